Background: an optimization exercise with open tools, aiming at small area. Do not read the settings as production practice.
At most, simulation tests tie the RTL to the original design; equivalence was not proved.
The runs stand in the order in which they began. Some may have run side by side, so a run need not build on the results above it, and the first need not be the original design.
Not every run is shown, and edits may drop behaviour that the tests do not exercise.
The RTL of run 5 was laid out without a check of its function.
Power and IR drop assume default switching activity. The flow treats the clock pin as an ideal source, which a real chip does not have.

==> config.mk <==
export PLATFORM = sky130hd
export DESIGN_NAME = cpuCore
export DESIGN_NICKNAME = cpuCore
export VERILOG_FILES = /design/flow/design.v
export SDC_FILE = /design/flow/constraint.sdc
export NUM_CORES = 4
export LEC_CHECK = 0
export CAP_MARGIN = 20
export CORE_MARGIN = 2
export CORE_UTILIZATION = 40
export SLEW_MARGIN = 20
export SYNTH_MEMORY_MAX_BITS = 65536
==> run.sh <==
#!/bin/bash
# synth_recipe.tcl (not shown) runs the flow's synth.tcl, then flattens the netlist and writes it again
# the make line also repeats each setting of config.mk as NAME=value (left out here)
make -C /OpenROAD-flow-scripts/flow DESIGN_CONFIG=/design/flow/config.mk WORK_HOME=/design/flow/orfs CLKGATE_MAP_FILE= SYNTH_SCRIPT=/design/flow/synth_recipe.tcl finish
==> design.v <==
`default_nettype none
package cpuPkg;
	typedef logic [32-1:0] word_t;
	typedef logic [12-1:0] pcAddr_t;
	typedef logic [5-1:0] regAddr_t;
	typedef enum logic [8-1:0] {
		opNop = 8'h00,
		opAdd = 8'h01,
		opSub = 8'h02,
		opMul = 8'h03,
		opXor = 8'h04,
		opOr = 8'h05,
		opAnd = 8'h06,
		opSll = 8'h07,
		opSra = 8'h08,
		opSrl = 8'h09,
		opSle = 8'h0A,
		opAddi = 8'h10,
		opSlli = 8'h11,
		opLw = 8'h20,
		opSw = 8'h21
	} opcode_t;
	typedef enum logic [3:0] {
		aluAdd, aluSub, aluMul, aluXor, aluOr,
		aluAnd, aluSll, aluSra, aluSrl, aluSle
	} aluOp_t;
	typedef enum logic [1:0] {srcReg, srcImm, srcShamt} operandSrc_t;
endpackage
`default_nettype wire
`default_nettype none
module fetchStage (
	input wire logic clk,
	input wire logic reset,
	input wire logic icacheReady,
	input cpuPkg::word_t icacheInstr,
	input wire logic hold,
	input wire logic memBusy,
	output cpuPkg::pcAddr_t icacheAddress,
	output logic icacheRequest,
	output cpuPkg::word_t ifInstr
);
	cpuPkg::pcAddr_t pc;
	logic frozen;
	logic accept;
	assign frozen = hold || memBusy;
	assign accept = icacheReady && !frozen;  
	assign icacheAddress = pc;
	assign icacheRequest = !reset;  
	always_ff @(posedge clk) begin
		if (reset)
			pc <= cpuPkg::pcAddr_t'(0);
		else if (accept)
			pc <= pc + cpuPkg::pcAddr_t'(4);
	end
	always_ff @(posedge clk) begin
		if (reset) begin
			ifInstr <= cpuPkg::word_t'(cpuPkg::opNop);
		end else if (!frozen) begin
			if (icacheReady)
				ifInstr <= icacheInstr;
			else
				ifInstr <= cpuPkg::word_t'(cpuPkg::opNop);  
		end
	end
endmodule
`default_nettype wire
`default_nettype none
module decodeStage (
	input wire logic clk,
	input wire logic reset,
	input cpuPkg::word_t ifInstr,
	input wire logic memBusy,
	input wire logic wbEnable,
	input cpuPkg::regAddr_t wbAddr,
	input cpuPkg::word_t wbData,
	output logic hold,
	output cpuPkg::aluOp_t idAluOp,
	output cpuPkg::operandSrc_t idSrc,
	output logic idRegWrite,
	output logic idMemRead,
	output logic idMemWrite,
	output cpuPkg::regAddr_t idRd,
	output cpuPkg::regAddr_t idRa,
	output cpuPkg::regAddr_t idRb,
	output cpuPkg::word_t idA,
	output cpuPkg::word_t idB,
	output cpuPkg::word_t idImm,
	output cpuPkg::regAddr_t idShamt
);
	cpuPkg::word_t regFile [2**5];
	cpuPkg::opcode_t opcode;
	cpuPkg::regAddr_t rdField;
	cpuPkg::regAddr_t raField;
	cpuPkg::regAddr_t rbField;
	cpuPkg::regAddr_t rbSel;
	logic [14-1:0] immField;
	cpuPkg::aluOp_t aluOp;
	cpuPkg::operandSrc_t src;
	logic regWrite;
	logic memRead;
	logic memWrite;
	cpuPkg::word_t aData;
	cpuPkg::word_t bData;
	function automatic cpuPkg::word_t readReg(cpuPkg::regAddr_t addr);
		if (addr == '0)
			readReg = '0;
		else if (wbEnable && addr == wbAddr)
			readReg = wbData;
		else
			readReg = regFile[addr];
	endfunction
	assign opcode = cpuPkg::opcode_t'(ifInstr[8-1:0]);
	assign rdField = ifInstr[27 +: 5];
	assign raField = ifInstr[22 +: 5];
	assign rbField = ifInstr[17 +: 5];
	assign immField = ifInstr[8 +: 14];
	assign rbSel = memWrite ? rdField : rbField;  
	always_comb begin
		src = cpuPkg::srcReg;
		regWrite = 1'b0;
		memRead = 1'b0;
		memWrite = 1'b0;
		case (opcode)
			cpuPkg::opAdd, cpuPkg::opSub, cpuPkg::opMul, cpuPkg::opXor, cpuPkg::opOr, cpuPkg::opAnd, cpuPkg::opSll, cpuPkg::opSra, cpuPkg::opSrl, cpuPkg::opSle:
				regWrite = 1'b1;
			cpuPkg::opAddi: begin
				regWrite = 1'b1;
				src = cpuPkg::srcImm;
			end
			cpuPkg::opSlli: begin
				regWrite = 1'b1;
				src = cpuPkg::srcShamt;
			end
			cpuPkg::opLw: begin
				regWrite = 1'b1;
				memRead = 1'b1;
				src = cpuPkg::srcImm;
			end
			cpuPkg::opSw: begin
				memWrite = 1'b1;
				src = cpuPkg::srcImm;  
			end
			default: ;
		endcase
	end
	always_comb begin
		case (opcode)
			cpuPkg::opSub: aluOp = cpuPkg::aluSub;
			cpuPkg::opMul: aluOp = cpuPkg::aluMul;
			cpuPkg::opXor: aluOp = cpuPkg::aluXor;
			cpuPkg::opOr: aluOp = cpuPkg::aluOr;
			cpuPkg::opAnd: aluOp = cpuPkg::aluAnd;
			cpuPkg::opSll, cpuPkg::opSlli: aluOp = cpuPkg::aluSll;
			cpuPkg::opSra: aluOp = cpuPkg::aluSra;
			cpuPkg::opSrl: aluOp = cpuPkg::aluSrl;
			cpuPkg::opSle: aluOp = cpuPkg::aluSle;
			default: aluOp = cpuPkg::aluAdd;
		endcase
	end
	always_comb begin
		aData = readReg(raField);
		bData = readReg(rbSel);
	end
	always_ff @(posedge clk) begin
		if (wbEnable && wbAddr != '0)
			regFile[wbAddr] <= wbData;
	end
	assign hold = idMemRead && (idRd == raField || idRd == rbSel);
	always_ff @(posedge clk) begin
		if (reset) begin
			idRegWrite <= 1'b0;
			idMemRead <= 1'b0;
			idMemWrite <= 1'b0;
		end else if (!memBusy) begin
			idRegWrite <= regWrite && !hold;
			idMemRead <= memRead && !hold;
			idMemWrite <= memWrite && !hold;
		end
	end
	always_ff @(posedge clk) begin
		if (!memBusy) begin
			idAluOp <= aluOp;
			idSrc <= src;
			idRd <= rdField;
			idRa <= raField;
			idRb <= rbSel;
			idA <= aData;
			idB <= bData;
			idImm <= {{(32 - 14){immField[14-1]}}, immField};
			idShamt <= ifInstr[12 +: 5];
		end
	end
endmodule
`default_nettype wire
`default_nettype none
module executeStage (
	input wire logic clk,
	input wire logic reset,
	input wire logic memBusy,
	input cpuPkg::aluOp_t idAluOp,
	input cpuPkg::operandSrc_t idSrc,
	input wire logic idRegWrite,
	input wire logic idMemRead,
	input wire logic idMemWrite,
	input cpuPkg::regAddr_t idRd,
	input cpuPkg::regAddr_t idRa,
	input cpuPkg::regAddr_t idRb,
	input cpuPkg::word_t idA,
	input cpuPkg::word_t idB,
	input cpuPkg::word_t idImm,
	input cpuPkg::regAddr_t idShamt,
	input wire logic wbEnable,
	input cpuPkg::regAddr_t wbAddr,
	input cpuPkg::word_t wbData,
	output logic exRegWrite,
	output logic exMemRead,
	output logic exMemWrite,
	output cpuPkg::regAddr_t exRd,
	output cpuPkg::word_t exResult,
	output cpuPkg::word_t exStoreData
);
	cpuPkg::word_t opA;
	cpuPkg::word_t regB;
	cpuPkg::word_t opB;
	cpuPkg::word_t aluResult;
	cpuPkg::regAddr_t shiftAmount;
	function automatic cpuPkg::word_t forwardValue(cpuPkg::regAddr_t addr, cpuPkg::word_t decoded);
		if (exRegWrite && exRd != '0 && exRd == addr)
			forwardValue = exResult;
		else if (wbEnable && wbAddr != '0 && wbAddr == addr)
			forwardValue = wbData;
		else
			forwardValue = decoded;
	endfunction
	always_comb begin
		opA = forwardValue(idRa, idA);
		regB = forwardValue(idRb, idB);  
		case (idSrc)
			cpuPkg::srcImm: opB = idImm;
			cpuPkg::srcShamt: opB = cpuPkg::word_t'(idShamt);
			default: opB = regB;
		endcase
	end
	assign shiftAmount = cpuPkg::regAddr_t'(opB);
	always_comb begin
		case (idAluOp)
			cpuPkg::aluSub: aluResult = opA - opB;
			cpuPkg::aluMul: aluResult = opA * opB;
			cpuPkg::aluXor: aluResult = opA ^ opB;
			cpuPkg::aluOr: aluResult = opA | opB;
			cpuPkg::aluAnd: aluResult = opA & opB;
			cpuPkg::aluSll: aluResult = opA << shiftAmount;
			cpuPkg::aluSra: aluResult = cpuPkg::word_t'($signed(opA) >>> shiftAmount);
			cpuPkg::aluSrl: aluResult = opA >> shiftAmount;
			cpuPkg::aluSle: aluResult = cpuPkg::word_t'(opA <= opB);  
			default: aluResult = opA + opB;
		endcase
	end
	always_ff @(posedge clk) begin
		if (reset) begin
			exRegWrite <= 1'b0;
			exMemRead <= 1'b0;
			exMemWrite <= 1'b0;
		end else if (!memBusy) begin
			exRegWrite <= idRegWrite;
			exMemRead <= idMemRead;
			exMemWrite <= idMemWrite;
		end
	end
	always_ff @(posedge clk) begin
		if (!memBusy) begin
			exRd <= idRd;
			exResult <= aluResult;
			exStoreData <= regB;
		end
	end
endmodule
`default_nettype wire
`default_nettype none
module memoryStage (
	input wire logic clk,
	input wire logic reset,
	input wire logic exRegWrite,
	input wire logic exMemRead,
	input wire logic exMemWrite,
	input cpuPkg::regAddr_t exRd,
	input cpuPkg::word_t exResult,
	input cpuPkg::word_t exStoreData,
	input wire logic dcacheReady,
	input cpuPkg::word_t dcacheReadData,
	output cpuPkg::pcAddr_t dcacheAddress,
	output logic dcacheRead,
	output logic dcacheWrite,
	output logic memBusy,
	output cpuPkg::word_t dcacheWriteData,
	output logic wbEnable,
	output cpuPkg::regAddr_t wbAddr,
	output cpuPkg::word_t wbData
);
	assign dcacheAddress = exResult[12-1:0];
	assign dcacheRead = exMemRead;  
	assign dcacheWrite = exMemWrite;
	assign dcacheWriteData = exStoreData;
	assign memBusy = dcacheRead && !dcacheReady;
	always_ff @(posedge clk) begin
		if (reset)
			wbEnable <= 1'b0;
		else if (!memBusy)
			wbEnable <= exRegWrite;
	end
	always_ff @(posedge clk) begin
		if (!memBusy) begin
			wbAddr <= exRd;
			wbData <= exMemRead ? dcacheReadData : exResult;
		end
	end
endmodule
`default_nettype wire
`default_nettype none
module cpuCore (
	input wire logic clk,
	input wire logic reset,
	input wire logic icacheReady,
	input cpuPkg::word_t icacheInstr,
	output cpuPkg::pcAddr_t icacheAddress,
	output logic icacheRequest,
	input wire logic dcacheReady,
	input cpuPkg::word_t dcacheReadData,
	output cpuPkg::pcAddr_t dcacheAddress,
	output logic dcacheRead,
	output logic dcacheWrite,
	output cpuPkg::word_t dcacheWriteData
);
	logic hold;
	logic memBusy;
	cpuPkg::word_t ifInstr;  
	cpuPkg::aluOp_t idAluOp;
	cpuPkg::operandSrc_t idSrc;
	logic idRegWrite;
	logic idMemRead;
	logic idMemWrite;
	cpuPkg::regAddr_t idRd;
	cpuPkg::regAddr_t idRa;
	cpuPkg::regAddr_t idRb;
	cpuPkg::word_t idA;
	cpuPkg::word_t idB;
	cpuPkg::word_t idImm;
	cpuPkg::regAddr_t idShamt;
	logic exRegWrite;
	logic exMemRead;
	logic exMemWrite;
	cpuPkg::regAddr_t exRd;
	cpuPkg::word_t exResult;
	cpuPkg::word_t exStoreData;
	logic wbEnable;
	cpuPkg::regAddr_t wbAddr;
	cpuPkg::word_t wbData;
	fetchStage fetch (.*);
	decodeStage decode (.*);
	executeStage execute (.*);
	memoryStage memory (.*);
endmodule
`default_nettype wire
==> constraint.sdc <==
create_clock -name core_clock -period 20.0 [get_ports {clk}]
set_input_delay 4.0000 -clock core_clock [delete_from_list [all_inputs] [get_ports {clk}]]
set_output_delay 4.0000 -clock core_clock [all_outputs]
set_load 0.01 [all_outputs]
==> flow_summary.toml, run 1 <==
[logic_synthesis]
ys_top_cells_by_area = "edfxtp_1 (44%), fa_1 (9.8%), mux4_2 (8.7%)"
yosys_warnings = 4
synth_cell_type_count = 101
ys_seq_area_share_pct = 45.26
synth_area_mm2 = 0.08392
yosysTopAreaCell = "edfxtp_1"
ys_ff_latch = 1283
synth.top_cell.area_share_pct = 43.98
postSynthCellCount = 7654
syn-mean-instance-area_um2 = 10.96
synth_top_flop_cell = "edfxtp_1"
synth_edf_count = 1229
async_flop_share_pct = 0

[grt]
grt_max_degree = 155
grt_pass1_vias = 64712
antenna_found_initial = 21
met3_usage_pct = 5.945
busiest_layer = "met2"
grt_pass1_wl_mm = 464.1
grt.overflow.total = 0
grtUsageMet1_pct = 36.42
track_usage_pct = 30.24
use_met2_pct = 49.41

[finish]
area_growth_pct = 11.56
final_cell_mix = "nand2_1 (1416), edfxtp_1 (1229), nand3_1 (594), nor2_1 (556), inv_1 (474)"
mostFrequentLayoutCell = "nand2_1"
drive_above_1_share_pct = 11.96
nets = 8317
fillers = 19071

[sta]
skew_ns = 0.06180
slew_headroom_pct = 18.36
fmax_mhz = 86.04
min_period_over_period_pct = 58.11
period_needed_ns = 11.62
setup_violations = 0
rsz0062_at_grt = "false"
layout_setup_ws_ns = 8.377
setup_tns_ns = 0
slew_viol_final = 0
hold_viol_final = 0
tightestPinTransition_ns = 1.194

[clock_tree]
cts_tree = "built"
ctsHoldBuffers = 0
clock-root-buffer = "clkbuf_16"
cts.clk_slew.worst_paths_ns = 0.07
ctsResizeCount = 0
cts_setup_buffers = 0
clkSinkCount = 1283
clk_latency_ns = 0.83
cts_made_buffers = 143
htree_levels = 4
cts.path.max_buffers = 3

[place]
port_buffers = 124
dp_hpwl_mm = 214.3
pre_cts_ws_ns = 8.766
gp_congestion = 1.017

[power_and_ir_drop]
p_int_uw = 7147
combPwrFrac_pct = 49.2
p_sw_uw = 5373
leakagePower_uw = 0.03481
power.share.clock_pct = 21.7
p_seq_share_pct = 29.1
p_per_area_mw_per_mm2 = 133.7
vdd_ir_drop_max_v = 0.0001826
p_sw_share_pct = 42.91

[setup_path]
cp_slowest_cell = "fa_1"
path_class = "reg -> reg"
cpLargestDelayFamily = "adder cells"
crit_fanout = 51
critPathRequiredTime_ns = 20.51
critical_path.max_stage_delay_ns = 0.83
r2r-end = "execute.exResult[30]$_DFFE_PN_"
r2r-start = "memory.wbAddr[4]$_DFFE_PN_"
worstSetupStartpoint = "memory.wbAddr[4]$_DFFE_PN_"
arrival_ns = 12.13
crit_buf_inv = 8
cp.depth = 29
start_kind = "flip-flop"
worstRegToRegCells = 29
cp_common_cell = "fa_1"
r2r_setup_slack_ns = 8.38
cp-end-kind = "flip-flop"
critPathCapture = "execute.exResult[30]$_DFFE_PN_"

[detailed_routing]
dr.first_iter.drc_count = 7377
routed_wl_mm = 324.8
dr.pass1.iters = 6
wl_per_cell_um = 30.82
vias = 64595
ant_nets = 0
route.detailed.drc = 0
vias_per_cell = 6.130

[die]
ios = 127
dieArea_mm2 = 0.2135
die_w_um = 462.0
die_h_um = 462.0
start_util_pct = 40.13
rows = 168
core_area_mm2 = 0.2092

[worst_hold_path]
hp-class = "reg -> reg"

[run]
max_cap_viol_count = 0

[outcome]
status = "finished clean"
-- Yosys cell counts (10+ instances only) --
cell type,n
a221oi_1,15
inv_2,28
xnor2_1,119
a22oi_1,22
o21bai_1,25
mux2i_1,168
o21ai_1,35
o21a_1,10
edfxtp_1,1229
o21ai_0,127
a311oi_1,165
o31ai_1,23
buf_2,31
ha_1,228
nand4_1,21
clkbuf_1,429
a211oi_1,118
o2111ai_1,11
o221ai_1,24
a21oi_2,17
nor2_1,591
a31oi_1,82
buf_4,26
xor2_1,38
mux4_2,325
fa_1,410
o22ai_1,12
nand2b_1,20
nor3_1,57
inv_1,478
nor4_1,22
a21o_1,53
and2_1,17
mux2_2,26
o211ai_1,15
buf_1,73
and3_1,88
nand3_1,595
dfxtp_1,54
nand2_1,1417
a21oi_1,253
or3_1,17
-- worst min path at each step --
stage	startpoint	end	slack [ns]	depth (start not counted)
after floorplan	fetch.ifInstr[22]$_SDFFE_PP0N_	decode.idRa[0]$_DFFE_PN_	0.41	0
after global placement	fetch.ifInstr[8]$_SDFFE_PP0N_	decode.idImm[0]$_DFFE_PN_	0.42	0
after detailed placement	fetch.ifInstr[12]$_SDFFE_PP0N_	decode.idShamt[0]$_DFFE_PN_	0.42	0
after CTS	fetch.ifInstr[9]$_SDFFE_PP0N_	decode.idImm[1]$_DFFE_PN_	0.44	0
after global routing	fetch.ifInstr[13]$_SDFFE_PP0N_	decode.idShamt[1]$_DFFE_PN_	0.46	0
final	fetch.ifInstr[9]$_SDFFE_PP0N_	decode.idImm[1]$_DFFE_PN_	0.43	0
-- state kept, by name, indices dropped and copies added, names as in the netlist, 2 cells and up, named ones only --
signal / count
decode.regFile: 1024
execute.exStoreData: 32
decode.idRd: 5
fetch.ifInstr: 32
execute.exRd: 5
decode.idAluOp: 4
decode.idSrc: 2
decode.idRb: 5
decode.idImm: 10
execute.exResult: 32
memory.wbData: 32
decode.idRa: 5
decode.idB: 32
fetch.pc: 10
decode.idA: 32
decode.idShamt: 4
memory.wbAddr: 5
-- metal layers --
metal,vias up,part of all wire [%]
li1,27419,-
met1,32545,36
met2,3639,47
met3,974,8.7
met4,18,7.6
met5,-,0.038
-- power groups by stage --
stage                     Clock [µW]  Combinational [µW]  Sequential, µW
final                           2720                6160            3640
after global routing            2850                6560            3650
after CTS                       2740                5970            3690
after detailed placement           0                5930            3740
after global placement             0                5870            3780
after floorplan                    0                3610            3700
-- logic make-up after synthesis --
group | after synthesis | share of synthesized area [%]
buffers and inverters | 1079 | 5.090
other | 1 | 0.004468
multiplexers | 519 | 11.07
AND/OR/NAND/NOR | 2884 | 14.64
adder cells (fa/ha/maj) | 638 | 13.18
AO/OA/AOI/OAI | 1085 | 8.904
flip-flops | 1283 | 45.26
XOR/XNOR | 165 | 1.847
-- metrics by stage --
stage / std cells / power [µW] / util, % / cell area, µm² / hold slack (ns)
6_report: 10538 / 12520 / 44.76 / 93620 / 0.4319
5_1_grt: 10533 / 13060 / 44.76 / 93610 / 0.4554
4_1_cts: 10524 / 12410 / 44.70 / 93480 / 0.4373
3_5_place_dp: 10263 / 9674 / 42.39 / 88660 / 0.4206
3_3_place_gp: 10255 / 9647 / 42.34 / 88550 / 0.4201
2_1_floorplan: 7687 / 7309 / - / 84050 / 0.4064
-- final cells by class --
type / instances / area [µm²] / area share, %
Timing Repair Buffer: 348 / 3117 / 3.329
Tap cell: 2805 / 3510 / 3.749
Antenna cell: 6 / 15.01 / 0.01604
Inverter: 510 / 1939 / 2.071
Multi-Input combinational cell: 5325 / 42220 / 45.10
Clock inverter: 92 / 1110 / 1.185
Clock buffer: 169 / 3707 / 3.960
Sequential cell: 1283 / 38010 / 40.59
-- worst register-to-register path, delay by kind of cell, from the launching register on --
family,cells,cell delay [ns]
AO/OA/AOI/OAI,9,3.17
flip-flops,1,0.57
adder cells (fa/ha/maj),9,4.93
AND/OR/NAND/NOR,3,1.07
buffers and inverters,8,1.58
==> run 2, diff against run 1 <==
==> design.v (replaced) <==
`default_nettype none
package cpuPkg;
	typedef logic [32-1:0] word_t;
	typedef logic [12-1:0] pcAddr_t;
	typedef logic [5-1:0] regAddr_t;
	typedef enum logic [8-1:0] {
		opNop = 8'h00,
		opAdd = 8'h01,
		opSub = 8'h02,
		opMul = 8'h03,
		opXor = 8'h04,
		opOr = 8'h05,
		opAnd = 8'h06,
		opSll = 8'h07,
		opSra = 8'h08,
		opSrl = 8'h09,
		opSle = 8'h0A,
		opAddi = 8'h10,
		opSlli = 8'h11,
		opLw = 8'h20,
		opSw = 8'h21
	} opcode_t;
	typedef enum logic [3:0] {
		aluAdd, aluSub, aluMul, aluXor, aluOr,
		aluAnd, aluSll, aluSra, aluSrl, aluSle
	} aluOp_t;
	typedef enum logic [1:0] {srcReg, srcImm, srcShamt} operandSrc_t;
endpackage
`default_nettype wire
`default_nettype none
module cpuCore (
	input wire logic clk,
	input wire logic reset,
	input wire logic icacheReady,
	input wire logic [31:0] icacheInstr,
	output logic [11:0] icacheAddress,
	output logic icacheRequest,
	input wire logic dcacheReady,
	input wire logic [31:0] dcacheReadData,
	output logic [11:0] dcacheAddress,
	output logic dcacheRead,
	output logic dcacheWrite,
	output logic [31:0] dcacheWriteData
);
	localparam logic [3:0] cNop = 4'd0, cAdd = 4'd1, cSub = 4'd2, cMul = 4'd3,
		cXor = 4'd4, cOr = 4'd5, cAnd = 4'd6, cSll = 4'd7, cSra = 4'd8,
		cSrl = 4'd9, cSle = 4'd10, cAddi = 4'd11, cSlli = 4'd12, cLw = 4'd13,
		cSw = 4'd14;
	logic [32*10-1:0] bank0;
	logic [32*11-1:0] bank1;
	logic [32*10-1:0] bank2;
	logic [4:0] h1, h2, h0;
	logic [9:0] pc;
	logic irValid;
	logic [3:0] cls;
	logic [4:0] rd, ra;
	logic [13:0] fld;  
	logic aOk, bOk;
	logic [31:0] a, b, r;
	logic [4:0] cnt;
	logic pendValid;
	logic [4:0] pendRd;
	logic [3:0] fCls;
	always_comb begin
		case (icacheInstr[7:0])
			8'h01: fCls = cAdd;
			8'h02: fCls = cSub;
			8'h03: fCls = cMul;
			8'h04: fCls = cXor;
			8'h05: fCls = cOr;
			8'h06: fCls = cAnd;
			8'h07: fCls = cSll;
			8'h08: fCls = cSra;
			8'h09: fCls = cSrl;
			8'h0A: fCls = cSle;
			8'h10: fCls = cAddi;
			8'h11: fCls = cSlli;
			8'h20: fCls = cLw;
			8'h21: fCls = cSw;
			default: fCls = cNop;
		endcase
	end
	logic fNeedB;
	assign fNeedB = (fCls <= cSle && fCls != cNop) || fCls == cSw;
	assign h0 = h2 + 5'd1;
	logic we0, we1, we2, weAny;
	assign we0 = pendValid && pendRd == h0;
	assign we1 = pendValid && pendRd == h1;
	assign we2 = pendValid && pendRd == h2;
	assign weAny = we0 || we1 || we2;
	logic [31:0] tail0, tail1, tail2;
	assign tail0 = we0 ? r : bank0[31:0];
	assign tail1 = we1 ? r : bank1[31:0];
	assign tail2 = we2 ? r : bank2[31:0];
	always_ff @(posedge clk) begin
		bank0 <= {tail0, bank0[32*10-1:32]};
		bank1 <= {tail1, bank1[32*11-1:32]};
		bank2 <= {tail2, bank2[32*10-1:32]};
	end
	always_ff @(posedge clk) begin
		if (reset) begin
			h1 <= 5'd1;
			h2 <= 5'd2;
		end else begin
			h1 <= (h1 == 5'd31) ? 5'd1 : h1 + 5'd3;
			h2 <= (h2 == 5'd29) ? 5'd2 : h2 + 5'd3;
		end
	end
	logic [4:0] rbSel;
	assign rbSel = (cls == cSw) ? rd : fld[13:9];
	logic aHit, bHit;
	logic [31:0] tA, tB;
	assign aHit = ra == 5'd0 || ra == h0 || ra == h1 || ra == h2;
	assign bHit = rbSel == 5'd0 || rbSel == h0 || rbSel == h1 || rbSel == h2;
	assign tA = ({32{ra == h0}} & tail0) | ({32{ra == h1}} & tail1) | ({32{ra == h2}} & tail2);
	assign tB = ({32{rbSel == h0}} & tail0) | ({32{rbSel == h1}} & tail1) | ({32{rbSel == h2}} & tail2);
	logic capA, capB;
	assign capA = irValid && !aOk && aHit;
	assign capB = irValid && !bOk && bHit;
	logic ready, rFree;
	assign ready = irValid && aOk && bOk;
	assign rFree = !pendValid || weAny;
	logic isShift, isMul, isAlu;
	assign isShift = cls == cSll || cls == cSra || cls == cSrl || cls == cSlli;
	assign isMul = cls == cMul;
	assign isAlu = cls == cAdd || cls == cSub || cls == cXor || cls == cOr ||
		cls == cAnd || cls == cSle || cls == cAddi;
	logic mulStep, shStep, loadR, done, writesRd;
	assign mulStep = ready && isMul && (cnt != 5'd31 || rFree);
	assign shStep = ready && isShift && cnt != 5'd0;
	assign dcacheRead = ready && cls == cLw && rFree;
	assign dcacheWrite = ready && cls == cSw;
	assign loadR = (ready && isAlu && rFree) ||
		(ready && isShift && cnt == 5'd0 && rFree) ||
		(dcacheRead && dcacheReady);
	assign done = (irValid && cls == cNop) || loadR || (mulStep && cnt == 5'd1) || dcacheWrite;
	assign writesRd = cls != cSw && cls != cNop;
	logic [31:0] immExt;
	assign immExt = {{18{fld[13]}}, fld};
	logic useImm, invB, cin;
	assign useImm = cls == cAddi || cls == cLw || cls == cSw;
	assign invB = cls == cSub || cls == cSle;
	assign cin = cls == cSub;
	logic [31:0] x0, x1, x2, cs, cc;
	logic [32:0] sum;
	always_comb begin
		if (isMul) begin
			x0 = (cnt == 5'd31) ? 32'd0 : {r[29:0], 2'b00};
			x1 = b[30] ? a : 32'd0;
			x2 = b[31] ? {a[30:0], 1'b0} : 32'd0;
		end else begin
			x0 = 32'd0;
			x1 = a;
			if (useImm)
				x2 = immExt;
			else if (isShift)
				x2 = 32'd0;
			else
				x2 = invB ? ~b : b;
		end
	end
	assign cs = x0 ^ x1 ^ x2;
	assign cc = (x0 & x1) | (x0 & x2) | (x1 & x2);
	assign sum = {1'b0, cs} + {cc, cin};
	logic [31:0] res;
	always_comb begin
		case (cls)
			cXor: res = cs;
			cAnd: res = cc;
			cOr: res = cs | cc;
			cSle: res = {31'd0, ~sum[32]};
			default: res = sum[31:0];
		endcase
	end
	assign dcacheAddress = sum[11:0];
	assign dcacheWriteData = b;
	logic fetch;
	assign fetch = (!irValid || done) && icacheReady;
	assign icacheAddress = {pc, 2'b00};
	assign icacheRequest = !reset;
	always_ff @(posedge clk) begin
		if (reset) begin
			pc <= 10'd0;
			irValid <= 1'b0;
		end else begin
			if (fetch)
				pc <= pc + 10'd1;
			if (fetch)
				irValid <= 1'b1;
			else if (done)
				irValid <= 1'b0;
		end
	end
	always_ff @(posedge clk) begin
		if (fetch) begin
			cls <= fCls;
			rd <= icacheInstr[31:27];
			ra <= icacheInstr[26:22];
			fld <= icacheInstr[21:8];
		end
	end
	always_ff @(posedge clk) begin
		if (fetch) begin
			aOk <= 1'b0;
			bOk <= !fNeedB;
		end else begin
			if (capA)
				aOk <= 1'b1;
			if (capB)
				bOk <= 1'b1;
		end
	end
	always_ff @(posedge clk) begin
		if (fetch)
			cnt <= (fCls == cMul) ? 5'd31 : icacheInstr[16:12];
		else if (capB && (cls == cSll || cls == cSra || cls == cSrl))
			cnt <= tB[4:0];
		else if (mulStep || shStep)
			cnt <= (cnt == 5'd1) ? 5'd0 : cnt - 5'd2;
	end
	logic shTwo, fill;
	assign shTwo = cnt != 5'd1;
	assign fill = cls == cSra && a[31];
	always_ff @(posedge clk) begin
		if (capA)
			a <= tA;
		else if (shStep) begin
			if (cls == cSll || cls == cSlli)
				a <= shTwo ? {a[29:0], 2'b00} : {a[30:0], 1'b0};
			else
				a <= shTwo ? {{2{fill}}, a[31:2]} : {fill, a[31:1]};
		end
	end
	always_ff @(posedge clk) begin
		if (capB)
			b <= tB;
		else if (mulStep)
			b <= {b[29:0], 2'b00};
	end
	always_ff @(posedge clk) begin
		if (dcacheRead && dcacheReady)
			r <= dcacheReadData;
		else if (loadR || mulStep)
			r <= res;
	end
	always_ff @(posedge clk) begin
		if (reset)
			pendValid <= 1'b0;
		else if (done && writesRd && rd != 5'd0)
			pendValid <= 1'b1;
		else if (weAny)
			pendValid <= 1'b0;
	end
	always_ff @(posedge clk) begin
		if (done && writesRd)
			pendRd <= rd;
	end
endmodule
`default_nettype wire
==> flow_summary.toml, run 2 <==
[logic_synthesis]
post-synth-top-count-cell = "dfxtp_1"
synth_area_mm2 = 0.03421
synth_common_cells = "dfxtp_1 (1015), a21oi_1 (189), edfxtp_1 (135), nand2_1 (135), nor2_1 (131)"
ys_top_cells_by_area = "dfxtp_1 (59%), edfxtp_1 (12%), mux2_2 (3.2%)"
ys_seq_area_share_pct = 71.25
postSynthCellCount = 2551
synth_top_flop_cell = "dfxtp_1"
yosysTopAreaCell = "dfxtp_1"
yosys_warnings = 1
async_flop_share_pct = 0
synth_edf_count = 135
syn-mean-instance-area_um2 = 13.41
synth_cell_type_count = 73
ys_ff_latch = 1150
synth.top_cell.area_share_pct = 59.40

[place]
placed_cells = 3729
placed_area_mm2 = 0.03670
gp_congestion = 0.8563
port_buffers = 124
dp_hpwl_mm = 50.96

[clock_tree]
cts_made_buffers = 105
clock-root-buffer = "clkbuf_16"
cts.clk_slew.worst_paths_ns = 0.06
cts.path.max_buffers = 3
ctsResizeCount = 0
clkSinkCount = 1150
ctsHoldBuffers = 0
htree_levels = 3
clk_latency_ns = 0.68
cts_setup_buffers = 0
cts_tree = "built"

[setup_path]
crit_buf_inv = 2
cp_cell_sequence = "nand2_1, or3_1, nor2_2, nand2_1, fa_1, inv_1, ha_1, o211ai_1, o211a_1, o21ai_0, nand2_1, and2_1, xnor2_1, clkdlybuf4s50_1"
worstRegToRegCells = 15
critPathCapture = "dcacheAddress[11]"
crit_fanout = 26
cpLargestDelayFamily = "simple AND/OR/NAND/NOR gates"
critPathRequiredTime_ns = 16.00
r2r_setup_slack_ns = 13.70
r2r-end = "r[30]$_DFFE_PP_"
start_kind = "flip-flop"
cp.depth = 14
path_class = "reg -> out"
critical_path.max_stage_delay_ns = 1.00
arrival_ns = 6.08
cp-end-kind = "output pin"
cp_common_cell = "nand2_1"
cp_slowest_cell = "edfxtp_1"
r2r-start = "cls[0]$_DFFE_PP_"
worstSetupStartpoint = "cls[0]$_DFFE_PP_"

[die]
ios = 127
start_util_pct = 40.24
core_area_mm2 = 0.08501
dieArea_mm2 = 0.08787
die_h_um = 296.4
rows = 107
die_w_um = 296.4

[detailed_routing]
dr.pass1.iters = 6
dr.first_iter.drc_count = 1948
routed_wl_mm = 77.07
routed.top_layer = "met5"
vias = 19763
vias_per_cell = 5.030
wl_met3_mm = 5.224
route.detailed.drc = 0
met2WireLength_mm = 33.76
wl_met1_mm = 35.81
ant_nets = 0
wl_per_cell_um = 19.62

[sta]
period_needed_ns = 10.08
slew_viol_final = 0
fmax_mhz = 99.24
hold_viol_final = 0
setup_tns_ns = 0
rsz0062_at_grt = "false"
min_period_over_period_pct = 50.38
tightestPinTransition_ns = 1.131
skew_ns = 0.02810
setup_violations = 0
slew_headroom_pct = 24.33

[finish]
largest_reg_flops = 352
reg_top3 = "bank1 (352), bank0 (320), bank2 (320)"
fillers = 7426
final_cell_count_no_fill = 3929
mostFrequentLayoutCell = "dfxtp_1"
stdcell_area_mm2 = 0.04048
final_cell_mix = "dfxtp_1 (1015), a21oi_1 (189), edfxtp_1 (135), nand2_1 (133), nor2_1 (129)"
drive_above_1_share_pct = 13.54
nets = 2834
diodes = 0
top_register = "bank1"
area_growth_pct = 18.34

[grt]
track_usage_pct = 17.61
antenna_found_initial = 5
grt_pass1_vias = 19598
grt_max_degree = 65
grt_pass1_wl_mm = 117.6
grt.overflow.total = 0

[power_and_ir_drop]
leakagePower_uw = 0.01578
vdd_ir_drop_max_v = 0.00007876
p_per_area_mw_per_mm2 = 123.5

[run]
max_cap_viol_count = 0

[worst_hold_path]
hp-class = "reg -> reg"

[outcome]
status = "finished clean"
run 2: per-stage QoR:
| step | util (%) | total power [µW] | worst slack, ns | hold WS (ns) |
|---|---|---|---|---|
| finish | 47.62 | 4999 | 9.923 | 0.3053 |
| global route | 47.62 | 5188 | 9.479 | 0.3179 |
| CTS | 47.61 | 5039 | 9.959 | 0.3083 |
| global placement | 43.17 | 2952 | 10.56 | 0.3097 |
| floorplan | - | 2784 | 11.91 | 0.3096 |
| detailed placement | 43.17 | 2959 | 10.53 | 0.3121 |
run 2: cell type report:
| class | count | area [µm²] | share of cell area, % |
|---|---|---|---|
| clock buffer | 147 | 3157 | 7.799 |
| clock inverter | 53 | 615.6 | 1.521 |
| inverter | 75 | 281.5 | 0.6955 |
| multi-input combinational | 1209 | 9176 | 22.67 |
| sequential | 1150 | 24370 | 60.21 |
| tap | 1144 | 1431 | 3.536 |
| timing repair buffer | 151 | 1444 | 3.567 |
run 2: logic make-up after synthesis:
logic type               Yosys count  share of synthesized area [%]
flip-flops                      1150                          71.25
AO/OA/AOI/OAI                    461                          8.987
AND/OR/NAND/NOR                  429                          5.900
buffers and inverters            193                          2.217
multiplexers                     136                          5.417
XOR/XNOR                         107                          2.827
adder cells (fa/ha/maj)           74                          3.387
other                              1                        0.01096
run 2: worst min path at each step:
| stage | endpoint | from | cells after the start |
|---|---|---|---|
| 6_report | bank0[247]$_DFF_P_ | bank0[279]$_DFF_P_ | 0 |
| 4_1_cts | bank0[4]$_DFF_P_ | bank0[36]$_DFF_P_ | 0 |
| 3_5_place_dp | bank0[256]$_DFF_P_ | bank0[288]$_DFF_P_ | 0 |
| 5_1_grt | bank0[4]$_DFF_P_ | bank0[36]$_DFF_P_ | 0 |
| 2_1_floorplan | bank0[0]$_DFF_P_ | bank0[32]$_DFF_P_ | 0 |
| 3_3_place_gp | bank1[207]$_DFF_P_ | bank1[239]$_DFF_P_ | 0 |
run 2: metal layers:
metal / up-vias / track usage (%)
met4: 4 / 6.418
met2: 693 / 26.72
met3: 148 / 3.415
met5: - / 0
met1: 9685 / 25.02
li1: 9233 / -
run 2: worst reg2reg max path: cells and delay by family, from the launching register on:
family / cells / cell delay (ns)
AND/OR/NAND/NOR: 4 / 1.65
XOR/XNOR: 1 / 0.17
adder cells (fa/ha/maj): 2 / 0.82
AO/OA/AOI/OAI: 8 / 2.48
flip-flops: 1 / 1.00
run 2: where the power goes:
part           switching, µW  leakage (µW)  internal, µW
clock network            881       0.00185          1200
logic                    289       0.00452           209
registers               34.8       0.00941          2380
==> run 3, diff against run 2 <==
==> flow/run.sh (new file) <==
#!/bin/bash
# The standard layout (standard.sh), with two changes:
#  - clock tree: no dummy loads, and clusters of up to 30 flip-flops per leaf buffer;
#  - ports buffered with buf_1 instead of the larger cell buffer_ports picks by itself.
# make's full output goes to standard.log; ORFS's per-step logs stay under orfs/logs.
set -euo pipefail
export CTS_ARGS="-sink_clustering_enable -repair_clock_nets -dont_use_dummy_load -sink_clustering_size 30 -sink_clustering_max_diameter 100"
export BUFFER_PORTS_ARGS="-buffer_cell sky130_fd_sc_hd__buf_1"
bash standard.sh > standard.log 2>&1
==> standard.sh (new file) <==
#!/bin/bash
# synth_recipe.tcl (not shown) runs the flow's synth.tcl, then flattens the netlist and writes it again
# the make line also repeats each setting of config.mk as NAME=value (left out here)
make -C /OpenROAD-flow-scripts/flow DESIGN_CONFIG=/design/flow/config.mk WORK_HOME=/design/flow/orfs CLKGATE_MAP_FILE= SYNTH_SCRIPT=/design/flow/synth_recipe.tcl "${@:-finish}"
removed: run.sh
==> flow_summary.toml, run 3 <==
[outcome]
status = "finished clean"

[worst_hold_path]
hp-class = "reg -> reg"
holdCritStartpoint = "bank2[143]$_DFF_P_"

[power_and_ir_drop]
leakagePower_uw = 0.01419
p_seq_share_pct = 61.0
vdd_ir_drop_max_v = 0.00005582
p_sw_share_pct = 24.55
p_int_uw = 2985
p_sw_uw = 971.6
p_per_area_mw_per_mm2 = 106.6
power.share.clock_pct = 27.1
combPwrFrac_pct = 11.9

[finish]
largest_reg_flops = 352
multiInputGateArea_mm2 = 0.009175
fillers = 7725
fin_util_pct = 43.68
nets = 2778
final_cell_mix = "dfxtp_1 (1015), a21oi_1 (189), edfxtp_1 (135), nand2_1 (133), nor2_1 (129)"
drive_above_1_share_pct = 9.150
seqCellArea_mm2 = 0.02437
area_growth_pct = 8.548
top_register = "bank1"
mostFrequentLayoutCell = "dfxtp_1"
reg_top3 = "bank1 (352), bank0 (320), bank2 (320)"

[detailed_routing]
routed_wl_mm = 75.51
ant_nets = 0
dr.first_iter.drc_count = 1874
route.detailed.drc = 0
vias_per_cell = 5.073
vias = 19169
wl_per_cell_um = 19.98
dr.pass1.iters = 8

[sta]
min_period_over_period_pct = 48.73
period_needed_ns = 9.745
tightestPinTransition_ns = 1.063
slew_viol_final = 0
slew_headroom_pct = 28.88
skew_ns = 0.07344
fmax_mhz = 102.6
setup_violations = 0
rsz0062_at_grt = "false"
setup_tns_ns = 0
hold_viol_final = 0

[logic_synthesis]
yosys_warnings = 1
synth_top_flop_cell = "dfxtp_1"
synth_comb_area_leader = "compound AO/OA/AOI/OAI gates"
ys_seq_area_share_pct = 71.25
synth_cell_type_count = 73
synth.top_cell.area_share_pct = 59.40
async_flop_share_pct = 0
synth_compound_area_share_pct = 8.987
ys_ff_latch = 1150
postSynthCellCount = 2551
synth_edf_count = 135
muxShareOfSynthArea_pct = 5.417
synth-xor-area-share_pct = 2.827
syn-mean-instance-area_um2 = 13.41
synth_area_mm2 = 0.03421
yosysTopAreaCell = "dfxtp_1"
synth-simple-area-share_pct = 5.900
synth_fa_ha_area_share_pct = 3.387
post-synth-top-count-cell = "dfxtp_1"
synth_common_cells = "dfxtp_1 (1015), a21oi_1 (189), edfxtp_1 (135), nand2_1 (135), nor2_1 (131)"
ys_top_cells_by_area = "dfxtp_1 (59%), edfxtp_1 (12%), mux2_2 (3.2%)"

[setup_path]
start_kind = "flip-flop"
crit_fanout = 26
arrival_ns = 5.75
r2r-start = "cls[0]$_DFFE_PP_"
critPathRequiredTime_ns = 16.00
path_class = "reg -> out"
cp-end-kind = "output pin"
worstSetupStartpoint = "cls[0]$_DFFE_PP_"

[run]
max_cap_viol_count = 0

[grt]
grt_pass1_wl_mm = 114.9
grt.overflow.total = 0
grt_max_degree = 65
grt_pass1_vias = 18660
track_usage_pct = 17.08
antenna_found_initial = 5

[clock_tree]
cts_made_buffers = 47
ctsHoldBuffers = 0
clkSinkCount = 1150
cts.clk_slew.worst_paths_ns = 0.10
cts_tree = "built"
ctsResizeCount = 0
cts.path.max_buffers = 3
clock-root-buffer = "clkbuf_16"
clk_latency_ns = 0.64
cts_setup_buffers = 0
htree_levels = 2

[die]
die_h_um = 296.4
rows = 107
die_w_um = 296.4
ios = 127
dieArea_mm2 = 0.08787
core_area_mm2 = 0.08501
start_util_pct = 40.24

[place]
gp_congestion = 0.8747
port_buffers = 124
dp_hpwl_mm = 50.96
[run 3: cell types whose count changed in the layout (fill, tap and decap cells not counted), moves of 4 or more]
cell / before / now
clkbuf_1: 15 / 0
clkinv_4: 4 / 0
clkbuf_16: 114 / 47
clkinvlp_4: 5 / 0
clkinv_16: 5 / 0
clkdlybuf4s50_1: 124 / 0
bufinv_16: 6 / 0
inv_6: 7 / 0
buf_1: 0 / 124
clkinv_2: 21 / 0
clkbuf_8: 18 / 0
[run 3: cell families after synthesis]
family / count (synthesis)
multiplexers: 136
AND/OR/NAND/NOR: 429
adder cells (fa/ha/maj): 74
other: 1
XOR/XNOR: 107
flip-flops: 1150
buffers and inverters: 193
AO/OA/AOI/OAI: 461
[run 3: final cells by class]
| cell class | instances | area share [%] |
|---|---|---|
| inverter | 75 | 0.7582 |
| timing repair buffer | 153 | 1.860 |
| tap | 1144 | 3.855 |
| clock buffer | 47 | 3.168 |
| multi-input combinational | 1209 | 24.71 |
| antenna | 1 | 0.006739 |
| sequential | 1150 | 65.64 |
[run 3: path summary, 6_finish.rpt]
check / to / slack [ns] / cells after the start
min reg2reg: bank2[111]$_DFF_P_ / 0.27 / 0
max: dcacheAddress[11] / 10.25 / 13
max reg2reg: r[30]$_DFFE_PP_ / 13.76 / 15
min: bank2[111]$_DFF_P_ / 0.27 / 0
[run 3: critical path, cell delays in order, from the launching register on]
cell	delay [ns]
edfxtp_1	0.78
xnor2_1	1.00
o22ai_1	0.18
a221oi_1	0.56
a21oi_1	0.19
fa_1	0.53
ha_1	0.37
o21a_1	0.18
o2111ai_1	0.11
o21ai_0	0.42
nand2_1	0.14
and2_1	0.20
xnor2_1	0.21
buf_1	0.28
[run 3: per-stage QoR]
stage | worst slack [ns] | hold slack, ns | total power (µW) | std cells | cell area (µm²)
detailed placement | 10.88 | 0.3121 | 2932 | 3730 | 35930
CTS | 10.23 | 0.2749 | 3986 | 3777 | 37110
global placement | 11.16 | 0.3096 | 2925 | 3730 | 35930
finish | 10.25 | 0.2747 | 3957 | 3779 | 37130
global route | 9.803 | 0.2779 | 4123 | 3779 | 37130
floorplan | 11.91 | 0.3096 | 2784 | 2552 | 34210
[run 3: power groups by stage]
stage          sequential [µW]  combinational [µW]  clock (µW)
6_report                  2410                 471        1070
5_1_grt                   2420                 519        1180
4_1_cts                   2410                 467        1100
3_5_place_dp              2470                 464           0
3_3_place_gp              2470                 458           0
2_1_floorplan             2450                 336           0
[run 3: metal layers]
layer / vias to the layer above / GRT usage [%] / wire length (µm)
met5: - / 0 / 42
met4: 6 / 3.708 / 1371
met3: 93 / 3.429 / 4880
met2: 513 / 26.38 / 33100
met1: 9540 / 24.78 / 36110
li1: 9017 / - / -
==> run 4, diff against run 3 <==
--- a/design.v
+++ b/design.v
@@ -121,56 +121,56 @@
 	assign ready = irValid && aOk && bOk;
 	assign rFree = !pendValid || weAny;
-	logic isShift, isMul, isAlu;
-	assign isShift = cls == cSll || cls == cSra || cls == cSrl || cls == cSlli;
+	logic isMul, isSll, isShr, isAlu;
 	assign isMul = cls == cMul;
+	assign isSll = cls == cSll || cls == cSlli;
+	assign isShr = cls == cSra || cls == cSrl;
 	assign isAlu = cls == cAdd || cls == cSub || cls == cXor || cls == cOr ||
 		cls == cAnd || cls == cSle || cls == cAddi;
-	logic mulStep, shStep, loadR, done, writesRd;
-	assign mulStep = ready && isMul && (cnt != 5'd31 || rFree);
-	assign shStep = ready && isShift && cnt != 5'd0;
+	logic started;  
+	logic mulStep, mulDone, shStep, loadR, done, writesRd;
+	assign mulStep = ready && (isMul || isSll) && (started || rFree);
+	assign mulDone = mulStep && (started ? cnt[4:1] == 4'd1 : cnt[4:1] == 4'd0);
+	assign shStep = ready && isShr && cnt != 5'd0;
 	assign dcacheRead = ready && cls == cLw && rFree;
 	assign dcacheWrite = ready && cls == cSw;
 	assign loadR = (ready && isAlu && rFree) ||
-		(ready && isShift && cnt == 5'd0 && rFree) ||
+		(ready && isShr && cnt == 5'd0 && rFree) ||
 		(dcacheRead && dcacheReady);
-	assign done = (irValid && cls == cNop) || loadR || (mulStep && cnt == 5'd1) || dcacheWrite;
+	assign done = (irValid && cls == cNop) || loadR || mulDone || dcacheWrite;
 	assign writesRd = cls != cSw && cls != cNop;
 	logic [31:0] immExt;
 	assign immExt = {{18{fld[13]}}, fld};
-	logic useImm, invB, cin;
-	assign useImm = cls == cAddi || cls == cLw || cls == cSw;
+	logic mulR, m30, m31, eB, eI, invB, cin, sS, sC, sSum, sSle;
+	assign mulR = started;
+	assign m30 = isMul ? b[30] : isSll ? !started && !cnt[0] : 1'b1;
+	assign m31 = isMul ? b[31] : isSll && !started && cnt[0];
+	assign eB = cls == cAdd || cls == cSub || cls == cSle || cls == cXor || cls == cOr || cls == cAnd;
+	assign eI = cls == cAddi || cls == cLw || cls == cSw;
 	assign invB = cls == cSub || cls == cSle;
 	assign cin = cls == cSub;
-	logic [31:0] x0, x1, x2, cs, cc;
-	logic [32:0] sum;
-	always_comb begin
-		if (isMul) begin
-			x0 = (cnt == 5'd31) ? 32'd0 : {r[29:0], 2'b00};
-			x1 = b[30] ? a : 32'd0;
-			x2 = b[31] ? {a[30:0], 1'b0} : 32'd0;
-		end else begin
-			x0 = 32'd0;
-			x1 = a;
-			if (useImm)
-				x2 = immExt;
-			else if (isShift)
-				x2 = 32'd0;
-			else
-				x2 = invB ? ~b : b;
-		end
-	end
+	assign sS = cls == cXor || cls == cOr;
+	assign sC = cls == cAnd || cls == cOr;
+	assign sSle = cls == cSle;
+	assign sSum = !(sS || sC || sSle);
+	logic [31:0] x0, x1, x2, cs, cc, cc1, sum;
+	logic [32:0] k;
+	assign x0 = {32{mulR}} & {r[29:0], 2'b00};
+	assign x1 = {32{m30}} & a;
+	assign x2 = ({32{m31}} & {a[30:0], 1'b0}) | ({32{eB}} & (b ^ {32{invB}})) | ({32{eI}} & immExt);
 	assign cs = x0 ^ x1 ^ x2;
 	assign cc = (x0 & x1) | (x0 & x2) | (x1 & x2);
-	assign sum = {1'b0, cs} + {cc, cin};
+	assign cc1 = {cc[30:0], cin};
+	assign k[0] = 1'b0;
+	genvar gi;
+	generate
+		for (gi = 0; gi < 32; gi++) begin : ripple
+			assign sum[gi] = cs[gi] ^ cc1[gi] ^ k[gi];
+			assign k[gi+1] = (cs[gi] & cc1[gi]) | (cs[gi] & k[gi]) | (cc1[gi] & k[gi]);
+		end
+	endgenerate
+	logic gt;
+	assign gt = k[32] ^ cc[31];
 	logic [31:0] res;
-	always_comb begin
-		case (cls)
-			cXor: res = cs;
-			cAnd: res = cc;
-			cOr: res = cs | cc;
-			cSle: res = {31'd0, ~sum[32]};
-			default: res = sum[31:0];
-		endcase
-	end
+	assign res = ({32{sSum}} & sum) | ({32{sS}} & cs) | ({32{sC}} & cc) | {31'd0, sSle & !gt};
 	assign dcacheAddress = sum[11:0];
 	assign dcacheWriteData = b;
@@ -216,25 +216,27 @@
 		else if (capB && (cls == cSll || cls == cSra || cls == cSrl))
 			cnt <= tB[4:0];
-		else if (mulStep || shStep)
-			cnt <= (cnt == 5'd1) ? 5'd0 : cnt - 5'd2;
-	end
-	logic shTwo, fill;
-	assign shTwo = cnt != 5'd1;
+		else if ((mulStep && started) || shStep)
+			cnt <= (cnt[4:1] == 4'd0) ? 5'd0 : cnt - 5'd2;
+	end
+	always_ff @(posedge clk) begin
+		if (fetch)
+			started <= 1'b0;
+		else if (mulStep)
+			started <= 1'b1;
+	end
+	logic fill, sR1, sR2;
 	assign fill = cls == cSra && a[31];
-	always_ff @(posedge clk) begin
-		if (capA)
-			a <= tA;
-		else if (shStep) begin
-			if (cls == cSll || cls == cSlli)
-				a <= shTwo ? {a[29:0], 2'b00} : {a[30:0], 1'b0};
-			else
-				a <= shTwo ? {{2{fill}}, a[31:2]} : {fill, a[31:1]};
-		end
-	end
-	always_ff @(posedge clk) begin
-		if (capB)
-			b <= tB;
-		else if (mulStep)
-			b <= {b[29:0], 2'b00};
+	assign sR2 = shStep && cnt != 5'd1;
+	assign sR1 = shStep && cnt == 5'd1;
+	logic [31:0] aNext;
+	assign aNext = ({32{capA}} & tA) |
+		({32{sR2}} & {{2{fill}}, a[31:2]}) | ({32{sR1}} & {fill, a[31:1]});
+	always_ff @(posedge clk) begin
+		if (capA || shStep)
+			a <= aNext;
+	end
+	always_ff @(posedge clk) begin
+		if (capB || mulStep)
+			b <= ({32{capB}} & tB) | ({32{!capB}} & {b[29:0], 2'b00});
 	end
 	always_ff @(posedge clk) begin
==> flow_summary.toml, run 4 <==
[finish]
fillers = 7304
multiInputGateArea_mm2 = 0.007590
fin_util_pct = 43.82
final_cell_mix = "dfxtp_1 (1016), nor2_1 (199), edfxtp_1 (135), buf_1 (124), a21oi_1 (113)"
area_growth_pct = 8.468
diodes = 0
nets = 2540
drive_above_1_share_pct = 8.292
seqCellArea_mm2 = 0.02439
mostFrequentLayoutCell = "dfxtp_1"
top_register = "bank1"
reg_top3 = "bank1 (352), bank0 (320), bank2 (320)"
stdcell_area_mm2 = 0.03524
largest_reg_flops = 352

[sta]
skew_ns = 0.07385
layout_setup_ws_ns = 1.737
min_period_over_period_pct = 91.31
slew_headroom_pct = 26.96
slew_viol_final = 0
period_needed_ns = 18.26
hold_viol_final = 0
fmax_mhz = 54.76
tightestPinTransition_ns = 1.096
rsz0062_at_grt = "false"
setup_tns_ns = 0
setup_violations = 0

[grt]
grt_max_degree = 65
track_usage_pct = 16.82
antenna_found_initial = 1
grt_pass1_wl_mm = 106.2
grt_pass1_vias = 17131
grt.overflow.total = 0

[clock_tree]
ctsHoldBuffers = 0
clock-root-buffer = "clkbuf_16"
cts_tree = "built"
cts.path.max_buffers = 3
clkSinkCount = 1151
cts_setup_buffers = 0
cts.clk_slew.worst_paths_ns = 0.11
ctsResizeCount = 0
clk_latency_ns = 0.63
cts_made_buffers = 46
htree_levels = 2

[die]
rows = 104
start_util_pct = 40.40
die_w_um = 289
ios = 127
dieArea_mm2 = 0.08352
core_area_mm2 = 0.08042
die_h_um = 289

[detailed_routing]
dr.pass1.iters = 6
route.detailed.drc = 0
vias_per_cell = 5.058
routed_wl_mm = 70.94
ant_nets = 0
dr.first_iter.drc_count = 1758
vias = 17501
wl_per_cell_um = 20.50

[logic_synthesis]
synth.top_cell.area_share_pct = 62.60
yosysTopAreaCell = "dfxtp_1"
ys_seq_area_share_pct = 75.08
synth_top_flop_cell = "dfxtp_1"
async_flop_share_pct = 0
postSynthCellCount = 2309
synth_edf_count = 135
synth_common_cells = "dfxtp_1 (1016), nor2_1 (202), edfxtp_1 (135)"
synth_area_mm2 = 0.03249
ys_top_cells_by_area = "dfxtp_1 (63%), edfxtp_1 (12%), fa_1 (3.8%)"
synth_cell_type_count = 74
ys_ff_latch = 1151
syn-mean-instance-area_um2 = 14.07
post-synth-top-count-cell = "dfxtp_1"
yosys_warnings = 1

[setup_path]
start_kind = "flip-flop"
r2r-start = "cls[0]$_DFFE_PP_"
cp_slowest_cell = "edfxtp_1"
worstSetupStartpoint = "cls[0]$_DFFE_PP_"
crit_fanout = 32
critical_path.max_stage_delay_ns = 1.03
cp_common_cell = "fa_1"
cp-end-kind = "flip-flop"
arrival_ns = 18.62
path_class = "reg -> reg"
critPathRequiredTime_ns = 20.36

[power_and_ir_drop]
vdd_ir_drop_max_v = 0.00006315
p_per_area_mw_per_mm2 = 104.4
leakagePower_uw = 0.01294

[place]
pre_cts_ws_ns = 1.721
port_buffers = 124
placed_area_mm2 = 0.03409
gp_congestion = 0.8422
dp_hpwl_mm = 46.65

[worst_hold_path]
hp-class = "reg -> reg"
holdCritStartpoint = "bank1[100]$_DFF_P_"

[outcome]
status = "finished clean"

[run]
max_cap_viol_count = 0
-- run 4: layer usage --
layer / up-vias / part of all wire [%] / global-route usage, %
met3: 104 / 6.1 / 2.811
met2: 590 / 44 / 25.85
met1: 8684 / 47 / 24.48
li1: 8123 / - / -
met5: - / 0 / 0
met4: 0 / 2.7 / 4.832
-- run 4: power breakdown --
group | switching [µW] | internal [µW]
clock | 642 | 415
sequential | 25.7 | 2370
combinational | 140 | 84.9
total | 808 | 2870
-- run 4: path summary, 6_finish.rpt --
kind	slack [ns]	cells after the start	to
hold reg to reg	0.29	0	bank1[68]$_DFF_P_
setup / recovery	1.74	45	r[0]$_DFFE_PP_
hold / removal	0.29	0	bank1[68]$_DFF_P_
setup reg to reg	1.74	45	r[0]$_DFFE_PP_
-- run 4: cells by family after synthesis --
kind of cell             count (synthesis)  share of synthesized area [%]
multiplexers                           105                          3.697
XOR/XNOR                                58                          1.652
AO/OA/AOI/OAI                          389                          8.318
flip-flops                            1151                          75.08
other                                    1                        0.01154
adder cells (fa/ha/maj)                 70                          4.105
buffers and inverters                  137                          1.745
AND/OR/NAND/NOR                        398                          5.392
-- run 4: through the flow --
| step | power (µW) | std cells | hold slack (ns) |
|---|---|---|---|
| after floorplan | 2591 | 2310 | 0.3096 |
| after global placement | 2669 | 3414 | 0.3096 |
| after detailed placement | 2676 | 3414 | 0.3121 |
| after CTS | 3714 | 3460 | 0.2976 |
| after global routing | 3817 | 3460 | 0.2987 |
| final | 3679 | 3460 | 0.2930 |
-- run 4: area by class of cell --
cell class	count	share of cell area (%)
repair buffers	151	1.896
well taps	1060	3.763
flip-flops and latches	1151	69.22
clock buffers	46	3.266
multi-input cells	1022	21.54
inverters	30	0.3195
-- run 4: worst max-delay path: cells and delay by family, from the launching register on --
family / cells / cell delay, ns
adders and majority gates: 33 / 15.08
buffers and inverters: 2 / 0.30
AOI/OAI and AO/OA: 4 / 0.73
xor gates and xnor gates: 1 / 0.14
and+or+nand+nor: 5 / 0.71
DFF: 1 / 1.03
==> run 5, diff against run 4 <==
--- a/design.v
+++ b/design.v
@@ -50,5 +50,6 @@
 	logic [32*11-1:0] bank1;
 	logic [32*10-1:0] bank2;
-	logic [4:0] h1, h2, h0;
+	logic [4:0] h1;
+	logic [3:0] hc;
 	logic [9:0] pc;
 	logic irValid;
@@ -83,9 +84,8 @@
 	logic fNeedB;
 	assign fNeedB = (fCls <= cSle && fCls != cNop) || fCls == cSw;
-	assign h0 = h2 + 5'd1;
 	logic we0, we1, we2, weAny;
-	assign we0 = pendValid && pendRd == h0;
+	assign we0 = pendValid && pendRd == {hc, 1'b1};
 	assign we1 = pendValid && pendRd == h1;
-	assign we2 = pendValid && pendRd == h2;
+	assign we2 = pendValid && pendRd == {hc, 1'b0};
 	assign weAny = we0 || we1 || we2;
 	logic [31:0] tail0, tail1, tail2;
@@ -101,8 +101,8 @@
 		if (reset) begin
 			h1 <= 5'd1;
-			h2 <= 5'd2;
+			hc <= 4'd1;
 		end else begin
-			h1 <= (h1 == 5'd31) ? 5'd1 : h1 + 5'd3;
-			h2 <= (h2 == 5'd29) ? 5'd2 : h2 + 5'd3;
+			h1 <= (h1 == 5'd31) ? 5'd1 : (h1 == 5'd1) ? 5'd22 : h1 + 5'd1;
+			hc <= (hc == 4'd10) ? 4'd1 : hc + 4'd1;
 		end
 	end
@@ -111,8 +111,13 @@
 	logic aHit, bHit;
 	logic [31:0] tA, tB;
-	assign aHit = ra == 5'd0 || ra == h0 || ra == h1 || ra == h2;
-	assign bHit = rbSel == 5'd0 || rbSel == h0 || rbSel == h1 || rbSel == h2;
-	assign tA = ({32{ra == h0}} & tail0) | ({32{ra == h1}} & tail1) | ({32{ra == h2}} & tail2);
-	assign tB = ({32{rbSel == h0}} & tail0) | ({32{rbSel == h1}} & tail1) | ({32{rbSel == h2}} & tail2);
+	logic aC, bC, a1, b1;
+	assign aC = ra[4:1] == hc;
+	assign bC = rbSel[4:1] == hc;
+	assign a1 = ra == h1;
+	assign b1 = rbSel == h1;
+	assign aHit = ra == 5'd0 || aC || a1;
+	assign bHit = rbSel == 5'd0 || bC || b1;
+	assign tA = ({32{aC && ra[0]}} & tail0) | ({32{a1}} & tail1) | ({32{aC && !ra[0]}} & tail2);
+	assign tB = ({32{bC && rbSel[0]}} & tail0) | ({32{b1}} & tail1) | ({32{bC && !rbSel[0]}} & tail2);
 	logic capA, capB;
 	assign capA = irValid && !aOk && aHit;
@@ -141,11 +146,11 @@
 	logic [31:0] immExt;
 	assign immExt = {{18{fld[13]}}, fld};
-	logic mulR, m30, m31, eB, eI, invB, cin, sS, sC, sSum, sSle;
+	logic mulR, m30, m31, eB, eNB, eI, cin, sS, sC, sSum, sSle;
 	assign mulR = started;
 	assign m30 = isMul ? b[30] : isSll ? !started && !cnt[0] : 1'b1;
 	assign m31 = isMul ? b[31] : isSll && !started && cnt[0];
-	assign eB = cls == cAdd || cls == cSub || cls == cSle || cls == cXor || cls == cOr || cls == cAnd;
+	assign eB = cls == cAdd || cls == cXor || cls == cOr || cls == cAnd;
+	assign eNB = cls == cSub || cls == cSle;
 	assign eI = cls == cAddi || cls == cLw || cls == cSw;
-	assign invB = cls == cSub || cls == cSle;
 	assign cin = cls == cSub;
 	assign sS = cls == cXor || cls == cOr;
@@ -155,7 +160,7 @@
 	logic [31:0] x0, x1, x2, cs, cc, cc1, sum;
 	logic [32:0] k;
-	assign x0 = {32{mulR}} & {r[29:0], 2'b00};
+	assign x0 = ({32{mulR}} & {r[29:0], 2'b00}) | ({32{eNB}} & ~b);
 	assign x1 = {32{m30}} & a;
-	assign x2 = ({32{m31}} & {a[30:0], 1'b0}) | ({32{eB}} & (b ^ {32{invB}})) | ({32{eI}} & immExt);
+	assign x2 = ({32{m31}} & {a[30:0], 1'b0}) | ({32{eB}} & b) | ({32{eI}} & immExt);
 	assign cs = x0 ^ x1 ^ x2;
 	assign cc = (x0 & x1) | (x0 & x2) | (x1 & x2);
==> flow/run.sh (replaced) <==
#!/bin/bash
# The standard layout (standard.sh), with three changes:
#  - synthesis: the standard flow's own synthesis script, except that the ABC step maps for
#    area with flow/abc_area.script instead of ORFS's speed script (registers,
#    their names and the rest of the synthesis are unchanged);
#  - clock tree: no dummy loads, and clusters of up to 30 flip-flops per leaf buffer;
#  - ports buffered with buf_1 instead of the larger cell buffer_ports picks by itself.
# make's full output goes to standard.log; ORFS's per-step logs stay under orfs/logs.
set -euo pipefail
W=$PWD
# ORFS's synth.tcl, with the ABC script swapped just before ABC runs
sed 's#^\(\s*\)log_cmd abc {\*}\$abc_args#\1lset abc_args 1 '"$W"'/flow/abc_area.script\n\1log_cmd abc {*}$abc_args#' \
	"$FLOW_HOME/scripts/synth.tcl" > "$W/synth_area.tcl"
grep -q "abc_area.script" "$W/synth_area.tcl"
# The standard flow's synthesis script, sourcing that copy
sed 's#source \$::env(SCRIPTS_DIR)/synth.tcl#source '"$W"'/synth_area.tcl#' "$W/synth_recipe.tcl" > "$W/synth_recipe_area.tcl"
grep -q "synth_area.tcl" "$W/synth_recipe_area.tcl"
# standard.sh, with that synthesis script
sed 's#SYNTH_SCRIPT=[^ ]*#SYNTH_SCRIPT='"$W"'/synth_recipe_area.tcl#' "$W/standard.sh" > "$W/standard_area.sh"
grep -q "synth_recipe_area.tcl" "$W/standard_area.sh"
export CTS_ARGS="-sink_clustering_enable -repair_clock_nets -dont_use_dummy_load -sink_clustering_size 30 -sink_clustering_max_diameter 100"
export BUFFER_PORTS_ARGS="-buffer_cell sky130_fd_sc_hd__buf_1"
bash "$W/standard_area.sh" > standard.log 2>&1
==> flow/abc_area.script (new file) <==
strash
dc2
dch -f
amap
strash
dc2
dch -f
amap
topo
stime -c
dnsize -c
==> flow_summary.toml, run 5 <==
[outcome]
status = "finished clean"

[logic_synthesis]
yosysTopAreaCell = "dfxtp_1"
synth_area_mm2 = 0.03132
syn-mean-instance-area_um2 = 13.84
ys_top_cells_by_area = "dfxtp_1 (65%), edfxtp_1 (13%), fa_1 (4.0%)"
async_flop_share_pct = 0
yosys_warnings = 1
ys_seq_area_share_pct = 77.83
post-synth-top-count-cell = "dfxtp_1"
postSynthCellCount = 2263
synth_common_cells = "dfxtp_1 (1015), clkinv_1 (244), o22ai_1 (149)"
synth_cell_type_count = 42
synth.top_cell.area_share_pct = 64.88
synth_edf_count = 135
ys_ff_latch = 1150
synth_top_flop_cell = "dfxtp_1"

[finish]
final_cell_mix = "dfxtp_1 (1015), clkinv_1 (241), o22ai_1 (149), edfxtp_1 (135), o21ai_0 (133)"
largest_reg_flops = 352
stdcell_area_mm2 = 0.03451
area_growth_pct = 10.20
nets = 2598
final_cell_count_no_fill = 3498
fin_util_pct = 44.55
fillers = 6987
top_register = "bank1"
drive_above_1_share_pct = 3.824
reg_top3 = "bank1 (352), bank0 (320), bank2 (320)"
mostFrequentLayoutCell = "dfxtp_1"
diodes = 0

[clock_tree]
cts.clk_slew.worst_paths_ns = 0.12
clk_latency_ns = 0.62
cts.path.max_buffers = 3
cts_made_buffers = 45
htree_levels = 2
cts_tree = "built"
ctsHoldBuffers = 0
clkSinkCount = 1150
clock-root-buffer = "clkbuf_16"
cts_setup_buffers = 0
ctsResizeCount = 0

[grt]
grt_pass1_wl_mm = 107.6
grt_pass1_vias = 17639
grt_max_degree = 53
antenna_found_initial = 0
track_usage_pct = 17.50
grt.overflow.total = 0

[setup_path]
cp_common_cell = "fa_1"
arrival_ns = 18.10
critPathRequiredTime_ns = 20.36
worstRegToRegCells = 45
start_kind = "flip-flop"
r2r_setup_slack_ns = 2.26
r2r-end = "r[0]$_DFFE_PP_"
r2r-start = "cls[3]$_DFFE_PP_"
path_class = "reg -> reg"
critical_path.max_stage_delay_ns = 0.62
cp_slowest_cell = "fa_1"
cp-end-kind = "flip-flop"
crit_fanout = 13

[die]
die_h_um = 283.8
ios = 127
rows = 102
core_area_mm2 = 0.07747
die_w_um = 283.8
dieArea_mm2 = 0.08055
start_util_pct = 40.43

[detailed_routing]
dr.pass1.iters = 6
vias_per_cell = 5.090
routed_wl_mm = 71.73
wl_per_cell_um = 20.51
route.detailed.drc = 0
ant_nets = 0
vias = 17805
dr.first_iter.drc_count = 1544

[sta]
skew_ns = 0.05869
layout_setup_ws_ns = 2.259
hold_viol_final = 0
slew_headroom_pct = 25.72
rsz0062_at_grt = "false"
slew_viol_final = 0
min_period_over_period_pct = 88.70
setup_tns_ns = 0
tightestPinTransition_ns = 1.104
setup_violations = 0
fmax_mhz = 56.37
period_needed_ns = 17.74

[place]
placed_area_mm2 = 0.03338
pre_cts_ws_ns = 2.171
gp_congestion = 0.8664
port_buffers = 124
dp_hpwl_mm = 47.47
placed_cells = 3452

[run]
max_cap_viol_count = 0

[worst_hold_path]
hp-class = "reg -> reg"
hold_path_depth = 0
holdCritStartpoint = "bank1[285]$_DFF_P_"
hold_end = "bank1[253]$_DFF_P_"

[power_and_ir_drop]
leakagePower_uw = 0.01229
vdd_ir_drop_max_v = 0.00005928
p_per_area_mw_per_mm2 = 105.9
[run 5: cell types whose count changed in the layout (fill, tap and decap cells not counted), moves of 29 or more]
cell	before	now
mux2_2	97	0
o22ai_1	40	149
a22oi_1	31	1
o22a_1	0	67
nor2_1	199	107
o21ai_0	31	133
xnor2_1	29	0
clkinv_1	0	241
a21oi_1	113	48
[run 5: layout make-up]
cell class | instances | area, µm² | share of cell area (%)
Sequential cell | 1150 | 24370 | 70.62
Multi-Input combinational cell | 868 | 6127 | 17.75
Tap cell | 1040 | 1301 | 3.770
Clock buffer | 45 | 1126 | 3.263
Inverter | 244 | 915.9 | 2.654
Timing Repair Buffer | 151 | 668.1 | 1.936
[run 5: logic make-up (layout without fill, tap and decap cells)]
family / count (synthesis) / in the layout / synth area share, %
and+or+nand+nor: 268 / 268 / 3.580
buffers and inverters: 246 / 440 / 2.972
adders and majority gates: 70 / 70 / 4.307
other: 1 / 2 / 0.01197
DFF: 1150 / 1150 / 77.83
AOI/OAI and AO/OA: 528 / 528 / 11.30
[run 5: how the worst max path moves through the flow]
| stage | from | to | slack [ns] | depth (start not counted) |
|---|---|---|---|---|
| floorplan | cls[3]$_DFFE_PP_ | r[0]$_DFFE_PP_ | 2.12 | 43 |
| finish | cls[3]$_DFFE_PP_ | r[0]$_DFFE_PP_ | 2.26 | 45 |
| detailed placement | cls[0]$_DFFE_PP_ | r[0]$_DFFE_PP_ | 2.17 | 44 |
| global route | cls[3]$_DFFE_PP_ | r[0]$_DFFE_PP_ | 1.40 | 45 |
| CTS | cls[3]$_DFFE_PP_ | r[0]$_DFFE_PP_ | 2.13 | 45 |
| global placement | cls[1]$_DFFE_PP_ | r[0]$_DFFE_PP_ | 2.34 | 45 |
[run 5: layer usage]
metal	global-route usage [%]	share of wire, %	up-vias
met5	0	0	-
met1	24.22	45	8674
li1	-	-	8215
met4	5.714	3.3	0
met3	4.108	8.2	158
met2	27.10	44	758
[run 5: report_power, final]
| part | internal [µW] | switching [µW] | total, µW |
|---|---|---|---|
| registers | 2360 | 19.3 | 2380 |
| logic | 79.5 | 150 | 229 |
| clock network | 407 | 635 | 1040 |
| total | 2850 | 803 | 3650 |
[run 5: through the flow]
step,hold WS [ns],power [µW]
detailed placement,0.3121,2665
global placement,0.3095,2658
CTS,0.2778,3686
finish,0.2727,3655
floorplan,0.3096,2574
global route,0.2707,3797
[run 5: worst max-delay path: cells and delay by family (launching register included)]
| family | cells | cell delay, ns |
|---|---|---|
| and+or+nand+nor | 5 | 0.94 |
| DFF | 1 | 0.52 |
| buffers and inverters | 2 | 0.50 |
| adders and majority gates | 33 | 14.77 |
| AOI/OAI and AO/OA | 5 | 0.76 |
==> run 6, diff against run 5 <==
--- a/design.v
+++ b/design.v
@@ -59,5 +59,4 @@
 	logic aOk, bOk;
 	logic [31:0] a, b, r;
-	logic [4:0] cnt;
 	logic pendValid;
 	logic [4:0] pendRd;
@@ -197,4 +196,6 @@
 		end
 	end
+	logic [4:0] cnt;
+	assign cnt = fld[13:9];
 	always_ff @(posedge clk) begin
 		if (fetch) begin
@@ -202,5 +203,5 @@
 			rd <= icacheInstr[31:27];
 			ra <= icacheInstr[26:22];
-			fld <= icacheInstr[21:8];
+			fld[8:0] <= icacheInstr[16:8];
 		end
 	end
@@ -218,9 +219,11 @@
 	always_ff @(posedge clk) begin
 		if (fetch)
-			cnt <= (fCls == cMul) ? 5'd31 : icacheInstr[16:12];
+			fld[13:9] <= (fCls == cSlli) ? icacheInstr[16:12] : icacheInstr[21:17];
+		else if (capB && cls == cMul)
+			fld[13:9] <= 5'd31;
 		else if (capB && (cls == cSll || cls == cSra || cls == cSrl))
-			cnt <= tB[4:0];
+			fld[13:9] <= tB[4:0];
 		else if ((mulStep && started) || shStep)
-			cnt <= (cnt[4:1] == 4'd0) ? 5'd0 : cnt - 5'd2;
+			fld[13:9] <= (cnt[4:1] == 4'd0) ? 5'd0 : cnt - 5'd2;
 	end
 	always_ff @(posedge clk) begin
@@ -238,6 +241,5 @@
 		({32{sR2}} & {{2{fill}}, a[31:2]}) | ({32{sR1}} & {fill, a[31:1]});
 	always_ff @(posedge clk) begin
-		if (capA || shStep)
-			a <= aNext;
+		a <= aNext | ({32{!(capA || shStep)}} & a);
 	end
 	always_ff @(posedge clk) begin
==> flow/abc_area.script (replaced) <==
strash
dc2
dch -f
amap
strash
dc2
dch -f
amap
strash
dc2
dch -f
amap
topo
stime -c
dnsize -c
--- a/config.mk
+++ b/config.mk
@@ -6,7 +6,7 @@
 export NUM_CORES = 4
 export LEC_CHECK = 0
-export CAP_MARGIN = 20
+export CAP_MARGIN = 0
 export CORE_MARGIN = 2
 export CORE_UTILIZATION = 40
-export SLEW_MARGIN = 20
+export SLEW_MARGIN = 0
 export SYNTH_MEMORY_MAX_BITS = 65536
==> flow_summary.toml, run 6 <==
[finish]
nets = 2711
drive_above_1_share_pct = 3.462
area_growth_pct = 10.28
reg_top3 = "bank1 (352), bank0 (320), bank2 (320)"
mostFrequentLayoutCell = "dfxtp_1"
top_register = "bank1"
final_cell_count_no_fill = 3611
final_cell_mix = "dfxtp_1 (1047), clkinv_1 (232), nand2_1 (189), nor2_1 (155), o22ai_1 (155)"
largest_reg_flops = 352
diodes = 0

[sta]
tightestPinTransition_ns = 1.200
fmax_mhz = 55.42
slew_headroom_pct = 19.88
period_needed_ns = 18.04
skew_ns = 0.05961
slew_viol_final = 0
min_period_over_period_pct = 90.22
rsz0062_at_grt = "false"
setup_tns_ns = 0
hold_viol_final = 0
setup_violations = 0

[logic_synthesis]
synth_comb_area_leader = "compound AO/OA/AOI/OAI gates"
yosysTopAreaCell = "dfxtp_1"
synth-simple-area-share_pct = 5.241
ys_top_cells_by_area = "dfxtp_1 (67%), edfxtp_1 (9.5%), fa_1 (4.1%)"
synth.top_cell.area_share_pct = 67.38
synth_edf_count = 98
synth_area_mm2 = 0.03111
ys_ff_latch = 1145
postSynthCellCount = 2377
muxShareOfSynthArea_pct = 0
ys_seq_area_share_pct = 76.84
synth_fa_ha_area_share_pct = 4.336
post-synth-top-count-cell = "dfxtp_1"
yosys_warnings = 1
synth_compound_area_share_pct = 10.71
synth-xor-area-share_pct = 0
synth_cell_type_count = 42
syn-mean-instance-area_um2 = 13.09
synth_top_flop_cell = "dfxtp_1"
async_flop_share_pct = 0
synth_common_cells = "dfxtp_1 (1047), clkinv_1 (233), nand2_1 (189)"

[outcome]
status = "finished clean"

[setup_path]
start_kind = "flip-flop"
crit_fanout = 13
cp_common_cell = "fa_1"
cp-end-kind = "flip-flop"
critPathRequiredTime_ns = 20.28
critical_path.max_stage_delay_ns = 0.56
cpLargestDelayFamily = "adder cells"
cp_slowest_cell = "edfxtp_1"
path_class = "reg -> reg"
crit_buf_inv = 2
arrival_ns = 18.33

[clock_tree]
clock-root-buffer = "clkbuf_16"
cts_made_buffers = 46
clk_latency_ns = 0.62
clkSinkCount = 1145
htree_levels = 2
ctsResizeCount = 0
cts.path.max_buffers = 3
cts.clk_slew.worst_paths_ns = 0.11
ctsHoldBuffers = 0
cts_tree = "built"
cts_setup_buffers = 0

[grt]
track_usage_pct = 18.66
grt_max_degree = 60
grt.overflow.total = 0
grt_pass1_wl_mm = 111.5
grt_pass1_vias = 17851
antenna_found_initial = 2

[power_and_ir_drop]
p_per_area_mw_per_mm2 = 112.3
vdd_ir_drop_max_v = 0.00006228
leakagePower_uw = 0.01225

[die]
die_h_um = 282.9
ios = 127
rows = 102
core_area_mm2 = 0.07721
start_util_pct = 40.29
die_w_um = 282.9
dieArea_mm2 = 0.08001

[detailed_routing]
vias = 18227
routed_wl_mm = 74.26
vias_per_cell = 5.048
ant_nets = 0
dr.pass1.iters = 7
wl_per_cell_um = 20.57
route.detailed.drc = 0
dr.first_iter.drc_count = 1715

[place]
placed_cells = 3565
gp_congestion = 0.8811
port_buffers = 124
dp_hpwl_mm = 48.94

[worst_hold_path]
hp-class = "reg -> reg"

[run]
max_cap_viol_count = 0
## run 6: worst register-to-register path, delay by kind of cell (launching register included)
| family | cells | cell delay (ns) |
|---|---|---|
| and+or+nand+nor | 4 | 0.72 |
| AOI/OAI and AO/OA | 5 | 1.13 |
| DFF | 1 | 0.56 |
| buffers and inverters | 2 | 0.58 |
| adders and majority gates | 33 | 14.78 |
## run 6: per-stage QoR
step	worst slack (ns)	power [µW]	utilization [%]	hold slack, ns	instance area, µm²
5_1_grt	1.150	4018	44.43	0.2878	34300
4_1_cts	1.896	3882	44.43	0.2978	34300
3_5_place_dp	1.979	2850	42.94	0.3121	33150
3_3_place_gp	2.053	2840	42.94	0.3096	33150
6_report	1.956	3852	44.43	0.2884	34300
2_1_floorplan	2.025	2705	-	0.3096	31110
## run 6: area by class of cell
cell class,instances,area [µm²]
well taps,1040,1301
repair buffers,149,653.1
flip-flops and latches,1145,23900
inverters,233,874.6
multi-input cells,998,6420
fillers,7029,42910
clock buffers,46,1151
## run 6: worst paths after layout
check / start / to / slack, ns / depth (start not counted)
setup / recovery: cls[3]$_DFFE_PP_ / r[0]$_DFFE_PP_ / 1.96 / 44
hold / removal: bank0[191]$_DFF_P_ / bank0[159]$_DFF_P_ / 0.29 / 0
setup reg to reg: cls[3]$_DFFE_PP_ / r[0]$_DFFE_PP_ / 1.96 / 44
hold reg to reg: bank0[191]$_DFF_P_ / bank0[159]$_DFF_P_ / 0.29 / 0
## run 6: logic make-up (layout without fill, tap and decap cells)
family,count (synthesis),count (layout)
flops,1145,1145
compound gates,521,521
simple gates,405,405
buf+inv,235,428
fa+ha+maj,70,70
other cells,1,2
## run 6: routing by layer
layer / global-route usage (%) / part of all wire (%) / vias up
met5: 0 / 0.018 / -
met4: 5.372 / 2.5 / 2
li1: - / - / 8442
met1: 27.35 / 47 / 8898
met2: 27.70 / 42 / 772
met3: 4.042 / 8.6 / 113
## run 6: power by group
group          switching (µW)  internal (µW)  total [µW]  leakage, µW
sequential               25.9           2370        2390      0.00934
combinational             264            142         406      0.00235
clock                     636            415        1050     0.000567
total                     926           2930        3850       0.0122
==> run 7, diff against run 6 <==
--- a/config.mk
+++ b/config.mk
@@ -6,7 +6,7 @@
 export NUM_CORES = 4
 export LEC_CHECK = 0
-export CAP_MARGIN = 0
+export CAP_MARGIN = 20
 export CORE_MARGIN = 2
 export CORE_UTILIZATION = 40
-export SLEW_MARGIN = 0
+export SLEW_MARGIN = 20
 export SYNTH_MEMORY_MAX_BITS = 65536
==> flow_summary.toml, run 7 <==
[detailed_routing]
dr.pass1.iters = 8
route.detailed.drc = 0
wl_per_cell_um = 20.56
ant_nets = 0
dr.first_iter.drc_count = 1721
vias = 18225
routed_wl_mm = 74.24
vias_per_cell = 5.047

[clock_tree]
cts_setup_buffers = 0
clock-root-buffer = "clkbuf_16"
ctsResizeCount = 0
ctsHoldBuffers = 0
cts.clk_slew.worst_paths_ns = 0.11
htree_levels = 2
clk_latency_ns = 0.62
cts.path.max_buffers = 3
clkSinkCount = 1145
cts_made_buffers = 46
cts_tree = "built"

[grt]
grt_pass1_wl_mm = 111.5
antenna_found_initial = 2
grt_max_degree = 60
grt_pass1_vias = 17851
grt.overflow.total = 0
track_usage_pct = 18.66

[finish]
fillers = 7028
final_cell_mix = "dfxtp_1 (1047), clkinv_1 (232), nand2_1 (189), nor2_1 (155), o22ai_1 (155)"
reg_top3 = "bank1 (352), bank0 (320), bank2 (320)"
nets = 2711
final_cell_count_no_fill = 3611
largest_reg_flops = 352
fin_util_pct = 44.43
mostFrequentLayoutCell = "dfxtp_1"
diodes = 0
area_growth_pct = 10.29
top_register = "bank1"
drive_above_1_share_pct = 3.462

[place]
gp_congestion = 0.8811
pre_cts_ws_ns = 1.979
dp_hpwl_mm = 48.94
port_buffers = 124
placed_cells = 3565

[worst_hold_path]
hp-class = "reg -> reg"
holdCritStartpoint = "bank0[191]$_DFF_P_"
hold_end = "bank0[159]$_DFF_P_"
hold_path_depth = 0

[die]
die_w_um = 282.9
ios = 127
core_area_mm2 = 0.07721
die_h_um = 282.9
rows = 102
start_util_pct = 40.29
dieArea_mm2 = 0.08001

[run]
max_cap_viol_count = 0

[sta]
setup_tns_ns = 0
slew_headroom_pct = 27.38
skew_ns = 0.06004
min_period_over_period_pct = 90.20
rsz0062_at_grt = "false"
layout_setup_ws_ns = 1.960
setup_violations = 0
fmax_mhz = 55.43
slew_viol_final = 0
hold_viol_final = 0
tightestPinTransition_ns = 1.089
period_needed_ns = 18.04

[logic_synthesis]
yosys_warnings = 1
ys_seq_area_share_pct = 76.84
synth_edf_count = 98
ys_ff_latch = 1145
synth_area_mm2 = 0.03111
ys_top_cells_by_area = "dfxtp_1 (67%), edfxtp_1 (9.5%), fa_1 (4.1%)"
syn-mean-instance-area_um2 = 13.09
async_flop_share_pct = 0
postSynthCellCount = 2377
post-synth-top-count-cell = "dfxtp_1"
yosysTopAreaCell = "dfxtp_1"
synth_top_flop_cell = "dfxtp_1"
synth.top_cell.area_share_pct = 67.38
synth_common_cells = "dfxtp_1 (1047), clkinv_1 (233), nand2_1 (189)"
synth_cell_type_count = 42

[setup_path]
critical_path.max_stage_delay_ns = 0.56
cp_common_cell = "fa_1"
worstRegToRegCells = 44
r2r-start = "cls[3]$_DFFE_PP_"
critPathRequiredTime_ns = 20.28
path_class = "reg -> reg"
cp-end-kind = "flip-flop"
r2r_setup_slack_ns = 1.96
start_kind = "flip-flop"
cp_slowest_cell = "edfxtp_1"
arrival_ns = 18.32
r2r-end = "r[0]$_DFFE_PP_"
crit_fanout = 13

[power_and_ir_drop]
vdd_ir_drop_max_v = 0.00006228
leakagePower_uw = 0.01225
total_power_uw = 3852
p_per_area_mw_per_mm2 = 112.3

[outcome]
status = "finished clean"
==> run 7: cell counts after synthesis <==
No cell type changed its count.
==> run 7: power breakdown <==
part | internal, µW | switching, µW
registers | 2370 | 26.0
logic | 142 | 264
clock network | 415 | 636
==> run 7: cells by family after synthesis <==
kind of cell / count (synthesis) / synth area share (%)
flops: 1145 / 76.84
compound gates: 521 / 10.71
simple gates: 405 / 5.241
buf+inv: 235 / 2.860
fa+ha+maj: 70 / 4.336
other cells: 1 / 0.01206
==> run 7: metal layers <==
| metal | share of wire (%) | GRT usage (%) | wire length, µm |
|---|---|---|---|
| met5 | 0.018 | 0 | 13 |
| met3 | 8.6 | 4.042 | 6416 |
| met4 | 2.6 | 5.372 | 1914 |
| met2 | 42 | 27.70 | 31350 |
| met1 | 47 | 27.35 | 34540 |
==> run 7: worst max-delay path, delay by kind of cell, from the launching register on <==
kind	cells	cell delay [ns]
flops	1	0.56
buf+inv	2	0.58
fa+ha+maj	33	14.78
simple gates	4	0.72
compound gates	5	1.13
==> run 7: final cells by class <==
type	instances	area, µm²	share of cell area, %
Multi-Input combinational cell	998	6425	18.73
Inverter	233	874.6	2.549
Timing Repair Buffer	149	653.1	1.904
Clock buffer	46	1151	3.355
Tap cell	1040	1301	3.793
Sequential cell	1145	23900	69.67
==> run 7: metrics by stage <==
step	hold WS (ns)	area (µm²)
3_3_place_gp	0.3096	33150
4_1_cts	0.2978	34300
3_5_place_dp	0.3121	33150
5_1_grt	0.2878	34310
6_report	0.2882	34310
2_1_floorplan	0.3096	31110
==> run 7: worst max path at each step <==
stage | from | endpoint | cells past startpoint
final | cls[3]$_DFFE_PP_ | r[0]$_DFFE_PP_ | 44
after floorplan | cls[1]$_DFFE_PP_ | r[0]$_DFFE_PP_ | 44
after global placement | cls[3]$_DFFE_PP_ | r[0]$_DFFE_PP_ | 44
after detailed placement | cls[3]$_DFFE_PP_ | r[0]$_DFFE_PP_ | 44
after CTS | cls[3]$_DFFE_PP_ | r[0]$_DFFE_PP_ | 44
after global routing | cls[3]$_DFFE_PP_ | r[0]$_DFFE_PP_ | 44
==> run 8, diff against run 7 <==
==> flow/abc_area.script (replaced) <==
strash
dc2
dch -f
amap
strash
dc2
dch -f
amap
strash
dc2
dch -f
amap
strash
dc2
dch -f
amap
strash
dch -f
amap
topo
stime -c
dnsize -c
==> flow_summary.toml, run 8 <==
[logic_synthesis]
synth.top_cell.area_share_pct = 67.58
ys_seq_area_share_pct = 77.07
ys_top_cells_by_area = "dfxtp_1 (68%), edfxtp_1 (9.5%), fa_1 (4.1%)"
synth_cell_type_count = 39
yosys_warnings = 1
postSynthCellCount = 2299
synth_common_cells = "dfxtp_1 (1047), clkinv_1 (196), nand2_1 (169)"
synth_area_mm2 = 0.03101
post-synth-top-count-cell = "dfxtp_1"
yosysTopAreaCell = "dfxtp_1"
synth_top_flop_cell = "dfxtp_1"
syn-mean-instance-area_um2 = 13.49
ys_ff_latch = 1145
synth_edf_count = 98
async_flop_share_pct = 0

[clock_tree]
clkSinkCount = 1145
clk_latency_ns = 0.64
ctsResizeCount = 0
ctsHoldBuffers = 0
cts_tree = "built"
cts.path.max_buffers = 3
cts_setup_buffers = 0
htree_levels = 2
cts_made_buffers = 46
clock-root-buffer = "clkbuf_16"
cts.clk_slew.worst_paths_ns = 0.11

[grt]
antenna_found_initial = 0
grt.overflow.total = 0
track_usage_pct = 17.94
grt_max_degree = 52
grt_pass1_vias = 17567
grt_pass1_wl_mm = 107.3

[sta]
holdWs_ns = 0.2884
period_needed_ns = 17.64
slew_viol_final = 0
setup_violations = 0
hold_viol_final = 0
min_period_over_period_pct = 88.19
slew_headroom_pct = 21.91
tightestPinTransition_ns = 1.162
setup_tns_ns = 0
layout_setup_ws_ns = 2.362
fmax_mhz = 56.70
skew_ns = 0.1085
rsz0062_at_grt = "false"

[setup_path]
crit_buf_inv = 3
worstSetupStartpoint = "cls[1]$_DFFE_PP_"
r2r-end = "r[31]$_DFFE_PP_"
cp_common_cell = "fa_1"
arrival_ns = 18.05
cp.depth = 43
crit_fanout = 30
critical_path.max_stage_delay_ns = 0.56
start_kind = "flip-flop"
r2r_setup_slack_ns = 2.36
cp_slowest_cell = "edfxtp_1"
r2r-start = "cls[1]$_DFFE_PP_"
worstRegToRegCells = 43
cpLargestDelayFamily = "adder cells"
cp-end-kind = "flip-flop"
path_class = "reg -> reg"
critPathCapture = "r[31]$_DFFE_PP_"
critPathRequiredTime_ns = 20.41

[power_and_ir_drop]
vdd_ir_drop_max_v = 0.00005409
p_per_area_mw_per_mm2 = 113.6
leakagePower_uw = 0.01239

[detailed_routing]
vias_per_cell = 5.061
vias = 17901
wl_per_cell_um = 20.44
dr.pass1.iters = 8
dr.first_iter.drc_count = 1762
ant_nets = 0
routed_wl_mm = 72.28
route.detailed.drc = 0

[die]
die_h_um = 282.5
core_area_mm2 = 0.07708
dieArea_mm2 = 0.07978
ios = 127
rows = 102
die_w_um = 282.5
start_util_pct = 40.24

[finish]
diodes = 0
top_register = "bank1"
final_cell_mix = "dfxtp_1 (1047), clkinv_1 (196), nand2_1 (168), nor2_1 (136)"
final_cell_count_no_fill = 3537
mostFrequentLayoutCell = "dfxtp_1"
nets = 2637
fillers = 7010
largest_reg_flops = 352
drive_above_1_share_pct = 3.765
area_growth_pct = 10.42
reg_top3 = "bank1 (352), bank0 (320), bank2 (320)"

[outcome]
status = "finished clean"

[place]
gp_congestion = 0.8738
pre_cts_ws_ns = 2.395
dp_hpwl_mm = 48.57
port_buffers = 124
placed_cells = 3491

[run]
max_cap_viol_count = 0

[worst_hold_path]
hp-class = "reg -> reg"
[run 8: changes by cell type after synthesis, moves of 20 or more]
cell and change:
clkinv_1 -37, o22ai_1 -43, a22o_1 +57, nand2_1 -20
a31oi_1 -21, nor2_1 -20, a222oi_1 +22, nand3_1 +20
[run 8: area by class of cell]
type / instances / area, µm² / share of cell area, %
inverters: 196 / 735.7 / 2.148
flip-flops and latches: 1145 / 23900 / 69.79
multi-input cells: 957 / 6474 / 18.90
well taps: 1040 / 1301 / 3.800
clock buffers: 46 / 1151 / 3.361
repair buffers: 153 / 683.2 / 1.995
[run 8: routing by layer]
| layer | part of all wire, % | global-route usage, % |
|---|---|---|
| met5 | 0 | 0 |
| met4 | 4.0 | 7.204 |
| met3 | 7.5 | 3.378 |
| met2 | 44 | 27.85 |
| met1 | 45 | 24.76 |
[run 8: per-stage QoR]
step                power [µW]  utilization (%)  instance area, µm²
finish                    3890            44.43               34250
global route              4057            44.43               34250
CTS                       3922            44.42               34240
detailed placement        2888            42.93               33090
global placement          2877            42.93               33090
floorplan                 2740                -               31020
[run 8: cells by family (layout without fill, tap and decap cells)]
group | count (synthesis) | count (layout) | share of synthesized area, %
flops | 1145 | 1145 | 77.07
other cells | 1 | 2 | 0.01209
fa+ha+maj | 70 | 70 | 4.349
simple gates | 382 | 382 | 5.031
buf+inv | 198 | 395 | 2.421
compound gates | 503 | 503 | 11.12
[run 8: report_power, final]
group          switching, µW  internal (µW)  leakage [µW]
Clock                    635            415      0.000567
Combinational            283            164       0.00248
Sequential              24.9           2370       0.00934
[run 8: how the worst min path moves through the flow]
stage | start | endpoint | slack, ns | depth (start not counted)
2_1_floorplan | bank0[32]$_DFF_P_ | bank0[0]$_DFF_P_ | 0.31 | 0
3_3_place_gp | bank1[192]$_DFF_P_ | bank1[160]$_DFF_P_ | 0.31 | 0
3_5_place_dp | bank0[104]$_DFF_P_ | bank0[72]$_DFF_P_ | 0.31 | 0
4_1_cts | bank0[293]$_DFF_P_ | bank0[261]$_DFF_P_ | 0.29 | 0
5_1_grt | bank0[293]$_DFF_P_ | bank0[261]$_DFF_P_ | 0.29 | 0
6_report | bank0[293]$_DFF_P_ | bank0[261]$_DFF_P_ | 0.29 | 0
==> run 9, diff against run 8 <==
--- a/config.mk
+++ b/config.mk
@@ -8,5 +8,5 @@
 export CAP_MARGIN = 20
 export CORE_MARGIN = 2
-export CORE_UTILIZATION = 40
+export CORE_UTILIZATION = 55
 export SLEW_MARGIN = 20
 export SYNTH_MEMORY_MAX_BITS = 65536
==> flow_summary.toml, run 9 <==
[logic_synthesis]
ys_top_cells_by_area = "dfxtp_1 (68%), edfxtp_1 (9.5%), fa_1 (4.1%)"
async_flop_share_pct = 0
yosys_warnings = 1
synth_cell_type_count = 39
ys_seq_area_share_pct = 77.07
synth.top_cell.area_share_pct = 67.58
postSynthCellCount = 2299
synth_edf_count = 98
ys_ff_latch = 1145
yosysTopAreaCell = "dfxtp_1"
post-synth-top-count-cell = "dfxtp_1"
synth_area_mm2 = 0.03101
synth_top_flop_cell = "dfxtp_1"
synth_common_cells = "dfxtp_1 (1047), clkinv_1 (196), nand2_1 (169)"
syn-mean-instance-area_um2 = 13.49

[sta]
setup_violations = 0
fmax_mhz = 56.51
slew_headroom_pct = 26.61
period_needed_ns = 17.70
hold_viol_final = 0
min_period_over_period_pct = 88.48
rsz0062_at_grt = "false"
skew_ns = 0.06958
slew_viol_final = 0
tightestPinTransition_ns = 1.099
setup_tns_ns = 0

[die]
die_h_um = 241.5
dieArea_mm2 = 0.05831
ios = 127
core_area_mm2 = 0.05606
rows = 87
start_util_pct = 55.32
die_w_um = 241.5

[grt]
antenna_found_initial = 3
grt_pass1_vias = 16861
grt.overflow.total = 0
grt_pass1_wl_mm = 104.0
grt_max_degree = 52
track_usage_pct = 24.24

[place]
dp_hpwl_mm = 47.71
port_buffers = 124
placed_cells = 3207
placed_area_mm2 = 0.03273
gp_congestion = 0.9061

[finish]
largest_reg_flops = 352
drive_above_1_share_pct = 3.646
stdcell_area_mm2 = 0.03386
nets = 2636
area_growth_pct = 9.174
seqCellArea_mm2 = 0.02390
fillers = 4516
multiInputGateArea_mm2 = 0.006466
final_cell_mix = "dfxtp_1 (1047), clkinv_1 (196), nand2_1 (168), nor2_1 (136)"
mostFrequentLayoutCell = "dfxtp_1"
diodes = 0
reg_top3 = "bank1 (352), bank0 (320), bank2 (320)"
final_cell_count_no_fill = 3252
fin_util_pct = 60.40
top_register = "bank1"

[clock_tree]
cts_setup_buffers = 0
cts_tree = "built"
clkSinkCount = 1145
ctsHoldBuffers = 0
cts.path.max_buffers = 3
htree_levels = 2
ctsResizeCount = 0
cts.clk_slew.worst_paths_ns = 0.11
cts_made_buffers = 45
clock-root-buffer = "clkbuf_16"
clk_latency_ns = 0.63

[detailed_routing]
dr.pass1.iters = 8
ant_nets = 0
route.detailed.drc = 0
vias = 17875
wl_per_cell_um = 21.72
routed_wl_mm = 70.65
vias_per_cell = 5.497
dr.first_iter.drc_count = 1620

[setup_path]
cp_common_cell = "fa_1"
critPathRequiredTime_ns = 20.38
start_kind = "flip-flop"
cp_slowest_cell = "fa_1"
crit_fanout = 13
cpLargestDelayFamily = "adder cells"
critical_path.max_stage_delay_ns = 0.56
cp-end-kind = "flip-flop"
arrival_ns = 18.08
path_class = "reg -> reg"
crit_buf_inv = 2

[power_and_ir_drop]
vdd_ir_drop_max_v = 0.00009092
p_per_area_mw_per_mm2 = 114.3
leakagePower_uw = 0.01238

[run]
max_cap_viol_count = 0

[outcome]
status = "finished clean"

[worst_hold_path]
hp-class = "reg -> reg"
run 9: cell counts after synthesis:
No cell type changed its count.
run 9: report_power, final:
group | switching, µW | internal, µW | total [µW]
logic | 280 | 163 | 444
registers | 24.9 | 2370 | 2390
clock network | 626 | 406 | 1030
total | 931 | 2940 | 3870
run 9: worst paths after layout:
kind / start / endpoint / slack (ns) / cells after the start
hold reg to reg: bank2[279]$_DFF_P_ / bank2[247]$_DFF_P_ / 0.32 / 0
hold / removal: bank2[279]$_DFF_P_ / bank2[247]$_DFF_P_ / 0.32 / 0
setup / recovery: cls[3]$_DFFE_PP_ / r[31]$_DFFE_PP_ / 2.30 / 41
setup reg to reg: cls[3]$_DFFE_PP_ / r[31]$_DFFE_PP_ / 2.30 / 41
run 9: layout make-up:
class | count | share of cell area [%]
inverters | 196 | 2.173
flip-flops and latches | 1145 | 70.59
clock buffers | 45 | 3.326
repair buffers | 153 | 2.018
well taps | 756 | 2.794
multi-input cells | 957 | 19.10
run 9: per-stage QoR:
| stage | power (µW) | setup WS, ns | hold slack (ns) |
|---|---|---|---|
| 2_1_floorplan | 2740 | 2.244 | 0.3096 |
| 3_3_place_gp | 2879 | 2.296 | 0.3095 |
| 3_5_place_dp | 2888 | 2.264 | 0.3121 |
| 4_1_cts | 3900 | 2.217 | 0.3201 |
| 5_1_grt | 4029 | 1.611 | 0.3138 |
| 6_report | 3869 | 2.304 | 0.3161 |
run 9: cells by family (layout without fill, tap and decap cells):
logic type	count (synthesis)	after routing	share of synthesized area [%]
buffers and inverters	198	394	2.421
other	1	2	0.01209
adders and majority gates	70	70	4.349
AOI/OAI and AO/OA	503	503	11.12
DFF	1145	1145	77.07
and+or+nand+nor	382	382	5.031
run 9: metal layers:
metal / global-route usage, % / share of wire [%] / vias to the layer above
li1: - / - / 8293
met2: 37.90 / 44 / 746
met3: 4.159 / 7.4 / 144
met5: 0 / 0.018 / -
met1: 34.20 / 45 / 8690
met4: 8.661 / 3.6 / 2
==> run 10, diff against run 9 <==
--- a/config.mk
+++ b/config.mk
@@ -8,5 +8,6 @@
 export CAP_MARGIN = 20
 export CORE_MARGIN = 2
-export CORE_UTILIZATION = 55
+export CORE_UTILIZATION = 40
+export GPL_TIMING_DRIVEN = 0
 export SLEW_MARGIN = 20
 export SYNTH_MEMORY_MAX_BITS = 65536
==> flow_summary.toml, run 10 <==
[outcome]
status = "finished clean"

[logic_synthesis]
synth_edf_count = 98
synth_common_cells = "dfxtp_1 (1047), clkinv_1 (196), nand2_1 (169)"
muxShareOfSynthArea_pct = 0
ys_top_cells_by_area = "dfxtp_1 (68%), edfxtp_1 (9.5%), fa_1 (4.1%)"
ys_seq_area_share_pct = 77.07
synth_area_mm2 = 0.03101
synth.top_cell.area_share_pct = 67.58
syn-mean-instance-area_um2 = 13.49
synth-xor-area-share_pct = 0
ys_ff_latch = 1145
synth-simple-area-share_pct = 5.031
yosysTopAreaCell = "dfxtp_1"
yosys_warnings = 1
post-synth-top-count-cell = "dfxtp_1"
synth_top_flop_cell = "dfxtp_1"
synth_fa_ha_area_share_pct = 4.349
synth_cell_type_count = 39
postSynthCellCount = 2299
async_flop_share_pct = 0
synth_comb_area_leader = "compound AO/OA/AOI/OAI gates"
synth_compound_area_share_pct = 11.12

[place]
dp_hpwl_mm = 49.81
pre_cts_ws_ns = 2.003
port_buffers = 124
gp_congestion = 0.8733

[sta]
setup_tns_ns = 0
setup_violations = 0
layout_setup_ws_ns = 1.893
tightestPinTransition_ns = 0.9299
period_needed_ns = 18.11
hold_viol_final = 0
min_period_over_period_pct = 90.53
slew_viol_final = 0
rsz0062_at_grt = "false"
skew_ns = 0.07113
fmax_mhz = 55.23
slew_headroom_pct = 37.62

[finish]
mostFrequentLayoutCell = "dfxtp_1"
multiInputGateArea_mm2 = 0.006546
largest_reg_flops = 352
area_growth_pct = 12.34
nets = 2646
top_register = "bank1"
fillers = 6886
drive_above_1_share_pct = 4.549
seqCellArea_mm2 = 0.02390
fin_util_pct = 45.20
final_cell_mix = "dfxtp_1 (1046), clkinv_1 (192), nand2_1 (166), nor2_1 (134)"
reg_top3 = "bank1 (352), bank0 (320), bank2 (320)"
diodes = 0

[setup_path]
r2r_setup_slack_ns = 1.89
r2r-end = "r[31]$_DFFE_PP_"
path_class = "reg -> reg"
start_kind = "flip-flop"
critical_path.max_stage_delay_ns = 0.57
worstRegToRegCells = 41
cp_common_cell = "fa_1"
critPathRequiredTime_ns = 20.37
cp_slowest_cell = "fa_1"
arrival_ns = 18.47
r2r-start = "cls[3]$_DFFE_PP_"
cp-end-kind = "flip-flop"
crit_fanout = 13

[die]
start_util_pct = 40.24
die_h_um = 282.5
die_w_um = 282.5
ios = 127
core_area_mm2 = 0.07708
dieArea_mm2 = 0.07978
rows = 102

[detailed_routing]
route.detailed.drc = 0
dr.pass1.iters = 8
vias_per_cell = 5.120
wl_per_cell_um = 20.38
ant_nets = 0
vias = 18157
routed_wl_mm = 72.27
dr.first_iter.drc_count = 1705

[worst_hold_path]
hold_path_depth = 0
holdCritStartpoint = "bank1[213]$_DFF_P_"
hp-class = "reg -> reg"
hold_end = "bank1[181]$_DFF_P_"

[clock_tree]
clkSinkCount = 1145
cts_tree = "built"
ctsResizeCount = 0
cts.clk_slew.worst_paths_ns = 0.11
ctsHoldBuffers = 0
clk_latency_ns = 0.60
clock-root-buffer = "clkbuf_16"
htree_levels = 2
cts_made_buffers = 46
cts_setup_buffers = 0
cts.path.max_buffers = 3

[grt]
grt_max_degree = 33
track_usage_pct = 18.02
grt_pass1_vias = 17583
grt.overflow.total = 0
grt_pass1_wl_mm = 107.6
antenna_found_initial = 1

[run]
max_cap_viol_count = 0

[power_and_ir_drop]
vdd_ir_drop_max_v = 0.00005038
p_per_area_mw_per_mm2 = 111.8
leakagePower_uw = 0.01262
## run 10: cell counts after synthesis
Identical to the previous run, type by type.
## run 10: worst max-delay path by stage
stage | start | endpoint | slack, ns | depth (start not counted)
floorplan | cls[1]$_DFFE_PP_ | r[31]$_DFFE_PP_ | 2.24 | 41
global placement | cls[3]$_DFFE_PP_ | r[31]$_DFFE_PP_ | -0.65 | 42
detailed placement | cls[3]$_DFFE_PP_ | r[31]$_DFFE_PP_ | 2.00 | 41
CTS | cls[3]$_DFFE_PP_ | r[31]$_DFFE_PP_ | 1.94 | 41
global route | cls[3]$_DFFE_PP_ | r[31]$_DFFE_PP_ | 1.39 | 41
finish | cls[3]$_DFFE_PP_ | r[31]$_DFFE_PP_ | 1.89 | 41
## run 10: cell type report
| type | instances | area share, % |
|---|---|---|
| tap | 1040 | 3.735 |
| sequential | 1145 | 68.60 |
| buffer | 2 | 0.04309 |
| clock buffer | 46 | 3.304 |
| inverter | 196 | 2.126 |
| timing repair buffer | 160 | 3.401 |
| multi-input combinational | 957 | 18.79 |
## run 10: logic make-up (layout without fill, tap and decap cells)
kind of cell	Yosys count	count (layout)
DFF	1145	1145
AOI/OAI and AO/OA	503	503
and+or+nand+nor	382	382
buffers and inverters	198	404
adders and majority gates	70	70
other	1	2
## run 10: stage by stage
stage / hold slack [ns] / area, µm² / total power [µW] / instances
3_3_place_gp: 0.3095 / 32790 / 2859 / 3464
6_report: 0.2602 / 34840 / 3897 / 3546
5_1_grt: 0.2600 / 34840 / 4058 / 3546
3_5_place_dp: 0.3121 / 33660 / 2892 / 3497
2_1_floorplan: 0.3096 / 31020 / 2740 / 2300
4_1_cts: 0.2575 / 34810 / 3923 / 3543
## run 10: routing by layer
metal,vias to the layer above,track usage [%],part of all wire [%],wire length [µm]
met3,187,3.254,7.4,5371
li1,8328,-,-,-
met2,810,28.04,44,32080
met5,-,0,0.014,10
met4,2,7.123,3.9,2803
met1,8830,24.94,44,32000
## run 10: critical path, delay by kind of cell, from the launching register on
kind / cells / cell delay [ns]
and+or+nand+nor: 3 / 0.77
adders and majority gates: 33 / 15.17
AOI/OAI and AO/OA: 3 / 0.76
buffers and inverters: 2 / 0.61
DFF: 1 / 0.55
## run 10: report_power, final
| part | total (µW) | internal [µW] | switching, µW |
|---|---|---|---|
| Combinational | 451 | 173 | 278 |
| Sequential | 2390 | 2370 | 26.1 |
| Clock | 1050 | 414 | 637 |
==> run 11, diff against run 10 <==
--- a/design.v
+++ b/design.v
@@ -58,4 +58,6 @@
 	logic [13:0] fld;  
 	logic aOk, bOk;
+	logic [4:0] cnt;
+	assign cnt = fld[13:9];
 	logic [31:0] a, b, r;
 	logic pendValid;
@@ -196,6 +198,4 @@
 		end
 	end
-	logic [4:0] cnt;
-	assign cnt = fld[13:9];
 	always_ff @(posedge clk) begin
 		if (fetch) begin
--- a/config.mk
+++ b/config.mk
@@ -8,6 +8,5 @@
 export CAP_MARGIN = 20
 export CORE_MARGIN = 2
-export CORE_UTILIZATION = 40
-export GPL_TIMING_DRIVEN = 0
+export CORE_UTILIZATION = 55
 export SLEW_MARGIN = 20
 export SYNTH_MEMORY_MAX_BITS = 65536
==> flow_summary.toml, run 11 <==
[die]
rows = 87
dieArea_mm2 = 0.05831
start_util_pct = 55.32
die_w_um = 241.5
die_h_um = 241.5
ios = 127
core_area_mm2 = 0.05606

[setup_path]
r2r-start = "cls[3]$_DFFE_PP_"
critPathRequiredTime_ns = 20.38
cp_common_cell = "fa_1"
critical_path.max_stage_delay_ns = 0.56
start_kind = "flip-flop"
crit_fanout = 13
cp_slowest_cell = "fa_1"
path_class = "reg -> reg"
worstSetupStartpoint = "cls[3]$_DFFE_PP_"
cp-end-kind = "flip-flop"
arrival_ns = 18.08

[power_and_ir_drop]
p_seq_share_pct = 61.9
leakagePower_uw = 0.01238
power.share.clock_pct = 26.7
vdd_ir_drop_max_v = 0.00009092
p_sw_uw = 931.0
total_power_uw = 3869
p_int_uw = 2938
p_sw_share_pct = 24.06
p_per_area_mw_per_mm2 = 114.3
combPwrFrac_pct = 11.5

[finish]
largest_reg_flops = 352
nets = 2636
stdcell_area_mm2 = 0.03386
seqCellArea_mm2 = 0.02390
area_growth_pct = 9.174
reg_top3 = "bank1 (352), bank0 (320), bank2 (320)"
final_cell_count_no_fill = 3252
fillers = 4516
final_cell_mix = "dfxtp_1 (1047), clkinv_1 (196), nand2_1 (168), nor2_1 (136)"
fin_util_pct = 60.40
drive_above_1_share_pct = 3.646
multiInputGateArea_mm2 = 0.006466
mostFrequentLayoutCell = "dfxtp_1"
top_register = "bank1"
diodes = 0

[detailed_routing]
wl_per_cell_um = 21.72
dr.pass1.iters = 8
dr.first_iter.drc_count = 1620
ant_nets = 0
route.detailed.drc = 0
vias_per_cell = 5.497
routed_wl_mm = 70.65
vias = 17875

[clock_tree]
cts.clk_slew.worst_paths_ns = 0.11
cts.path.max_buffers = 3
ctsHoldBuffers = 0
clock-root-buffer = "clkbuf_16"
clkSinkCount = 1145
cts_tree = "built"
cts_setup_buffers = 0
cts_made_buffers = 45
ctsResizeCount = 0
htree_levels = 2
clk_latency_ns = 0.63

[sta]
period_needed_ns = 17.70
slew_headroom_pct = 26.61
setup_tns_ns = 0
hold_viol_final = 0
slew_viol_final = 0
tightestPinTransition_ns = 1.099
fmax_mhz = 56.51
setup_violations = 0
min_period_over_period_pct = 88.48
skew_ns = 0.06958
rsz0062_at_grt = "false"

[worst_hold_path]
hp-class = "reg -> reg"
holdCritStartpoint = "bank2[279]$_DFF_P_"

[logic_synthesis]
ys_top_cells_by_area = "dfxtp_1 (68%), edfxtp_1 (9.5%), fa_1 (4.1%)"
synth_edf_count = 98
ys_ff_latch = 1145
post-synth-top-count-cell = "dfxtp_1"
yosysTopAreaCell = "dfxtp_1"
synth_cell_type_count = 39
yosys_warnings = 1
synth_common_cells = "dfxtp_1 (1047), clkinv_1 (196), nand2_1 (169)"
ys_seq_area_share_pct = 77.07
synth_area_mm2 = 0.03101
synth_top_flop_cell = "dfxtp_1"
synth.top_cell.area_share_pct = 67.58
syn-mean-instance-area_um2 = 13.49
postSynthCellCount = 2299
async_flop_share_pct = 0

[grt]
grt_pass1_wl_mm = 104.0
grt.overflow.total = 0
track_usage_pct = 24.24
grt_max_degree = 52
grt_pass1_vias = 16861
antenna_found_initial = 3

[outcome]
status = "finished clean"

[run]
max_cap_viol_count = 0

[place]
dp_hpwl_mm = 47.71
port_buffers = 124
placed_cells = 3207
placed_area_mm2 = 0.03273
gp_congestion = 0.9061
## run 11: cell counts after synthesis
Identical to the previous run, type by type.
## run 11: path summary, 6_finish.rpt
check	endpoint	slack, ns	depth (start not counted)
hold / removal	bank2[247]$_DFF_P_	0.32	0
hold reg to reg	bank2[247]$_DFF_P_	0.32	0
setup / recovery	r[31]$_DFFE_PP_	2.30	41
setup reg to reg	r[31]$_DFFE_PP_	2.30	41
## run 11: stage by stage
step           setup WS, ns  hold WS (ns)
4_1_cts               2.217        0.3201
3_3_place_gp          2.296        0.3095
5_1_grt               1.611        0.3138
2_1_floorplan         2.244        0.3096
6_report              2.304        0.3161
3_5_place_dp          2.264        0.3121
## run 11: metal layers
metal  vias to the layer above  global-route usage (%)  part of all wire (%)
li1                       8293                       -                     -
met1                      8690                   34.20                    45
met2                       746                   37.90                    44
met3                       144                   4.159                   7.4
met4                         2                   8.661                   3.6
met5                         -                       0                 0.018
## run 11: cell type report
cell class / count / area share [%]
sequential: 1145 / 70.59
multi-input combinational: 957 / 19.10
clock buffer: 45 / 3.326
tap: 756 / 2.794
inverter: 196 / 2.173
timing repair buffer: 153 / 2.018
## run 11: worst max-delay path: cells and delay by family (launching register included)
kind,cells,cell delay [ns]
DFF,1,0.53
buffers and inverters,2,0.60
and+or+nand+nor,3,0.62
AOI/OAI and AO/OA,3,0.79
adders and majority gates,33,14.90
## run 11: power groups by stage
stage | clock network [µW] | registers [µW] | logic, µW
after global placement | 0 | 2440 | 434
after CTS | 1060 | 2390 | 445
final | 1030 | 2390 | 444
after detailed placement | 0 | 2450 | 442
after floorplan | 0 | 2440 | 302
after global routing | 1140 | 2400 | 493
## run 11: kinds of logic after synthesis
kind of cell,Yosys count,synth area share [%]
flip-flops,1145,77.07
AO/OA/AOI/OAI,503,11.12
AND/OR/NAND/NOR,382,5.031
buffers and inverters,198,2.421
adder cells (fa/ha/maj),70,4.349
other,1,0.01209

[separate check: timing with driven ports]
No port has a modelled driver above. Below, the same layouts with a new extraction and two added sets of constraints. Step 1, drivers: a clkbuf_16 drives clk and a buf_2 each remaining input, both assumed. Step 2, shift: input delay + t, output delay - t, t = (earliest + latest rising clock arrival at the registers) / 2. This alone moves slack from input paths to output paths. Slacks: no drivers / after step 1 / after step 2; pairs: no drivers / after step 1.
run	t (ns)	setup slack, ns	worst register clock-pin slew, ns
run 1	0.902	8.377 / 8.377 / 8.377	0.07 / 0.07
run 2	0.730	9.923 / 9.858 / 10.521	0.07 / 0.07
run 3	0.663	10.255 / 10.191 / 10.855	0.11 / 0.11
run 4	0.656	1.737 / 1.737 / 1.737	0.12 / 0.12
run 5	0.653	2.259 / 2.259 / 2.259	0.12 / 0.12
run 6	0.656	1.956 / 1.956 / 1.956	0.11 / 0.11
run 7	0.657	1.960 / 1.960 / 1.960	0.11 / 0.11
run 8	0.650	2.362 / 2.362 / 2.362	0.12 / 0.12
run 9	0.653	2.304 / 2.304 / 2.304	0.12 / 0.12
run 10	0.647	1.893 / 1.893 / 1.893	0.12 / 0.12
run 11	0.653	2.304 / 2.304 / 2.304	0.12 / 0.12
After both steps setup and hold are still met in every run listed.
